Context: an optimization exercise on an open-source flow, tuned for small area. The choices shown serve that exercise and are no tape-out recipe.
At most, simulation tests tie the RTL to the original design; equivalence was not proved.
Order is by start time. A run may have started before the one above it ended, and the first run may already hold edits.
Not every run is shown, and edits may drop behaviour that the tests do not exercise.
For runs 1 to 3, only the layout was checked, not whether the RTL still works.
Power is estimated from default activity; no workload was simulated.

==> design.v <==
module cgra_pe_out_stream #(
    parameter int DATA_WIDTH   = 16,
    parameter int NUM_THREADS  = 8,
    parameter int THREAD_W     = 3,
    parameter int IGN_WIDTH    = 16,
    parameter int QTD_WIDTH    = 64,
    parameter int FIFO_AW      = 4,
    parameter int STALL_MARGIN = 4
) (
    input  logic                   i_clk,
    input  logic                   i_rst,
    input  logic                   i_en,
    input  logic                   i_in_valid,
    input  logic [THREAD_W-1:0]    i_in_thread,
    input  logic [DATA_WIDTH-1:0]  i_in_data,
    input  logic                   i_cfg_we,
    input  logic                   i_cfg_sel,
    input  logic [THREAD_W-1:0]    i_cfg_thread,
    input  logic [QTD_WIDTH-1:0]   i_cfg_data,
    output logic                   o_out_valid,
    input  logic                   i_out_ready,
    output logic [DATA_WIDTH-1:0]  o_out_data,
    output logic [THREAD_W-1:0]    o_out_thread,
    output logic                   o_out_last,
    output logic                   o_stall,
    output logic [NUM_THREADS-1:0] o_done,
    output logic                   o_all_done,
    output logic                   o_overflow
);
    localparam int DEPTH = 1 << FIFO_AW;
    typedef struct packed {
        logic                  last;
        logic [THREAD_W-1:0]   thread;
        logic [DATA_WIDTH-1:0] data;
    } entry_t;
    logic [IGN_WIDTH-1:0]   r_ign_lim [NUM_THREADS];
    logic [IGN_WIDTH-1:0]   r_ign_cnt [NUM_THREADS];
    logic [QTD_WIDTH-1:0]   r_qtd_lim [NUM_THREADS];
    logic [QTD_WIDTH-1:0]   r_qtd_cnt [NUM_THREADS];
    logic [NUM_THREADS-1:0] r_armed;
    logic [THREAD_W+DATA_WIDTH:0] r_mem [DEPTH];
    logic [FIFO_AW-1:0]     r_wr_ptr;
    logic [FIFO_AW-1:0]     r_rd_ptr;
    logic [FIFO_AW:0]       r_count;
    logic                   r_overflow;
    logic [NUM_THREADS-1:0] w_done;
    logic [NUM_THREADS-1:0] w_cfg_hit;
    logic [NUM_THREADS-1:0] w_skip;
    logic [NUM_THREADS-1:0] w_acc_t;
    logic                   w_acc;
    logic                   w_last;
    logic                   w_full;
    logic                   w_pop;
    logic                   w_push;
    logic [31:0]            w_free;
    entry_t                 w_head;
    always_comb begin
        w_done    = '0;
        w_cfg_hit = '0;
        w_skip    = '0;
        w_acc_t   = '0;
        for (int t = 0; t < NUM_THREADS; t++) begin
            w_done[t]    = r_armed[t] && (r_qtd_cnt[t] == r_qtd_lim[t]);
            w_cfg_hit[t] = i_cfg_we && (i_cfg_thread == THREAD_W'(t));
            if (i_en && i_in_valid && (i_in_thread == THREAD_W'(t)) && !w_cfg_hit[t]
                && r_armed[t] && !w_done[t]) begin
                w_skip[t]  = r_ign_cnt[t] < r_ign_lim[t];
                w_acc_t[t] = !(r_ign_cnt[t] < r_ign_lim[t]);
            end
        end
    end
    assign w_acc  = |w_acc_t;
    assign w_last = (r_qtd_cnt[i_in_thread] + QTD_WIDTH'(1)) == r_qtd_lim[i_in_thread];
    assign w_full = r_count == (FIFO_AW+1)'(DEPTH);
    assign w_pop  = o_out_valid && i_out_ready;
    assign w_push = w_acc && (!w_full || w_pop);
    assign w_free = 32'(DEPTH) - 32'(r_count);
    assign w_head = r_mem[r_rd_ptr];
    always_ff @(posedge i_clk) begin
        if (i_rst) begin
            r_armed <= '0;
            for (int t = 0; t < NUM_THREADS; t++) begin
                r_ign_lim[t] <= '0;
                r_ign_cnt[t] <= '0;
                r_qtd_lim[t] <= '0;
                r_qtd_cnt[t] <= '0;
            end
        end else begin
            for (int t = 0; t < NUM_THREADS; t++) begin
                if (w_cfg_hit[t]) begin
                    r_ign_cnt[t] <= '0;
                    if (!i_cfg_sel) begin
                        r_ign_lim[t] <= i_cfg_data[IGN_WIDTH-1:0];
                    end else begin
                        r_qtd_lim[t] <= i_cfg_data;
                        r_qtd_cnt[t] <= '0;
                        r_armed[t]   <= 1'b1;
                    end
                end else if (w_skip[t]) begin
                    r_ign_cnt[t] <= r_ign_cnt[t] + IGN_WIDTH'(1);
                end else if (w_acc_t[t]) begin
                    r_qtd_cnt[t] <= r_qtd_cnt[t] + QTD_WIDTH'(1);
                end
            end
        end
    end
    always_ff @(posedge i_clk) begin
        if (i_rst) begin
            r_wr_ptr   <= '0;
            r_rd_ptr   <= '0;
            r_count    <= '0;
            r_overflow <= 1'b0;
        end else begin
            if (w_push) r_wr_ptr <= r_wr_ptr + FIFO_AW'(1);
            if (w_pop)  r_rd_ptr <= r_rd_ptr + FIFO_AW'(1);
            case ({w_push, w_pop})
                2'b10:   r_count <= r_count + (FIFO_AW+1)'(1);
                2'b01:   r_count <= r_count - (FIFO_AW+1)'(1);
                default: r_count <= r_count;
            endcase
            if (w_acc && w_full && !w_pop) r_overflow <= 1'b1;
        end
    end
    always_ff @(posedge i_clk) begin
        if (w_push) r_mem[r_wr_ptr] <= {w_last, i_in_thread, i_in_data};
    end
    assign o_out_valid  = r_count != '0;
    assign o_out_data   = w_head.data;
    assign o_out_thread = w_head.thread;
    assign o_out_last   = w_head.last;
    assign o_stall      = w_free <= 32'(STALL_MARGIN);
    assign o_done       = w_done;
    assign o_all_done   = (|r_armed) && (&(w_done | ~r_armed)) && (r_count == '0);
    assign o_overflow   = r_overflow;
endmodule
==> run.sh <==
#!/bin/bash
# synth_recipe.tcl (not shown) runs the flow's synth.tcl, then flattens the netlist and writes it again
# the make line also repeats each setting of config.mk as NAME=value (left out here)
make -C /OpenROAD-flow-scripts/flow DESIGN_CONFIG=/design/flow/config.mk WORK_HOME=/design/flow/orfs CLKGATE_MAP_FILE= SYNTH_SCRIPT=/design/flow/synth_recipe.tcl finish
==> config.mk <==
export PLATFORM = sky130hd
export DESIGN_NAME = cgra_pe_out_stream
export DESIGN_NICKNAME = cgra_pe_out_stream
export VERILOG_FILES = /design/flow/design.v
export SDC_FILE = /design/flow/constraint.sdc
export NUM_CORES = 4
export LEC_CHECK = 0
export CAP_MARGIN = 20
export CORE_AREA = 2.3 2.72 456.08 455.66
export DIE_AREA = 0 0 458.38 458.38
export SLEW_MARGIN = 20
==> constraint.sdc <==
create_clock -name core_clock -period 6.0 [get_ports {i_clk}]
set_input_delay 1.2000 -clock core_clock [delete_from_list [all_inputs] [get_ports {i_clk}]]
set_output_delay 1.2000 -clock core_clock [all_outputs]
set_load 0.01 [all_outputs]
==> results of run 1 <==
==> stage by stage <==
stage | area [µm²] | utilization [%] | setup TNS, ns | power [W] | worst slack (ns)
after floorplan | 82600 | - | 0 | 0.0129 | 0.616
after global placement | 90400 | 44.2 | -8.83 | 0.0142 | -0.552
after detailed placement | 90400 | 44.2 | -7.94 | 0.0142 | -0.497
after CTS | 96900 | 47.3 | 0 | 0.0261 | 0.274
after global routing | 96900 | 47.3 | 0 | 0.0267 | 0.0558
final | 97000 | 47.3 | 0 | 0.0261 | 0.0846
==> worst max-delay path, cell delays in order (launching register included) <==
cell and delay [ns]:
dfxtp_1 0.39, xnor2_1 0.76, nand4_1 0.48, nor4_1 0.47, nand4_1 0.16, buf_4 0.23, nor2_1 0.50, clkdlybuf4s50_1 0.82
==> state kept, by name (all words and copies together) (netlist names), named ones only <==
register and count:
r_qtd_cnt 512, r_qtd_lim 512, r_mem 320, r_ign_cnt 128, r_ign_lim 128, r_armed 8
r_count 5, r_rd_ptr 4, r_wr_ptr 4, r_overflow 1
==> power by group <==
group          total, W  leakage (nW)  internal (W)  switching (W)
logic           0.00266          16.6       0.00101        0.00165
registers        0.0114          13.4        0.0112       0.000174
clock network    0.0121          3.15       0.00699        0.00508
==> kinds of logic after synthesis <==
| family | count (synthesis) |
|---|---|
| AND/OR/NAND/NOR | 3715 |
| AO/OA/AOI/OAI | 1462 |
| XOR/XNOR | 1134 |
| buffers and inverters | 881 |
| flip-flops | 1626 |
| multiplexers | 374 |
| adder cells (fa/ha/maj) | 148 |
==> layer usage <==
layer | GRT usage [%] | vias to the layer above
met4 | 38.2 | 8
met5 | 0 | -
li1 | - | 33000
met2 | 63.8 | 4331
met1 | 49.1 | 37500
met3 | 7.64 | 1350
==> placed cells by master, fill, tap and decap left out, types with 24 or more instances in the layout <==
cell type / instances
clkinv_2: 31
or3_1: 99
mux2i_1: 184
buf_12: 40
edfxtp_1: 320
nor3_1: 103
ha_1: 147
dfxtp_1: 1303
nand3_1: 241
buf_4: 687
a21o_1: 44
nand4_1: 252
xor2_1: 362
a221oi_1: 61
and2_1: 35
nor4_1: 65
nor2_1: 815
a211oi_1: 24
nor2b_1: 60
o221ai_1: 37
nand2b_1: 49
nand2_1: 1669
or2_2: 26
mux2_2: 48
clkdlybuf4s50_1: 105
mux4_2: 139
o22ai_1: 103
o32ai_1: 32
and4_1: 49
xnor2_1: 772
clkbuf_1: 39
clkbuf_16: 186
o21ai_0: 154
a21oi_1: 827
clkbuf_8: 34
inv_1: 260
and3_1: 123
==> synth_stat cells, drive strengths merged, types with 25 or more instances <==
master / count / area share, %
nand2b: 58 / 0.45
mux4: 139 / 3.8
or2: 28 / 0.21
mux2i: 184 / 2.2
buf: 203 / 1.5
and2: 47 / 0.36
a221oi: 65 / 0.73
and4: 49 / 0.52
or3: 101 / 0.77
o21ai: 159 / 0.96
o22ai: 104 / 0.80
nor3: 113 / 0.72
clkbuf: 415 / 1.9
inv: 262 / 1.2
dfxtp: 1306 / 32
o221ai: 38 / 0.41
o32ai: 33 / 0.36
nand3: 243 / 1.5
a211oi: 25 / 0.23
nor2b: 63 / 0.49
nand2: 1679 / 7.6
mux2: 51 / 0.70
xnor2: 772 / 8.2
and3: 124 / 0.94
xor2: 362 / 3.8
nor4: 74 / 0.64
a21o: 44 / 0.40
edfxtp: 320 / 12
nor2: 831 / 3.8
ha: 147 / 2.2
a21oi: 827 / 5.0
nand4: 253 / 1.9
==> area by class of cell <==
cell class	count	area, µm²
Tap cell	2688	3360
Multi-Input combinational cell	6833	43200
Sequential cell	1626	35800
Antenna cell	13	32.5
Timing Repair Buffer	851	7150
Inverter	263	990
Clock buffer	258	5260
Fill cell	19800	108000
Clock inverter	89	1200
==> worst paths after layout <==
kind	endpoint
min	r_ign_lim[5][8]
min reg2reg	r_ign_lim[5][8]
max reg2reg	r_count[4]
max	o_done[4]
==> results_dict.tcl, run 1 <==
set metrics [dict create \
    status "no timing/DRC/antenna violations" \
    dr.max_layer_used "met5" \
    async_reset_ff_share_pct 0 \
    synthSimpleGateAreaFrac_pct 20.4 \
    hold_slack_ns 0.454 \
    worstReg2RegStart "r_qtd_cnt[4][11]" \
    worst_setup_path_end_kind "output port" \
    crit_start "r_qtd_cnt[4][11]" \
    hold_viol 0 \
    routed_wl_um 448000 \
    die_h_um 458 \
    whs_path_depth 2 \
    first_pass_iters 8 \
    synth_area_um2 82600 \
    ir_drop_v 0.000307 \
    drv_cap 0 \
    grt_pass1_wl_um 599000 \
    cts_tree "built" \
    numCtsBuffers 185 \
    initial_core_util_pct 40.3 \
    synth_comb_area_leader "simple AND/OR/NAND/NOR gates" \
    synth_ff_type "dfxtp_1" \
    boundaryPins 125 \
    grt_overflow 0 \
    place.gp.congestion 1.10 \
    met1_length_um 166000 \
    critPathMaxFanout 4 \
    synthCells 9340 \
    cp-start-kind "flop" \
    synth_cell_type_count 105 \
    tightest_slew_ns 1.19 \
    wl_per_cell_um 35.5 \
    drv_slew 0 \
    finalSetupViolCount 0 \
    min_from "r_ign_lim[5][8]" \
    ys_seq_elements 1626 \
    wl_met3_um 35100 \
    postCtsHoldBufs 0 \
    r2r_cells 20 \
    synth_xor_xnor_area_share_pct 12.0 \
    hold_class "flop to flop" \
    leakage_nw 33.2 \
    port_buffers 124 \
    synth_compound_area_share_pct 10.6 \
    route.detailed.drc 0 \
    fin_cells 12600 \
    grt_max_degree 130 \
    cts_sinks 1626 \
    core_um2 205000 \
    cellPowerDensity_nw_per_um2 269 \
    antenna_found_initial 24 \
    finalNetCount 10000 \
    grtUsageTotal_pct 41.5 \
    viasPerCell 6.04 \
    dpl.hpwl_um 350000 \
    grt_setup_unrepaired "no" \
    drt_iter0_drc 9513 \
    met2WireLength_um 194000 \
    fin_skew_ns 0.0671 \
    syn-num-nets 9581 \
    synthAdderAreaFrac_pct 2.25 \
    cts_root_buffer "clkbuf_16" \
    clkTransAtPathRegs_ns 0.07 \
    rows 166 \
    period_share_pct 98.6 \
    fmax_ghz 0.169 \
    htree_levels 4 \
    critPathArrivalTime_ns 4.72 \
    die_w_um 458 \
    syn2layout_area_growth_pct 17.4 \
    insertion_delay_ns 0.89 \
    slew_headroom_pct 20.4 \
    ctsLongestPathBuffers 3 \
    cts_setup_buffers 0 \
    r2r_setup_slack_ns 0.24 \
    ant_nets 0 \
    cts_resized 0 \
    synth_edf_count 320 \
    synth_mux_area_share_pct 6.72 \
    finalCriticalPeriod_ns 5.92 \
    dp_cells 12300 \
    crit_required_ns 4.80 \
    drive_gt1_share_pct 13.7 \
    path_class "flop to output port" \
    vias 76200 \
    yosys_warnings 5 \
    die-area_um2 210000 \
    grt_pass1_vias 71600 \
    syn_area_per_cell_um2 8.84 \
    yosysSeqAreaShare_pct 43.3 \
]
==> inputs of run 2 (changes only) <==
==> design.v (replaced) <==
module cgra_pe_out_stream #(
    parameter int DATA_WIDTH   = 16,
    parameter int NUM_THREADS  = 8,
    parameter int THREAD_W     = 3,
    parameter int IGN_WIDTH    = 16,
    parameter int QTD_WIDTH    = 64,
    parameter int FIFO_AW      = 4,
    parameter int STALL_MARGIN = 4
) (
    input  logic                   i_clk,
    input  logic                   i_rst,
    input  logic                   i_en,
    input  logic                   i_in_valid,
    input  logic [THREAD_W-1:0]    i_in_thread,
    input  logic [DATA_WIDTH-1:0]  i_in_data,
    input  logic                   i_cfg_we,
    input  logic                   i_cfg_sel,
    input  logic [THREAD_W-1:0]    i_cfg_thread,
    input  logic [QTD_WIDTH-1:0]   i_cfg_data,
    output logic                   o_out_valid,
    input  logic                   i_out_ready,
    output logic [DATA_WIDTH-1:0]  o_out_data,
    output logic [THREAD_W-1:0]    o_out_thread,
    output logic                   o_out_last,
    output logic                   o_stall,
    output logic [NUM_THREADS-1:0] o_done,
    output logic                   o_all_done,
    output logic                   o_overflow
);
    localparam int DEPTH = 1 << FIFO_AW;
    localparam int EW    = THREAD_W + DATA_WIDTH + 1;
    logic [IGN_WIDTH-1:0]   r_ign_lim [NUM_THREADS];
    logic [IGN_WIDTH-1:0]   r_ign_rem [NUM_THREADS];
    logic [QTD_WIDTH-1:0]   r_qtd_rem [NUM_THREADS];
    logic [NUM_THREADS-1:0] r_armed;
    logic [NUM_THREADS-1:0] r_done;
    logic [EW-1:0]          r_mem [DEPTH];
    logic [FIFO_AW-1:0]     r_wr_ptr;
    logic [FIFO_AW-1:0]     r_rd_ptr;
    logic [FIFO_AW:0]       r_count;
    logic                   r_overflow;
    logic [NUM_THREADS-1:0] w_cfg_hit;
    logic [NUM_THREADS-1:0] w_in_hit;
    logic [IGN_WIDTH-1:0]   w_ign_sel;
    logic [QTD_WIDTH-1:0]   w_qtd_sel;
    logic                   w_cons;
    logic                   w_skip;
    logic                   w_acc;
    logic                   w_last;
    logic                   w_cfg_zero;
    logic                   w_full;
    logic                   w_pop;
    logic                   w_push;
    always_comb begin
        for (int t = 0; t < NUM_THREADS; t++) begin
            w_cfg_hit[t] = i_cfg_we && (i_cfg_thread == THREAD_W'(t));
            w_in_hit[t]  = i_in_thread == THREAD_W'(t);
        end
    end
    assign w_ign_sel  = r_ign_rem[i_in_thread];
    assign w_qtd_sel  = r_qtd_rem[i_in_thread];
    assign w_cons     = i_en && i_in_valid && r_armed[i_in_thread] && !r_done[i_in_thread]
                        && !(i_cfg_we && (i_cfg_thread == i_in_thread));
    assign w_skip     = w_cons && (w_ign_sel != '0);
    assign w_acc      = w_cons && (w_ign_sel == '0);
    assign w_last     = w_qtd_sel == QTD_WIDTH'(1);
    assign w_cfg_zero = i_cfg_data == '0;
    assign w_full = r_count == (FIFO_AW+1)'(DEPTH);
    assign w_pop  = o_out_valid && i_out_ready;
    assign w_push = w_acc && (!w_full || w_pop);
    always_ff @(posedge i_clk) begin
        if (i_rst) begin
            r_armed <= '0;
            r_done  <= '0;
            for (int t = 0; t < NUM_THREADS; t++) r_ign_lim[t] <= '0;
        end else begin
            for (int t = 0; t < NUM_THREADS; t++) begin
                if (w_cfg_hit[t]) begin
                    if (!i_cfg_sel) begin
                        r_ign_lim[t] <= i_cfg_data[IGN_WIDTH-1:0];
                    end else begin
                        r_armed[t] <= 1'b1;
                        r_done[t]  <= w_cfg_zero;
                    end
                end else if (w_acc && w_in_hit[t]) begin
                    r_done[t] <= w_last;
                end
            end
        end
    end
    always_ff @(posedge i_clk) begin
        for (int t = 0; t < NUM_THREADS; t++) begin
            if (w_cfg_hit[t]) begin
                r_ign_rem[t] <= i_cfg_sel ? r_ign_lim[t] : i_cfg_data[IGN_WIDTH-1:0];
                if (i_cfg_sel) r_qtd_rem[t] <= i_cfg_data;
            end else if (w_skip && w_in_hit[t]) begin
                r_ign_rem[t] <= w_ign_sel - IGN_WIDTH'(1);
            end else if (w_acc && w_in_hit[t]) begin
                r_qtd_rem[t] <= w_qtd_sel - QTD_WIDTH'(1);
            end
        end
    end
    always_ff @(posedge i_clk) begin
        if (i_rst) begin
            r_wr_ptr   <= '0;
            r_rd_ptr   <= '0;
            r_count    <= '0;
            r_overflow <= 1'b0;
        end else begin
            if (w_push) r_wr_ptr <= r_wr_ptr + FIFO_AW'(1);
            if (w_pop)  r_rd_ptr <= r_rd_ptr + FIFO_AW'(1);
            case ({w_push, w_pop})
                2'b10:   r_count <= r_count + (FIFO_AW+1)'(1);
                2'b01:   r_count <= r_count - (FIFO_AW+1)'(1);
                default: r_count <= r_count;
            endcase
            if (w_acc && w_full && !w_pop) r_overflow <= 1'b1;
        end
    end
    always_ff @(posedge i_clk) begin
        if (w_push) r_mem[r_wr_ptr] <= {w_last, i_in_thread, i_in_data};
    end
    assign o_out_valid  = r_count != '0;
    assign {o_out_last, o_out_thread, o_out_data} = r_mem[r_rd_ptr];
    assign o_stall      = r_count >= (FIFO_AW+1)'(DEPTH - STALL_MARGIN);
    assign o_done       = r_done;
    assign o_all_done   = (|r_armed) && !(|(r_armed & ~r_done)) && (r_count == '0);
    assign o_overflow   = r_overflow;
endmodule
--- a/config.mk
+++ b/config.mk
@@ -6,6 +6,6 @@
 export NUM_CORES = 4
 export LEC_CHECK = 0
 export CAP_MARGIN = 20
-export CORE_AREA = 2.3 2.72 456.08 455.66
-export DIE_AREA = 0 0 458.38 458.38
+export CORE_MARGIN = 2
+export CORE_UTILIZATION = 65
 export SLEW_MARGIN = 20
==> run 2 against run 1 <==
Against the previous run: still clean; via count shrank 49%; cell area shrank 39%; count of clock-buffer cells in the layout shrank 112; hold slack gained 0.0023 ns; core utilization grew 27 points; maximum frequency grew 14%; first-iteration DRC count shrank 42%; routed wire length shrank 63%; die area shrank 60%; largest cell class is now flip-flops and latches; highest routed layer unchanged.
==> results_dict.tcl, run 2 <==
set metrics [dict create \
    yosysSeqAreaShare_pct 60.8 \
    clkTransAtPathRegs_ns 0.06 \
    synth_ff_type "edfxtp_1" \
    route.detailed.drc 0 \
    internal_power_w 0.0135 \
    syn2layout_area_growth_pct 12.7 \
    p_comb_share_pct 8.9 \
    tightest_slew_ns 1.13 \
    synthCells 4526 \
    reg_top3 "r_qtd_rem: 512 flops, r_mem: 320 flops" \
    synth_cell_type_count 87 \
    finalNetCount 4617 \
    drt_iter0_drc 5494 \
    synth_area_um2 52700 \
    initial_core_util_pct 65.6 \
    ir_drop_v 0.000261 \
    async_reset_ff_share_pct 0 \
    synthAdderAreaFrac_pct 0.346 \
    min_from "r_ign_lim[5][11]" \
    yosys-top-cells-count "960 x edfxtp_1, 606 x nor2_1, 520 x a21oi_1" \
    cts_root_buffer "clkbuf_16" \
    synthTopCellsByArea "edfxtp_1 55%, dfxtp_1 6.1%, mux4_2 5.2%" \
    hold_viol 0 \
    ys_seq_elements 1122 \
    synthSimpleGateAreaFrac_pct 11.2 \
    cp-start-kind "primary input" \
    grt_max_degree 112 \
    cellPowerDensity_nw_per_um2 296 \
    insertion_delay_ns 0.69 \
    routed_wl_um 164000 \
    postCtsHoldBufs 0 \
    ctsLongestPathBuffers 3 \
    cts_resized 0 \
    switching_share_pct 23.3 \
    power_frac_seq_pct 49.2 \
    slowest_delay_ns 0.85 \
    clockPowerShare_pct 41.9 \
    hold_end "r_ign_lim[5][11]" \
    worst_setup_path_end_kind "flop" \
    cp_top_family "simple AND/OR/NAND/NOR gates" \
    htree_levels 3 \
    crit_path_frequent_cell "buf_4" \
    cts_setup_buffers 0 \
    vias 38900 \
    synth_edf_count 960 \
    boundaryPins 125 \
    syn-num-nets 4633 \
    yosys_warnings 4 \
    slew_headroom_pct 23.9 \
    synth_compound_area_share_pct 14.2 \
    finalSetupViolCount 0 \
    grt_pass1_wl_um 240000 \
    synth_mux_area_share_pct 8.53 \
    final_core_util_pct 73.9 \
    die-area_um2 83400 \
    tns_ns 0 \
    drive_gt1_share_pct 13.3 \
    cts_sinks 1122 \
    crit_start "i_in_thread[2]" \
    core_um2 80400 \
    finalCriticalPeriod_ns 5.21 \
    status "no timing/DRC/antenna violations" \
    critPathMaxFanout 20 \
    power.total_w 0.0176 \
    critPathArrivalTime_ns 5.72 \
    final_common_cell "edfxtp_1" \
    drv_slew 0 \
    first_pass_iters 8 \
    crit_required_ns 6.51 \
    worstReg2RegStart "r_qtd_rem[3][0]" \
    worst-path-buf-inv 4 \
    r2r_setup_slack_ns 1.73 \
    wl_per_cell_um 29.0 \
    fmax_ghz 0.192 \
    die_w_um 289 \
    p_sw_w 0.00410 \
    crit_chain "buf_4, buf_4, nand2b_2, buf_4, o22ai_1, o22ai_1, nand4_1, nor4_2, buf_4, and4_1, nand4b_1, a31oi_1" \
    grt_overflow 0 \
    largest_reg_flops 512 \
    rows 104 \
    yosysTopAreaCell "edfxtp_1" \
    drv_cap 0 \
    synth_comb_area_leader "compound AO/OA/AOI/OAI gates" \
    synth_top_cell_area_share_pct 54.7 \
    cts_tree "built" \
    numCtsBuffers 113 \
    period_share_pct 86.8 \
    critPathSlowestCell "nor4_2" \
    r2r_cells 12 \
    place.gp.congestion 0.923 \
    path_class "primary input to flop" \
    layout_common_cells "960 x edfxtp_1, 592 x nor2_1, 520 x a21oi_1, 463 x nand2_1, 256 x a31oi_1" \
    hold_class "flop to flop" \
    synth_xor_xnor_area_share_pct 0.894 \
    synth.most_common_cell "edfxtp_1" \
    ant_nets 0 \
    dpl.hpwl_um 99500 \
    grtUsageTotal_pct 39.2 \
    viasPerCell 6.87 \
    leakage_nw 19.8 \
    fin_skew_ns 0.0270 \
    grt_pass1_vias 37100 \
    r2r-end "r_qtd_rem[6][58]" \
    die_h_um 289 \
    port_buffers 124 \
    syn_area_per_cell_um2 11.7 \
    whs_path_depth 2 \
    regMostFlops "r_qtd_rem" \
    antenna_found_initial 1 \
    grt_setup_unrepaired "no" \
]
run 2: metrics by stage:
| step | setup WS (ns) | hold WS, ns | std cells | instance area, µm² |
|---|---|---|---|---|
| final | 0.793 | 0.456 | 5668 | 59400 |
| after global routing | 0.641 | 0.469 | 5667 | 59400 |
| after CTS | 0.968 | 0.456 | 5667 | 59400 |
| after detailed placement | 0.290 | 0.447 | 5455 | 55600 |
| after global placement | 0.341 | 0.442 | 5455 | 55600 |
| after floorplan | -0.549 | 0.437 | 4526 | 52800 |
run 2: final cells by class:
type | count | area (µm²)
repair buffers | 316 | 3160
multi-input cells | 2907 | 18800
flip-flops and latches | 1122 | 32100
fillers | 5408 | 21000
diodes | 1 | 2.50
well taps | 1060 | 1330
clock inverters | 66 | 797
clock buffers | 146 | 3070
inverters | 50 | 188
run 2: logic make-up (layout without fill, tap and decap cells):
kind of cell,Yosys count,count (layout)
mux,294,294
simple gates,1352,1352
xor+xnor,53,53
compound gates,1194,1194
flops,1122,1122
other cells,0,1
buf+inv,497,578
fa+ha+maj,14,14
run 2: worst max path at each step:
stage	end	slack, ns	cells after the start
6_report	r_qtd_rem[6][58]	0.79	12
5_1_grt	r_qtd_rem[6][38]	0.64	12
3_5_place_dp	r_qtd_rem[6][58]	0.29	12
4_1_cts	r_qtd_rem[6][58]	0.97	12
2_1_floorplan	r_qtd_rem[4][0]	-0.55	18
3_3_place_gp	r_qtd_rem[4][58]	0.34	12
run 2: tightest hold or removal path, cell delays in order (launching register included):
cell	delay, ns
dfxtp_1	0.31
nand2_1	0.05
a21oi_1	0.05
run 2: power by group through the flow:
stage	Clock [W]	Combinational, W	Sequential [W]
global route	0.00770	0.00167	0.00867
detailed placement	0	0.00151	0.00884
finish	0.00739	0.00156	0.00867
global placement	0	0.00148	0.00883
CTS	0.00738	0.00152	0.00867
floorplan	0	0.000991	0.00883
run 2: per-layer routing:
metal	track usage [%]	vias to the layer above	part of all wire (%)
met5	0.227	-	0.0091
met4	16.4	2	4.3
met3	7.40	440	12
met2	62.8	2722	47
met1	53.1	18800	37
li1	-	17000	-
==> inputs of run 3 (changes only) <==
--- a/design.v
+++ b/design.v
@@ -51,14 +51,21 @@
     logic                   w_full;
     logic                   w_pop;
     logic                   w_push;
+    logic [EW-1:0]          w_head;
     always_comb begin
         for (int t = 0; t < NUM_THREADS; t++) begin
             w_cfg_hit[t] = i_cfg_we && (i_cfg_thread == THREAD_W'(t));
             w_in_hit[t]  = i_in_thread == THREAD_W'(t);
         end
     end
-    assign w_ign_sel  = r_ign_rem[i_in_thread];
-    assign w_qtd_sel  = r_qtd_rem[i_in_thread];
+    always_comb begin
+        w_ign_sel = '0;
+        w_qtd_sel = '0;
+        for (int t = 0; t < NUM_THREADS; t++) begin
+            w_ign_sel = w_ign_sel | ({IGN_WIDTH{w_in_hit[t]}} & r_ign_rem[t]);
+            w_qtd_sel = w_qtd_sel | ({QTD_WIDTH{w_in_hit[t]}} & r_qtd_rem[t]);
+        end
+    end
     assign w_cons     = i_en && i_in_valid && r_armed[i_in_thread] && !r_done[i_in_thread]
                         && !(i_cfg_we && (i_cfg_thread == i_in_thread));
     assign w_skip     = w_cons && (w_ign_sel != '0);
@@ -72,13 +79,10 @@
         if (i_rst) begin
             r_armed <= '0;
             r_done  <= '0;
-            for (int t = 0; t < NUM_THREADS; t++) r_ign_lim[t] <= '0;
         end else begin
             for (int t = 0; t < NUM_THREADS; t++) begin
                 if (w_cfg_hit[t]) begin
-                    if (!i_cfg_sel) begin
-                        r_ign_lim[t] <= i_cfg_data[IGN_WIDTH-1:0];
-                    end else begin
+                    if (i_cfg_sel) begin
                         r_armed[t] <= 1'b1;
                         r_done[t]  <= w_cfg_zero;
                     end
@@ -88,17 +92,33 @@
             end
         end
     end
+    logic [QTD_WIDTH-1:0] w_qtd_dec;
+    logic [NUM_THREADS-1:0] w_qld, w_qdc, w_qhd;
+    assign w_qtd_dec = w_qtd_sel - QTD_WIDTH'(1);
+    always_comb begin
+        for (int t = 0; t < NUM_THREADS; t++) begin
+            w_qld[t] = w_cfg_hit[t] && i_cfg_sel;
+            w_qdc[t] = !w_cfg_hit[t] && w_acc && w_in_hit[t];
+            w_qhd[t] = !w_qld[t] && !w_qdc[t];
+        end
+    end
     always_ff @(posedge i_clk) begin
         for (int t = 0; t < NUM_THREADS; t++) begin
+            r_qtd_rem[t] <= ({QTD_WIDTH{w_qld[t]}} & i_cfg_data)
+                          | ({QTD_WIDTH{w_qdc[t]}} & w_qtd_dec)
+                          | ({QTD_WIDTH{w_qhd[t]}} & r_qtd_rem[t]);
             if (w_cfg_hit[t]) begin
                 r_ign_rem[t] <= i_cfg_sel ? r_ign_lim[t] : i_cfg_data[IGN_WIDTH-1:0];
-                if (i_cfg_sel) r_qtd_rem[t] <= i_cfg_data;
             end else if (w_skip && w_in_hit[t]) begin
                 r_ign_rem[t] <= w_ign_sel - IGN_WIDTH'(1);
-            end else if (w_acc && w_in_hit[t]) begin
-                r_qtd_rem[t] <= w_qtd_sel - QTD_WIDTH'(1);
             end
         end
+    end
+    logic [IGN_WIDTH-1:0] w_lim_d;
+    assign w_lim_d = i_rst ? '0 : i_cfg_data[IGN_WIDTH-1:0];
+    always_ff @(posedge i_clk) begin
+        for (int t = 0; t < NUM_THREADS; t++)
+            if (i_rst || (w_cfg_hit[t] && !i_cfg_sel)) r_ign_lim[t] <= w_lim_d;
     end
     always_ff @(posedge i_clk) begin
         if (i_rst) begin
@@ -121,7 +141,12 @@
         if (w_push) r_mem[r_wr_ptr] <= {w_last, i_in_thread, i_in_data};
     end
     assign o_out_valid  = r_count != '0;
-    assign {o_out_last, o_out_thread, o_out_data} = r_mem[r_rd_ptr];
+    always_comb begin
+        w_head = '0;
+        for (int k = 0; k < DEPTH; k++)
+            w_head = w_head | ({EW{r_rd_ptr == FIFO_AW'(k)}} & r_mem[k]);
+    end
+    assign {o_out_last, o_out_thread, o_out_data} = w_head;
     assign o_stall      = r_count >= (FIFO_AW+1)'(DEPTH - STALL_MARGIN);
     assign o_done       = r_done;
     assign o_all_done   = (|r_armed) && !(|(r_armed & ~r_done)) && (r_count == '0);
--- a/config.mk
+++ b/config.mk
@@ -8,4 +8,6 @@
 export CAP_MARGIN = 20
 export CORE_MARGIN = 2
 export CORE_UTILIZATION = 65
+export CTS_BUF_LIST = sky130_fd_sc_hd__clkbuf_8
+export CTS_CLUSTER_SIZE = 20
 export SLEW_MARGIN = 20
==> run 3 against run 2 <==
Against the previous run: clock skew increased by 0.022 ns; first-iteration DRC count shrank 0.18%; register-to-register slack better by 0.24 ns; cell area is 7.8% lower; via count is 0.70% lower; routed wire length decreased by 3.8%; count of clock-buffer cells in the layout grew 58; total power increased by 3.9%; sequential share of layout area is 2.6 points lower; flip-flop and latch count fell by 4; final cell count down 3.8%.
==> results_dict.tcl, run 3 <==
set metrics [dict create \
    rows 100 \
    synthCells 4263 \
    critPathSlowestCell "nor4_2" \
    final_core_util_pct 73.6 \
    cts_root_buffer "clkbuf_8" \
    place.gp.congestion 0.929 \
    crit_path_frequent_cell "buf_12" \
    worstReg2RegStart "r_qtd_rem[5][34]" \
    cellPowerDensity_nw_per_um2 334 \
    ir_drop_v 0.000290 \
    min_from "r_qtd_rem[5][7]" \
    whs_path_depth 2 \
    cts_tree "built" \
    tightest_slew_ns 1.17 \
    htree_levels 4 \
    async_reset_ff_share_pct 0 \
    drv_slew 0 \
    route.detailed.drc 0 \
    viasPerCell 7.09 \
    wl_per_cell_um 29.0 \
    final_common_cell "nand2_1" \
    final-seq-area_um2 28100 \
    drt_iter0_drc 5484 \
    hold_viol 0 \
    port_buffers 124 \
    r2r_setup_slack_ns 1.97 \
    cts_sinks 1118 \
    fin_ws_ns 0.877 \
    synth_top_cell_area_share_pct 35.4 \
    synth_compound_area_share_pct 18.4 \
    pre_cts_slack_ns 0.233 \
    worst_setup_path_end_kind "flop" \
    boundaryPins 125 \
    clkTransAtPathRegs_ns 0.06 \
    status "no timing/DRC/antenna violations" \
    synth_cell_type_count 77 \
    grtUsageTotal_pct 40.3 \
    yosysTopAreaCell "edfxtp_1" \
    synth.most_common_cell "nand2_1" \
    layout_common_cells "702 x nand2_1, 576 x edfxtp_1, 542 x dfxtp_1, 266 x o21ai_0, 265 x a22oi_1" \
    grt_pass1_wl_um 234000 \
    crit_chain "clkbuf_8, buf_4, buf_12, buf_12, mux4_2, mux2i_1, a21boi_0, nand4b_1, nor2_1, nand2_1, nor4_2, o32ai_2, a221o_1" \
    leakage_nw 19.5 \
    largest_reg_flops 512 \
    grt_max_degree 86 \
    insertion_delay_ns 0.85 \
    core_um2 74400 \
    routed_wl_um 158000 \
    drive_gt1_share_pct 13.2 \
    grt_overflow 0 \
    synth_edf_count 576 \
    hold_class "flop to flop" \
    synth_comb_area_leader "compound AO/OA/AOI/OAI gates" \
    initial_core_util_pct 65.6 \
    critPathArrivalTime_ns 5.81 \
    numCtsBuffers 177 \
    finalSetupViolCount 0 \
    grt_setup_unrepaired "no" \
    syn_area_per_cell_um2 11.5 \
    multi_input_area_um2 19100 \
    first_pass_iters 9 \
    cp-start-kind "primary input" \
    regMostFlops "r_qtd_rem" \
    synthTopCellsByArea "edfxtp_1 35%, dfxtp_1 22%, nand2_1 5.4%" \
    hold_slack_ns 0.447 \
    dp_cells 5117 \
    die_h_um 278 \
    cts_resized 0 \
    dpl.hpwl_um 93500 \
    synthAdderAreaFrac_pct 0.451 \
    fillers 5081 \
    slowest_delay_ns 0.72 \
    tns_ns 0 \
    critPathMaxFanout 39 \
    fin_cells 5452 \
    synth_area_um2 48800 \
    fmax_ghz 0.195 \
    syn2layout_area_growth_pct 12.2 \
    cts_setup_buffers 0 \
    drv_cap 0 \
    crit_required_ns 6.69 \
    synth_ff_type "edfxtp_1" \
    ys_seq_elements 1118 \
    synth_xor_xnor_area_share_pct 1.55 \
    yosysSeqAreaShare_pct 57.6 \
    ant_nets 0 \
    postCtsHoldBufs 0 \
    fin_skew_ns 0.0490 \
    syn-num-nets 4373 \
    finalCriticalPeriod_ns 5.12 \
    r2r-end "r_qtd_rem[5][57]" \
    synth_mux_area_share_pct 7.87 \
    die_w_um 278 \
    period_share_pct 85.4 \
    antenna_found_initial 6 \
    reg_top3 "r_qtd_rem: 512 flops, r_mem: 320 flops" \
    vias 38700 \
    slew_headroom_pct 21.8 \
    synthSimpleGateAreaFrac_pct 10.1 \
    die-area_um2 77400 \
    r2r_cells 9 \
    hold_end "r_qtd_rem[5][7]" \
    finalNetCount 4440 \
    ctsLongestPathBuffers 3 \
    path_class "primary input to flop" \
    yosys_warnings 4 \
    yosys-top-cells-count "703 x nand2_1, 576 x edfxtp_1, 542 x dfxtp_1" \
    grt_pass1_vias 38800 \
]
run 3: cell types whose count changed after synthesis, sizes merged, moves of 253 or more:
cell,before,now
a21oi,520,150
a22oi,3,265
a31oi,256,3
dfxtp,162,542
edfxtp,960,576
nor2,606,122
o211ai,0,258
run 3: area by class of cell:
type | count | share of cell area [%]
Timing Repair Buffer | 281 | 5.03
Antenna cell | 4 | 0.0183
Tap cell | 969 | 2.21
Multi-Input combinational cell | 2727 | 34.9
Inverter | 25 | 0.176
Clock buffer | 204 | 5.12
Clock inverter | 124 | 1.21
Sequential cell | 1118 | 51.4
run 3: worst max-delay path by stage:
stage / start / depth (start not counted) / end
floorplan: i_in_thread[0] / 25 / r_count[4]
global placement: i_in_thread[1] / 13 / r_qtd_rem[2][57]
detailed placement: i_in_thread[1] / 13 / r_qtd_rem[5][57]
CTS: r_rd_ptr[3] / 7 / o_out_data[7]
global route: i_in_thread[1] / 13 / r_qtd_rem[5][57]
finish: i_in_thread[1] / 13 / r_qtd_rem[5][57]
run 3: layer usage:
metal | track usage [%] | share of wire (%) | vias up
met3 | 9.95 | 12 | 604
met2 | 62.4 | 46 | 2872
met4 | 22.0 | 5.1 | 2
met5 | 0 | 0.0076 | -
li1 | - | - | 16400
met1 | 52.5 | 37 | 18800
run 3: cell families (layout without fill, tap and decap cells):
family,after synthesis,after routing
compound gates,1304,1304
flops,1118,1118
simple gates,1102,1102
buf+inv,418,634
mux,219,219
xor+xnor,85,85
fa+ha+maj,17,17
other cells,0,4
run 3: worst max-delay path, delay by kind of cell:
family	cells	cell delay, ns
and+or+nand+nor	4	1.80
AOI/OAI and AO/OA	3	1.00
muxes	2	0.60
buffers and inverters	4	1.13
run 3: per-stage QoR:
stage / instance area, µm² / power, W
final: 54800 / 0.0183
after detailed placement: 51300 / 0.0121
after global placement: 51300 / 0.0119
after floorplan: 48900 / 0.0112
after global routing: 54800 / 0.0190
after CTS: 54700 / 0.0182
run 3: report_power, final:
| part | switching [W] | total (W) | internal, W |
|---|---|---|---|
| sequential | 0.000425 | 0.00935 | 0.00892 |
| clock | 0.00307 | 0.00630 | 0.00322 |
| combinational | 0.00155 | 0.00266 | 0.00111 |
==> inputs of run 4 (changes only) <==
--- a/design.v
+++ b/design.v
@@ -34,6 +34,7 @@
     logic [QTD_WIDTH-1:0]   r_qtd_rem [NUM_THREADS];
     logic [NUM_THREADS-1:0] r_armed;
     logic [NUM_THREADS-1:0] r_done;
+    logic [NUM_THREADS-1:0] r_fresh;
     logic [EW-1:0]          r_mem [DEPTH];
     logic [FIFO_AW-1:0]     r_wr_ptr;
     logic [FIFO_AW-1:0]     r_rd_ptr;
@@ -62,7 +63,8 @@
         w_ign_sel = '0;
         w_qtd_sel = '0;
         for (int t = 0; t < NUM_THREADS; t++) begin
-            w_ign_sel = w_ign_sel | ({IGN_WIDTH{w_in_hit[t]}} & r_ign_rem[t]);
+            w_ign_sel = w_ign_sel | ({IGN_WIDTH{w_in_hit[t] &&  r_fresh[t]}} & r_ign_lim[t])
+                                  | ({IGN_WIDTH{w_in_hit[t] && !r_fresh[t]}} & r_ign_rem[t]);
             w_qtd_sel = w_qtd_sel | ({QTD_WIDTH{w_in_hit[t]}} & r_qtd_rem[t]);
         end
     end
@@ -108,8 +110,9 @@
                           | ({QTD_WIDTH{w_qdc[t]}} & w_qtd_dec)
                           | ({QTD_WIDTH{w_qhd[t]}} & r_qtd_rem[t]);
             if (w_cfg_hit[t]) begin
-                r_ign_rem[t] <= i_cfg_sel ? r_ign_lim[t] : i_cfg_data[IGN_WIDTH-1:0];
+                r_fresh[t] <= 1'b1;
             end else if (w_skip && w_in_hit[t]) begin
+                r_fresh[t]   <= 1'b0;
                 r_ign_rem[t] <= w_ign_sel - IGN_WIDTH'(1);
             end
         end
--- a/config.mk
+++ b/config.mk
@@ -8,6 +8,8 @@
 export CAP_MARGIN = 20
 export CORE_MARGIN = 2
 export CORE_UTILIZATION = 65
-export CTS_BUF_LIST = sky130_fd_sc_hd__clkbuf_8
-export CTS_CLUSTER_SIZE = 20
+export CTS_BUF_LIST = sky130_fd_sc_hd__clkbuf_4
+export CTS_CLUSTER_DIAMETER = 80
+export CTS_CLUSTER_SIZE = 8
+export GPL_TIMING_DRIVEN = 0
 export SLEW_MARGIN = 20
==> run 4 against run 3 <==
Against the previous run: now fails the layout checks on setup timing; total power down 6.3%; via count rose by 4.9%; critical endpoint is now r_qtd_rem[6][40]; first-iteration DRC count grew 42%; maximum frequency decreased by 17%; register-to-register slack worse by 1.7 ns.
==> results_dict.tcl, run 4 <==
set metrics [dict create \
    grt_setup_unrepaired "no" \
    synthTopCellsByArea "edfxtp_1 36%, dfxtp_1 23%, a22oi_1 6.2%" \
    final_common_cell "edfxtp_1" \
    fin_skew_ns 0.123 \
    die_h_um 275 \
    synthCells 3987 \
    antenna_found_initial 19 \
    crit_chain "clkdlybuf4s15_2, buf_4, buf_6, buf_6, buf_4, buf_2, buf_4, buf_2, o211ai_1, nor4_2, nand3_1, nor2_1, nand3_1, xnor2_1, o21ai_0" \
    grt_pass1_vias 37300 \
    critPathMaxFanout 19 \
    grt_max_degree 21 \
    drt_iter0_drc 7776 \
    dr.max_layer_used "met5" \
    regMostFlops "r_qtd_rem" \
    synth_ff_type "edfxtp_1" \
    cts_sinks 1126 \
    ir_drop_v 0.000229 \
    tightest_slew_ns 1.37 \
    r2r_setup_slack_ns 0.29 \
    r2r_cells 14 \
    drv_cap 0 \
    synth_area_um2 47900 \
    cts_tree "built" \
    place.gp.congestion 1.04 \
    dpl_cell_area_um2 50800 \
    finalNetCount 4363 \
    die-area_um2 75900 \
    status "failed layout checks" \
    syn-num-nets 4094 \
    boundaryPins 125 \
    postCtsHoldBufs 0 \
    crit_end "r_qtd_rem[6][40]" \
    critPathArrivalTime_ns 7.12 \
    leakage_nw 18.6 \
    clkTransAtPathRegs_ns 0.10 \
    vias 40500 \
    numCtsBuffers 158 \
    finalSetupViolCount 76 \
    yosysSeqAreaShare_pct 59.1 \
    ys_seq_elements 1126 \
    syn_area_per_cell_um2 12.0 \
    initial_core_util_pct 65.7 \
    drive_gt1_share_pct 14.1 \
    grt_overflow 0 \
    ant_nets 0 \
    port_buffers 59 \
    tns_ns -3.83 \
    hold_slack_ns 0.442 \
    rows 99 \
    met2WireLength_um 74800 \
    grtUsageTotal_pct 48.1 \
    layout_common_cells "576 x edfxtp_1, 550 x dfxtp_1, 393 x a22oi_1, 252 x o21ai_0, 244 x nand2_1" \
    async_reset_ff_share_pct 0 \
    syn2layout_area_growth_pct 10.3 \
    violations "setup timing" \
    synth_cell_type_count 93 \
    fin_ws_ns -0.173 \
    ctsLongestPathBuffers 3 \
    insertion_delay_ns 1.18 \
    hold_viol 0 \
    cts_root_buffer "clkbuf_4" \
    fmax_ghz 0.162 \
    core_um2 73000 \
    yosys-top-cells-count "576 x edfxtp_1, 550 x dfxtp_1, 393 x a22oi_1" \
    dpl.hpwl_um 121000 \
    finalCriticalPeriod_ns 6.17 \
    synth.most_common_cell "edfxtp_1" \
    drv_slew 0 \
    hold_class "flop to flop" \
    worstReg2RegStart "r_fresh[7]" \
    largest_reg_flops 512 \
    period_share_pct 103 \
    worst_setup_path_end_kind "flop" \
    yosys_warnings 4 \
    grt_pass1_wl_um 259000 \
    r2r-end "r_done[0]" \
    route.detailed.drc 0 \
    met1_length_um 65600 \
    power.total_w 0.0171 \
    yosysTopAreaCell "edfxtp_1" \
    path_class "primary input to flop" \
    cp-start-kind "primary input" \
    critPathSlowestCell "nor2_1" \
    slowest_delay_ns 0.71 \
    postLayoutCellArea_um2 52800 \
    wl_met3_um 32100 \
    reg_top3 "r_qtd_rem: 512 flops, r_mem: 320 flops" \
    first_pass_iters 10 \
    die_w_um 275 \
    wl_per_cell_um 35.2 \
    slew_headroom_pct 8.91 \
    crit_required_ns 6.94 \
    synth_top_cell_area_share_pct 36.1 \
    cellPowerDensity_nw_per_um2 325 \
    htree_levels 4 \
    crit_start "i_in_thread[1]" \
    routed_wl_um 186000 \
    synth_edf_count 576 \
    crit_path_frequent_cell "buf_4" \
    viasPerCell 7.68 \
]
run 4: kinds of logic after synthesis:
family | Yosys count | synth area share (%)
xor gates and xnor gates | 81 | 1.58
DFF | 1126 | 59.1
adders and majority gates | 14 | 0.366
muxes | 234 | 6.68
and+or+nand+nor | 844 | 8.88
buffers and inverters | 397 | 3.62
AOI/OAI and AO/OA | 1291 | 19.8
run 4: layer usage:
| layer | up-vias | track usage, % |
|---|---|---|
| met2 | 3853 | 65.5 |
| met5 | - | 0.815 |
| met1 | 19500 | 63.5 |
| li1 | 16200 | - |
| met3 | 951 | 21.2 |
| met4 | 37 | 28.2 |
run 4: how the worst min path moves through the flow:
stage / endpoint / cells after the start / slack (ns) / startpoint
after floorplan: r_qtd_rem[2][19] / 2 / 0.41 / r_qtd_rem[2][19]
after global placement: r_qtd_rem[3][22] / 2 / 0.42 / r_qtd_rem[3][22]
after detailed placement: r_qtd_rem[5][22] / 2 / 0.43 / r_qtd_rem[5][22]
after CTS: r_qtd_rem[2][19] / 2 / 0.44 / r_qtd_rem[2][19]
after global routing: r_qtd_rem[2][19] / 2 / 0.46 / r_qtd_rem[2][19]
final: r_qtd_rem[3][22] / 2 / 0.44 / r_qtd_rem[3][22]
run 4: critical path: cells and delay by family:
| family | cells | cell delay [ns] |
|---|---|---|
| buffers and inverters | 8 | 2.81 |
| AND/OR/NAND/NOR | 4 | 1.97 |
| XOR/XNOR | 1 | 0.54 |
| AO/OA/AOI/OAI | 2 | 0.53 |
run 4: metrics by stage:
stage | setup WS [ns] | cells | util [%]
finish | -0.173 | 5280 | 72.4
global route | 0.00500 | 5264 | 72.4
CTS | 0.0634 | 5256 | 72.1
detailed placement | -2.19 | 5044 | 69.6
global placement | -3.24 | 5005 | 68.1
floorplan | 0.475 | 3987 | -
run 4: final cells by class:
class,instances,area [µm²]
inverter,24,97.6
sequential,1126,28300
antenna,21,52.6
clock inverter,16,131
fill,5153,20100
timing repair buffer,111,1490
tap,959,1200
clock buffer,188,1410
buffer,370,1710
multi-input combinational,2465,18400
run 4: what timing repair did:
| item | in CTS | in global routing |
|---|---|---|
| resized for setup | 39 | 73 |
| setup buffers | 9 | 4 |
| cloned | 1 | 0 |
| endpoints found under the setup margin | 991 | 546 |
| pin swaps | 6 | 4 |
run 4: where the power goes:
part,leakage [nW],total (W),switching [W],internal (W)
logic,7.81,0.00351,0.00210,0.00141
registers,9.91,0.00945,0.000453,0.00900
clock network,0.932,0.00418,0.00272,0.00147
total,18.6,0.0171,0.00527,0.0119
==> inputs of run 5 (changes only) <==
--- a/config.mk
+++ b/config.mk
@@ -11,5 +11,4 @@
 export CTS_BUF_LIST = sky130_fd_sc_hd__clkbuf_4
 export CTS_CLUSTER_DIAMETER = 80
 export CTS_CLUSTER_SIZE = 8
-export GPL_TIMING_DRIVEN = 0
 export SLEW_MARGIN = 20
==> run 5 against run 4 <==
Against the previous run: global-route usage shrank 4.3 points; maximum frequency increased by 22%; critical path depth down 8; now clean on timing, DRC and antenna; worst setup slack better by 1.1 ns; clock skew fell by 0.048 ns; largest cell class unchanged; first-iteration DRC count decreased by 15%; final cell count is 3.0% lower; flip-flop and latch count unchanged; non-clock buffer count is 156 lower; via count shrank 3.3%; count of clock-buffer cells in the layout increased by 21.
==> results_dict.tcl, run 5 <==
set metrics [dict create \
    dp_cells 4898 \
    vias 39200 \
    drt_iter0_drc 6575 \
    hold_viol 0 \
    yosys_warnings 4 \
    r2r-end "r_qtd_rem[2][25]" \
    wl_per_cell_um 32.9 \
    path_class "flop to output port" \
    internal_power_w 0.0121 \
    dpl.hpwl_um 100000 \
    htree_levels 4 \
    crit_required_ns 4.80 \
    first_pass_iters 9 \
    p_sw_w 0.00507 \
    fin_skew_ns 0.0746 \
    synth_cell_type_count 93 \
    critPathArrivalTime_ns 3.84 \
    status "no timing/DRC/antenna violations" \
    p_comb_share_pct 19.6 \
    period_share_pct 84.1 \
    rows 99 \
    drv_slew 0 \
    drv_cap 0 \
    routed_wl_um 168000 \
    crit_end "o_out_data[9]" \
    route.detailed.drc 0 \
    yosysSeqAreaShare_pct 59.1 \
    syn-num-nets 4094 \
    grt_pass1_vias 38600 \
    cts_setup_buffers 0 \
    worst_setup_path_end_kind "output port" \
    finalCriticalPeriod_ns 5.04 \
    grt_pass1_wl_um 245000 \
    die_h_um 275 \
    cellPowerDensity_nw_per_um2 328 \
    cts_root_buffer "clkbuf_4" \
    tns_ns 0 \
    grt_max_degree 71 \
    cts_tree "built" \
    layout_common_cells "576 x edfxtp_1, 550 x dfxtp_1, 393 x a22oi_1, 252 x o21ai_0, 240 x nand2_1" \
    postCtsHoldBufs 0 \
    cts_resized 0 \
    ir_drop_v 0.000269 \
    yosys-top-cells-count "576 x edfxtp_1, 550 x dfxtp_1, 393 x a22oi_1" \
    final_common_cell "edfxtp_1" \
    slew_headroom_pct 14.0 \
    worstReg2RegStart "r_fresh[5]" \
    largest_reg_flops 512 \
    hold_slack_ns 0.444 \
    r2r_setup_slack_ns 1.08 \
    grt_overflow 0 \
    synth_area_um2 47900 \
    fillers 5041 \
    grtUsageTotal_pct 43.8 \
    synthTopCellsByArea "edfxtp_1 36%, dfxtp_1 23%, a22oi_1 6.2%" \
    syn2layout_area_growth_pct 9.57 \
    multi_input_area_um2 18200 \
    postLayoutCellArea_um2 52500 \
    ant_nets 0 \
    clockPowerShare_pct 25.0 \
    cts_sinks 1126 \
    core_um2 73000 \
    antenna_found_initial 8 \
    dpl_cell_area_um2 50800 \
    cp-start-kind "flop" \
    synth_ff_type "edfxtp_1" \
    finalSetupViolCount 0 \
    place.gp.congestion 0.987 \
    viasPerCell 7.65 \
    syn_area_per_cell_um2 12.0 \
    port_buffers 124 \
    critPathMaxFanout 12 \
    boundaryPins 125 \
    synth_edf_count 576 \
    ys_seq_elements 1126 \
    ctsLongestPathBuffers 3 \
    leakage_nw 18.8 \
    grt_setup_unrepaired "no" \
    die_w_um 275 \
    synthCells 3987 \
    finalNetCount 4206 \
    crit_start "r_rd_ptr[2]" \
    fin_cells 5123 \
    clkTransAtPathRegs_ns 0.11 \
    numCtsBuffers 158 \
    power_frac_seq_pct 55.4 \
    tightest_slew_ns 1.29 \
    r2r_cells 13 \
    synth_top_cell_area_share_pct 36.1 \
    final-seq-area_um2 28300 \
    synth.most_common_cell "edfxtp_1" \
    die-area_um2 75900 \
    regMostFlops "r_qtd_rem" \
    fmax_ghz 0.198 \
    hold_class "flop to flop" \
    final_core_util_pct 71.9 \
    insertion_delay_ns 1.08 \
    initial_core_util_pct 65.7 \
    yosysTopAreaCell "edfxtp_1" \
    reg_top3 "r_qtd_rem: 512 flops, r_mem: 320 flops" \
    drive_gt1_share_pct 15.8 \
    switching_share_pct 29.5 \
    async_reset_ff_share_pct 0 \
]
[run 5: final cells by class]
class                   instances  area share (%)
diodes                          2         0.00954
clock buffers                 209            2.99
clock inverters                14           0.262
inverters                      24           0.172
multi-input cells            2464            34.6
flip-flops and latches       1126            53.9
well taps                     959            2.29
repair buffers                325            5.73
[run 5: kinds of logic after synthesis]
family	share of synthesized area, %
AND/OR/NAND/NOR	8.88
AO/OA/AOI/OAI	19.8
flip-flops	59.1
XOR/XNOR	1.58
multiplexers	6.68
adder cells (fa/ha/maj)	0.366
buffers and inverters	3.62
[run 5: how the worst min path moves through the flow]
stage,startpoint,endpoint,slack (ns),cells after the start
detailed placement,r_qtd_rem[4][17],r_qtd_rem[4][17],0.43,2
finish,r_qtd_rem[4][17],r_qtd_rem[4][17],0.44,2
floorplan,r_qtd_rem[2][19],r_qtd_rem[2][19],0.41,2
global placement,r_qtd_rem[2][17],r_qtd_rem[2][17],0.42,2
CTS,r_qtd_rem[4][17],r_qtd_rem[4][17],0.44,2
global route,r_qtd_rem[3][17],r_qtd_rem[3][17],0.47,2
[run 5: worst max-delay path, stage by stage (launching register included)]
cell	delay [ns]
dfxtp_1	0.50
nor2b_1	0.25
and2_1	0.78
buf_4	0.35
a22o_1	0.17
a221oi_1	0.05
nand4_1	0.15
clkdlybuf4s50_1	0.55
[run 5: routing by layer]
layer  GRT usage [%]  wire, µm  share of wire (%)
met1            58.7     60200                 36
met2            65.8     74000                 44
met3            12.0     25000                 15
met4            22.5      9110                5.4
met5               0        60              0.036
[run 5: power by group through the flow]
| stage | logic [W] | clock network [W] | registers (W) |
|---|---|---|---|
| 2_1_floorplan | 0.00224 | 0 | 0.00946 |
| 3_3_place_gp | 0.00316 | 0 | 0.00959 |
| 3_5_place_dp | 0.00326 | 0 | 0.00965 |
| 4_1_cts | 0.00328 | 0.00429 | 0.00948 |
| 5_1_grt | 0.00359 | 0.00460 | 0.00958 |
| 6_report | 0.00336 | 0.00430 | 0.00953 |
[run 5: metrics by stage]
| stage | power (W) | setup slack (ns) |
|---|---|---|
| after floorplan | 0.0117 | 0.475 |
| after global placement | 0.0127 | 0.254 |
| after detailed placement | 0.0129 | 0.378 |
| after CTS | 0.0171 | 0.901 |
| after global routing | 0.0178 | 0.749 |
| final | 0.0172 | 0.956 |
==> inputs of run 6 (changes only) <==
==> flow/run.sh (new file) <==
#!/bin/bash
# The standard layout (standard.sh, standard synthesis) with two changes:
#  - port buffers use the smallest buffer cell, sky130_fd_sc_hd__buf_1;
#  - the clock tree is built from clkbuf_4 cells in small clusters, without dummy loads.
# standard.sh's full output goes to standard.log; ORFS's own logs stay under orfs/logs.
set -euo pipefail
bash standard.sh \
    "BUFFER_PORTS_ARGS=-buffer_cell sky130_fd_sc_hd__buf_1" \
    "CTS_ARGS=-sink_clustering_enable -repair_clock_nets -buf_list sky130_fd_sc_hd__clkbuf_4 -sink_clustering_size 8 -sink_clustering_max_diameter 80 -dont_use_dummy_load" \
    finish > standard.log 2>&1
==> standard.sh (new file) <==
#!/bin/bash
# synth_recipe.tcl (not shown) runs the flow's synth.tcl, then flattens the netlist and writes it again
# the make line also repeats each setting of config.mk as NAME=value (left out here)
make -C /OpenROAD-flow-scripts/flow DESIGN_CONFIG=/design/flow/config.mk WORK_HOME=/design/flow/orfs CLKGATE_MAP_FILE= SYNTH_SCRIPT=/design/flow/synth_recipe.tcl "${@:-finish}"
--- a/config.mk
+++ b/config.mk
@@ -8,7 +8,4 @@
 export CAP_MARGIN = 20
 export CORE_MARGIN = 2
 export CORE_UTILIZATION = 65
-export CTS_BUF_LIST = sky130_fd_sc_hd__clkbuf_4
-export CTS_CLUSTER_DIAMETER = 80
-export CTS_CLUSTER_SIZE = 8
 export SLEW_MARGIN = 20
removed: run.sh
==> run 6 against run 5 <==
Against the previous run: final cell count down 0.80%; critical endpoint is now r_ign_rem[5][4]; non-clock buffer count up 19; register-to-register slack worse by 0.18 ns; still clean; worst setup slack worse by 0.056 ns.
==> results_dict.tcl, run 6 <==
set metrics [dict create \
    status "no timing/DRC/antenna violations" \
    synth_edf_count 576 \
    critPathArrivalTime_ns 5.82 \
    postCtsHoldBufs 0 \
    path_class "flop to flop" \
    grtUsageTotal_pct 43.6 \
    die_w_um 275 \
    viasPerCell 7.69 \
    wl_per_cell_um 33.1 \
    largest_reg_flops 512 \
    fmax_ghz 0.196 \
    synth_area_um2 47900 \
    slowest_delay_ns 1.00 \
    crit_path_frequent_cell "buf_4" \
    async_reset_ff_share_pct 0 \
    final_common_cell "edfxtp_1" \
    drv_cap 0 \
    antenna_found_initial 12 \
    ys_seq_elements 1126 \
    critPathMaxFanout 16 \
    cp_top_family "compound AO/OA/AOI/OAI gates" \
    grt_overflow 0 \
    synth.most_common_cell "edfxtp_1" \
    reg_top3 "r_qtd_rem: 512 flops, r_mem: 320 flops" \
    die_h_um 275 \
    crit_chain "mux2i_1, o22ai_1, a2111oi_0, nand2_1, nand4bb_1, and3b_1, nand3_1, o31ai_2, buf_4, nor2_1, buf_4" \
    cts_resized 0 \
    cellPowerDensity_nw_per_um2 321 \
    dpl.hpwl_um 101000 \
    insertion_delay_ns 1.09 \
    initial_core_util_pct 65.7 \
    critPathSlowestCell "dfxtp_1" \
    synthTopCellsByArea "edfxtp_1 36%, dfxtp_1 23%, a22oi_1 6.2%" \
    first_pass_iters 9 \
    cts_sinks 1126 \
    regMostFlops "r_qtd_rem" \
    finalNetCount 4225 \
    yosys-top-cells-count "576 x edfxtp_1, 550 x dfxtp_1, 393 x a22oi_1" \
    syn-num-nets 4094 \
    worst-path-buf-inv 2 \
    cts_root_buffer "clkbuf_4" \
    cts_tree "built" \
    clkTransAtPathRegs_ns 0.10 \
    synth_cell_type_count 93 \
    leakage_nw 18.3 \
    synthCells 3987 \
    finalCriticalPeriod_ns 5.10 \
    yosys_warnings 4 \
    place.gp.congestion 1.02 \
    ant_nets 0 \
    numCtsBuffers 158 \
    tightest_slew_ns 1.30 \
    synth_ff_type "edfxtp_1" \
    fin_skew_ns 0.122 \
    ir_drop_v 0.000222 \
    vias 39100 \
    cp-start-kind "flop" \
    yosysTopAreaCell "edfxtp_1" \
    port_buffers 124 \
    drive_gt1_share_pct 14.8 \
    core_um2 73000 \
    syn_area_per_cell_um2 12.0 \
    hold_class "flop to flop" \
    slew_headroom_pct 13.2 \
    rows 99 \
    routed_wl_um 168000 \
    die-area_um2 75900 \
    hold_slack_ns 0.444 \
    yosysSeqAreaShare_pct 59.1 \
    drt_iter0_drc 7089 \
    finalSetupViolCount 0 \
    cts_setup_buffers 0 \
    hold_viol 0 \
    power.total_w 0.0165 \
    syn2layout_area_growth_pct 7.41 \
    worst_setup_path_end_kind "flop" \
    drv_slew 0 \
    grt_pass1_wl_um 244000 \
    synth_top_cell_area_share_pct 36.1 \
    grt_max_degree 66 \
    crit_required_ns 6.72 \
    layout_common_cells "576 x edfxtp_1, 550 x dfxtp_1, 393 x a22oi_1, 252 x o21ai_0, 240 x nand2_1" \
    grt_setup_unrepaired "no" \
    boundaryPins 125 \
    period_share_pct 85.0 \
    tns_ns 0 \
    htree_levels 4 \
    grt_pass1_vias 37800 \
    ctsLongestPathBuffers 3 \
    route.detailed.drc 0 \
]
==> run 6: cell counts after synthesis <==
Identical to the previous run, type by type.
==> run 6: cells by family after synthesis <==
kind of cell / share of synthesized area (%)
AOI/OAI and AO/OA: 19.8
DFF: 59.1
and+or+nand+nor: 8.88
buffers and inverters: 3.62
muxes: 6.68
xor gates and xnor gates: 1.58
adders and majority gates: 0.366
==> run 6: power by group <==
group          internal (W)  switching [W]
Clock               0.00121        0.00248
Combinational       0.00134        0.00194
Sequential          0.00900       0.000524
==> run 6: per-layer routing <==
metal  track usage (%)  wire length [µm]  vias up
met5                 0                97        -
met4              21.4              9360       16
met3              11.6             24100      775
met2              65.0             73100     3528
met1              59.6             61400    19000
li1                  -                 -    15800
==> run 6: cell type report <==
| type | instances | area (µm²) |
|---|---|---|
| sequential | 1126 | 28300 |
| fill | 5225 | 21500 |
| multi-input combinational | 2464 | 18200 |
| timing repair buffer | 344 | 2490 |
| tap | 959 | 1200 |
| clock buffer | 158 | 1190 |
| inverter | 24 | 90.1 |
| antenna | 7 | 17.5 |
==> run 6: worst register-to-register path, stage by stage (launching register included) <==
cell and delay [ns]:
dfxtp_1 1.00, mux2i_1 0.40, o22ai_1 0.14, a2111oi_0 0.57, nand2_1 0.24, nand4bb_1 0.39
and3b_1 0.35, nand3_1 0.16, o31ai_2 1.00, buf_4 0.29, nor2_1 0.05, buf_4 0.24
==> run 6: final timing paths <==
| kind | endpoint | start | slack, ns | cells past startpoint |
|---|---|---|---|---|
| worst max-delay path | r_ign_rem[5][4] | r_fresh[3] | 0.90 | 11 |
| worst min-delay path | r_qtd_rem[6][19] | r_qtd_rem[6][19] | 0.44 | 2 |
| worst max register to register | r_ign_rem[5][4] | r_fresh[3] | 0.90 | 11 |
| worst min register to register | r_qtd_rem[6][19] | r_qtd_rem[6][19] | 0.44 | 2 |
==> run 6: per-stage QoR <==
stage	std cells	utilization, %	setup slack (ns)	cell area [µm²]
after floorplan	3987	-	0.475	47900
after global placement	4917	68.8	0.314	50200
after detailed placement	4917	68.8	0.150	50200
after CTS	5075	70.5	0.890	51400
after global routing	5079	70.5	0.722	51400
final	5082	70.5	0.900	51400
==> inputs of run 7 (changes only) <==
--- a/design.v
+++ b/design.v
@@ -63,8 +63,8 @@
         w_ign_sel = '0;
         w_qtd_sel = '0;
         for (int t = 0; t < NUM_THREADS; t++) begin
-            w_ign_sel = w_ign_sel | ({IGN_WIDTH{w_in_hit[t] &&  r_fresh[t]}} & r_ign_lim[t])
-                                  | ({IGN_WIDTH{w_in_hit[t] && !r_fresh[t]}} & r_ign_rem[t]);
+            w_ign_sel = w_ign_sel | ({IGN_WIDTH{w_in_hit[t]}}
+                                     & (r_fresh[t] ? r_ign_lim[t] : r_ign_rem[t]));
             w_qtd_sel = w_qtd_sel | ({QTD_WIDTH{w_in_hit[t]}} & r_qtd_rem[t]);
         end
     end
==> run.sh (new file) <==
#!/bin/bash
# synth_recipe.tcl (not shown) runs the flow's synth.tcl, then flattens the netlist and writes it again
# the make line also repeats each setting of config.mk as NAME=value (left out here)
make -C /OpenROAD-flow-scripts/flow DESIGN_CONFIG=/design/flow/config.mk WORK_HOME=/design/flow/orfs CLKGATE_MAP_FILE= SYNTH_SCRIPT=/design/flow/synth_recipe.tcl finish
--- a/config.mk
+++ b/config.mk
@@ -8,4 +8,7 @@
 export CAP_MARGIN = 20
 export CORE_MARGIN = 2
 export CORE_UTILIZATION = 65
+export CTS_BUF_LIST = sky130_fd_sc_hd__clkbuf_4
+export CTS_CLUSTER_DIAMETER = 80
+export CTS_CLUSTER_SIZE = 8
 export SLEW_MARGIN = 20
removed: flow/run.sh
removed: standard.sh
==> run 7 against run 6 <==
Against the previous run: critical path depth rose by 8; clock power increased by 16%; final cell count decreased by 0.83%.
==> results_dict.tcl, run 7 <==
set metrics [dict create \
    status "no timing/DRC/antenna violations" \
    synth_ff_type "edfxtp_1" \
    syn-num-nets 4055 \
    synth_edf_count 576 \
    clockPowerShare_pct 26.4 \
    core_um2 71700 \
    hold_slack_ns 0.445 \
    hold_viol 0 \
    wl_met3_um 19400 \
    cellPowerDensity_nw_per_um2 315 \
    grtUsageTotal_pct 40.7 \
    critPathSlowestCell "dfxtp_1" \
    cts_resized 0 \
    routed_wl_um 154000 \
    synth_cell_type_count 72 \
    die_h_um 274 \
    yosysTopAreaCell "edfxtp_1" \
    fmax_ghz 0.189 \
    numCtsBuffers 158 \
    route.detailed.drc 0 \
    synth_area_um2 47300 \
    slew_headroom_pct 18.8 \
    final_common_cell "edfxtp_1" \
    fillers 4961 \
    worst-path-buf-inv 5 \
    r2r-end "r_count[4]" \
    vias 37000 \
    async_reset_ff_share_pct 0 \
    yosysSeqAreaShare_pct 59.8 \
    cts_sinks 1126 \
    regMostFlops "r_qtd_rem" \
    grt_setup_unrepaired "no" \
    period_share_pct 88.3 \
    cts_setup_buffers 0 \
    port_buffers 124 \
    drv_cap 0 \
    final-seq-area_um2 28300 \
    cp-start-kind "flop" \
    cts_root_buffer "clkbuf_4" \
    drv_slew 0 \
    synth_top_cell_area_share_pct 36.6 \
    min_from "r_qtd_rem[5][12]" \
    worstReg2RegStart "r_fresh[5]" \
    drt_iter0_drc 5256 \
    ys_seq_elements 1126 \
    htree_levels 4 \
    viasPerCell 7.34 \
    finalCriticalPeriod_ns 5.30 \
    cts_tree "built" \
    antenna_found_initial 14 \
    dpl.hpwl_um 88200 \
    worst_setup_path_end_kind "flop" \
    syn_area_per_cell_um2 12.0 \
    die-area_um2 75000 \
    path_class "flop to flop" \
    first_pass_iters 6 \
    grt_max_degree 67 \
    leakage_nw 19.2 \
    whs_path_depth 2 \
    ir_drop_v 0.000210 \
    layout_common_cells "576 x edfxtp_1, 550 x dfxtp_1, 508 x a22oi_1, 397 x nand2_1, 377 x o21ai_0" \
    reg_top3 "r_qtd_rem: 512 flops, r_mem: 320 flops" \
    postCtsHoldBufs 0 \
    slowest_delay_ns 0.88 \
    largest_reg_flops 512 \
    crit_path_frequent_cell "inv_1" \
    r2r_cells 19 \
    met2WireLength_um 72200 \
    switching_share_pct 27.8 \
    ant_nets 0 \
    power_frac_seq_pct 58.0 \
    r2r_setup_slack_ns 0.70 \
    critPathMaxFanout 11 \
    die_w_um 274 \
    wl_per_cell_um 30.6 \
    multi_input_area_um2 17600 \
    synthCells 3945 \
    p_comb_share_pct 15.6 \
    grt_overflow 0 \
    rows 98 \
    ctsLongestPathBuffers 3 \
    grt_pass1_wl_um 227000 \
    boundaryPins 125 \
    grt_pass1_vias 37200 \
    syn2layout_area_growth_pct 8.97 \
    p_sw_w 0.00451 \
    place.gp.congestion 0.918 \
    yosys_warnings 4 \
    drive_gt1_share_pct 13.6 \
    cp_top_family "simple AND/OR/NAND/NOR gates" \
    synthTopCellsByArea "edfxtp_1 37%, dfxtp_1 23%, a22oi_1 8.1%" \
    finalSetupViolCount 0 \
    initial_core_util_pct 66.0 \
    crit_chain "buf_4, mux2i_1, o22ai_1, nor4_1, ha_1, and4_1, nand4_1, nor3b_2, buf_4, inv_1, ha_1, inv_1, fa_1, inv_1, a21o_1, a21oi_1, xnor2_1, or3_1, a21oi_1" \
    tns_ns 0 \
    crit_required_ns 6.98 \
    internal_power_w 0.0117 \
    synth.most_common_cell "edfxtp_1" \
    yosys-top-cells-count "576 x edfxtp_1, 550 x dfxtp_1, 508 x a22oi_1" \
    hold_class "flop to flop" \
    met1_length_um 54700 \
    tightest_slew_ns 1.22 \
    fin_skew_ns 0.0730 \
    insertion_delay_ns 1.08 \
    critPathArrivalTime_ns 6.28 \
    clkTransAtPathRegs_ns 0.10 \
    power.total_w 0.0162 \
    hold_end "r_qtd_rem[5][12]" \
    dr.max_layer_used "met5" \
    finalNetCount 4141 \
]
==> run 7: changes by cell type in the layout (fill, tap and decap cells not counted), moves of 40 or more <==
cell / previous run / this run
a221o_1: 142 / 10
nand2_1: 240 / 397
o21ai_0: 252 / 377
nor2_1: 236 / 84
buf_4: 191 / 151
mux2_2: 51 / 10
o21ai_1: 81 / 1
mux2i_1: 116 / 197
o22ai_1: 25 / 68
a22oi_1: 393 / 508
clkdlybuf4s50_1: 0 / 120
buf_1: 120 / 0
==> run 7: worst max path at each step <==
stage	from	end	depth (start not counted)
3_3_place_gp	i_in_thread[0]	r_count[4]	21
6_report	r_fresh[5]	r_count[4]	19
5_1_grt	r_fresh[5]	r_count[4]	19
2_1_floorplan	i_in_thread[0]	r_count[4]	21
4_1_cts	r_fresh[5]	r_count[4]	19
3_5_place_dp	i_in_thread[0]	r_count[4]	21
==> run 7: through the flow <==
stage / cells / util (%) / area, µm² / setup WS (ns)
global route: 5035 / 71.8 / 51500 / 0.493
global placement: 4819 / 69.4 / 49800 / 0.420
finish: 5040 / 71.9 / 51500 / 0.702
detailed placement: 4820 / 69.5 / 49800 / 0.326
floorplan: 3945 / - / 47300 / 0.255
CTS: 5029 / 71.8 / 51500 / 0.786
==> run 7: logic make-up (layout without fill, tap and decap cells) <==
family | after synthesis | count (layout) | synth area share [%]
multiplexers | 293 | 293 | 8.50
other | 0 | 10 | 0
adder cells (fa/ha/maj) | 17 | 17 | 0.465
AND/OR/NAND/NOR | 782 | 782 | 7.85
AO/OA/AOI/OAI | 1247 | 1247 | 18.1
buffers and inverters | 392 | 527 | 3.59
flip-flops | 1126 | 1126 | 59.8
XOR/XNOR | 88 | 88 | 1.63
==> run 7: layout make-up <==
| cell class | instances | area share, % |
|---|---|---|
| Multi-Input combinational cell | 2427 | 34.2 |
| Clock inverter | 16 | 0.466 |
| Timing Repair Buffer | 287 | 5.07 |
| Inverter | 31 | 0.231 |
| Tap cell | 950 | 2.31 |
| Antenna cell | 10 | 0.0485 |
| Sequential cell | 1126 | 54.9 |
| Clock buffer | 193 | 2.81 |
==> run 7: tightest hold or removal path: stages (launching register included) <==
cell and delay (ns):
dfxtp_1 0.32, nand2_1 0.05, nand2_1 0.04
==> run 7: routing by layer <==
metal  vias up  track usage (%)
met3       638             10.7
li1      15400                -
met5         -                0
met2      2966             64.2
met4        16             21.1
met1     18000             51.9
==> run 7: power groups by stage <==
stage	Clock [W]	Sequential (W)	Combinational, W
global route	0.00462	0.00948	0.00275
detailed placement	0	0.00955	0.00248
finish	0.00429	0.00942	0.00253
floorplan	0	0.00940	0.00180
CTS	0.00430	0.00938	0.00249
global placement	0	0.00949	0.00235
==> inputs of run 8 (changes only) <==
==> flow/run.sh (new file) <==
#!/bin/bash
# The standard layout (standard.sh, standard synthesis) with two changes:
#  - port buffers use the smallest buffer cell, sky130_fd_sc_hd__buf_1;
#  - the clock tree is built from clkbuf_4 cells in small clusters, without dummy loads.
# standard.sh's full output goes to standard.log; ORFS's own logs stay under orfs/logs.
set -euo pipefail
bash standard.sh \
    "BUFFER_PORTS_ARGS=-buffer_cell sky130_fd_sc_hd__buf_1" \
    "CTS_ARGS=-sink_clustering_enable -repair_clock_nets -buf_list sky130_fd_sc_hd__clkbuf_4 -sink_clustering_size 8 -sink_clustering_max_diameter 80 -dont_use_dummy_load" \
    finish > standard.log 2>&1
==> standard.sh (new file) <==
#!/bin/bash
# synth_recipe.tcl (not shown) runs the flow's synth.tcl, then flattens the netlist and writes it again
# the make line also repeats each setting of config.mk as NAME=value (left out here)
make -C /OpenROAD-flow-scripts/flow DESIGN_CONFIG=/design/flow/config.mk WORK_HOME=/design/flow/orfs CLKGATE_MAP_FILE= SYNTH_SCRIPT=/design/flow/synth_recipe.tcl "${@:-finish}"
--- a/config.mk
+++ b/config.mk
@@ -8,7 +8,4 @@
 export CAP_MARGIN = 20
 export CORE_MARGIN = 2
 export CORE_UTILIZATION = 65
-export CTS_BUF_LIST = sky130_fd_sc_hd__clkbuf_4
-export CTS_CLUSTER_DIAMETER = 80
-export CTS_CLUSTER_SIZE = 8
 export SLEW_MARGIN = 20
removed: run.sh
==> run 8 against run 7 <==
Against the previous run: flip-flop and latch count stayed put; synthesized area stayed put; largest power group unchanged; first-iteration DRC count is 6.9% higher; still clean on timing, DRC and antenna; routed wire length is 0.59% lower; register-to-register slack better by 0.28 ns; hold slack better by 0.00089 ns; worst setup slack better by 0.28 ns; highest routed layer unchanged; critical path depth is 7 lower; die area stayed put; core utilization is 1.9 points lower; final cell count is 1.4% lower; sequential power hardly changed.
==> results_dict.tcl, run 8 <==
set metrics [dict create \
    status "no timing/DRC/antenna violations" \
    cts_setup_buffers 0 \
    cts_resized 0 \
    die-area_um2 75000 \
    cts_sinks 1126 \
    boundaryPins 125 \
    dp_cells 4806 \
    finalSetupViolCount 0 \
    rows 98 \
    critPathSlowestCell "dfxtp_1" \
    path_class "flop to flop" \
    r2r_setup_slack_ns 0.98 \
    yosys_warnings 4 \
    clkTransAtPathRegs_ns 0.09 \
    leakage_nw 18.5 \
    port_buffers 124 \
    whs_path_depth 2 \
    slowest_delay_ns 0.93 \
    route.detailed.drc 0 \
    cp-start-kind "flop" \
    syn2layout_area_growth_pct 6.08 \
    crit_required_ns 6.88 \
    grt_setup_unrepaired "no" \
    synth_area_um2 47300 \
    vias 36700 \
    worst_setup_path_end_kind "flop" \
    antenna_found_initial 10 \
    synth_edf_count 576 \
    power_frac_seq_pct 60.7 \
    ctsLongestPathBuffers 3 \
    r2r-end "r_qtd_rem[0][44]" \
    synth_cell_type_count 72 \
    switching_share_pct 27.9 \
    p_comb_share_pct 16.0 \
    finalCriticalPeriod_ns 5.02 \
    htree_levels 4 \
    first_pass_iters 8 \
    drive_gt1_share_pct 12.3 \
    synthCells 3945 \
    drv_cap 0 \
    yosysTopAreaCell "edfxtp_1" \
    drv_slew 0 \
    async_reset_ff_share_pct 0 \
    die_h_um 274 \
    grtUsageTotal_pct 40.4 \
    synth.most_common_cell "edfxtp_1" \
    regMostFlops "r_qtd_rem" \
    slew_headroom_pct 17.6 \
    grt_pass1_wl_um 225000 \
    routed_wl_um 153000 \
    tns_ns 0 \
    r2r_cells 12 \
    cts_root_buffer "clkbuf_4" \
    fillers 5145 \
    numCtsBuffers 158 \
    grt_pass1_vias 36400 \
    wl_per_cell_um 30.8 \
    finalNetCount 4127 \
    critPathMaxFanout 21 \
    grt_overflow 0 \
    critPathArrivalTime_ns 5.90 \
    synth_ff_type "edfxtp_1" \
    die_w_um 274 \
    place.gp.congestion 0.948 \
    grt_max_degree 107 \
    syn_area_per_cell_um2 12.0 \
    core_um2 71700 \
    period_share_pct 83.6 \
    syn-num-nets 4055 \
    worstReg2RegStart "r_fresh[6]" \
    tightest_slew_ns 1.24 \
    ant_nets 0 \
    p_sw_w 0.00434 \
    dpl.hpwl_um 87200 \
    drt_iter0_drc 5621 \
    postCtsHoldBufs 0 \
    viasPerCell 7.38 \
    synthTopCellsByArea "edfxtp_1 37%, dfxtp_1 23%, a22oi_1 8.1%" \
    fmax_ghz 0.199 \
    clockPowerShare_pct 23.3 \
    crit_chain "buf_4, mux2i_1, o22ai_1, nor4_1, ha_1, nand4_1, nor4_1, and4_1, buf_4, nand3_2, buf_12, o21ai_0" \
    synth_top_cell_area_share_pct 36.6 \
    hold_viol 0 \
    hold_end "r_qtd_rem[0][10]" \
    yosys-top-cells-count "576 x edfxtp_1, 550 x dfxtp_1, 508 x a22oi_1" \
    insertion_delay_ns 1.03 \
    fin_cells 4970 \
    fin_skew_ns 0.0859 \
    final_common_cell "edfxtp_1" \
    min_from "r_qtd_rem[0][10]" \
    ir_drop_v 0.000230 \
    ys_seq_elements 1126 \
    reg_top3 "r_qtd_rem: 512 flops, r_mem: 320 flops" \
    largest_reg_flops 512 \
    initial_core_util_pct 66.0 \
    cts_tree "built" \
    layout_common_cells "576 x edfxtp_1, 550 x dfxtp_1, 508 x a22oi_1, 397 x nand2_1, 377 x o21ai_0" \
    hold_class "flop to flop" \
    yosysSeqAreaShare_pct 59.8 \
    cellPowerDensity_nw_per_um2 309 \
    internal_power_w 0.0112 \
]
## run 8: cell types whose count changed in the layout (fill, tap and decap cells not counted), moves of 3 or more
| cell | delta |
|---|---|
| clkdlybuf4s50_1 | -120 |
| buf_1 | +119 |
| clkbuf_4 | -32 |
| buf_4 | -14 |
| bufinv_16 | -5 |
| diode_2 | -5 |
| clkinv_4 | -4 |
| clkinvlp_4 | -3 |
## run 8: worst max-delay path by stage
stage                   start          endpoint  slack, ns  depth (start not counted)
6_report           r_fresh[6]  r_qtd_rem[0][44]       0.98                         12
5_1_grt            r_fresh[4]        r_count[4]       0.65                         20
4_1_cts            r_fresh[4]        r_count[4]       1.06                         20
3_5_place_dp   i_in_thread[0]  r_qtd_rem[2][18]       0.14                         12
3_3_place_gp   i_in_thread[0]  r_qtd_rem[6][18]       0.21                         12
2_1_floorplan  i_in_thread[0]        r_count[4]       0.26                         21
## run 8: power groups by stage
stage | combinational, W | sequential, W | clock [W]
detailed placement | 0.00242 | 0.00956 | 0
CTS | 0.00243 | 0.00939 | 0.00365
floorplan | 0.00180 | 0.00940 | 0
global route | 0.00270 | 0.00948 | 0.00394
finish | 0.00248 | 0.00943 | 0.00362
global placement | 0.00232 | 0.00950 | 0
## run 8: final cells by class
class | count | area (µm²) | area share [%]
multi-input combinational | 2427 | 17600 | 35.1
antenna | 5 | 12.5 | 0.0249
clock buffer | 158 | 1190 | 2.36
tap | 950 | 1190 | 2.37
sequential | 1126 | 28300 | 56.4
timing repair buffer | 273 | 1750 | 3.48
inverter | 31 | 119 | 0.237
## run 8: stage by stage
| step | utilization, % | hold slack, ns | area [µm²] | total power [W] | setup slack [ns] |
|---|---|---|---|---|---|
| final | 70.0 | 0.446 | 50200 | 0.0155 | 0.984 |
| after detailed placement | 68.2 | 0.431 | 49000 | 0.0120 | 0.142 |
| after global placement | 68.2 | 0.426 | 48900 | 0.0118 | 0.212 |
| after global routing | 70.0 | 0.461 | 50200 | 0.0161 | 0.649 |
| after CTS | 69.9 | 0.445 | 50100 | 0.0155 | 1.06 |
| after floorplan | - | 0.410 | 47300 | 0.0112 | 0.255 |
## run 8: per-layer routing
| metal | vias up | part of all wire [%] | GRT usage, % |
|---|---|---|---|
| li1 | 15300 | - | - |
| met1 | 17900 | 36 | 52.6 |
| met3 | 574 | 13 | 10.0 |
| met5 | - | 0.024 | 0 |
| met4 | 6 | 4.9 | 20.2 |
| met2 | 2897 | 46 | 63.4 |
## run 8: cells by family (layout without fill, tap and decap cells)
family / count (synthesis) / count (layout) / synth area share (%)
fa+ha+maj: 17 / 17 / 0.465
mux: 293 / 293 / 8.50
buf+inv: 392 / 462 / 3.59
other cells: 0 / 5 / 0
simple gates: 782 / 782 / 7.85
compound gates: 1247 / 1247 / 18.1
flops: 1126 / 1126 / 59.8
xor+xnor: 88 / 88 / 1.63
## run 8: critical path, delay by kind of cell, from the launching register on
family / cells / cell delay [ns]
DFF: 1 / 0.93
AOI/OAI and AO/OA: 2 / 0.30
buffers and inverters: 3 / 1.08
and+or+nand+nor: 5 / 2.06
muxes: 1 / 0.21
adders and majority gates: 1 / 0.30
==> inputs of run 9 (changes only) <==
==> flow/run.sh (replaced) <==
#!/bin/bash
# The standard layout (standard.sh) with three changes:
#  - combinational logic mapped by an area-oriented ABC script (flow/abc_area.script), run
#    in place of ORFS's through a copy of ORFS's scripts folder; registers are unchanged;
#  - port buffers use the smallest buffer cell, sky130_fd_sc_hd__buf_1;
#  - the clock tree is built from clkbuf_4 cells in small clusters, without dummy loads.
# standard.sh's full output goes to standard.log; ORFS's own logs stay under orfs/logs.
set -euo pipefail
here=$(pwd)
mkdir -p scripts
for f in "$FLOW_HOME"/scripts/*; do ln -sf "$f" scripts/; done
rm -f scripts/abc_area.script
cp flow/abc_area.script scripts/abc_area.script
bash standard.sh SCRIPTS_DIR="$here/scripts" ABC_AREA=1 \
    "BUFFER_PORTS_ARGS=-buffer_cell sky130_fd_sc_hd__buf_1" \
    "CTS_ARGS=-sink_clustering_enable -repair_clock_nets -buf_list sky130_fd_sc_hd__clkbuf_4 -sink_clustering_size 8 -sink_clustering_max_diameter 80 -dont_use_dummy_load" \
    finish > standard.log 2>&1
==> flow/abc_area.script (new file) <==
&get -n
&st
&dch
&nf -R 1000
&st
&syn2
&dch
&nf -R 1000
&put
buffer -c
topo
stime -c
upsize -c
dnsize -c
==> run 9 against run 8 <==
Against the previous run: via count increased by 2.3%; clock skew grew 0.041 ns; non-clock buffer count up 23; sequential share of layout area hardly changed; sequential power grew 0.6%; first-iteration DRC count fell by 0.69%; die area decreased by 0.61%; worst setup slack worse by 0.078 ns; register-to-register slack better by 0.03 ns; routed wire length is 1.3% higher; critical path type is now primary input to flop; highest routed layer unchanged.
==> results_dict.tcl, run 9 <==
set metrics [dict create \
    status "no timing/DRC/antenna violations" \
    cts_setup_buffers 0 \
    reg_top3 "r_qtd_rem: 512 flops, r_mem: 320 flops" \
    synthCells 4288 \
    worst-path-buf-inv 7 \
    critPathMaxFanout 15 \
    hold_end "r_qtd_rem[7][13]" \
    fin_skew_ns 0.127 \
    core_um2 71600 \
    synthTopCellsByArea "edfxtp_1 37%, dfxtp_1 23%, nand2_1 5.5%" \
    grt_max_degree 67 \
    drv_cap 0 \
    finalSetupViolCount 0 \
    viasPerCell 7.04 \
    cp-start-kind "primary input" \
    htree_levels 4 \
    yosysTopAreaCell "edfxtp_1" \
    slowest_delay_ns 0.60 \
    crit_chain "clkbuf_4, buf_4, or3_1, buf_4, o22ai_1, nor4_1, nand2_1, nor3_1, nand3_1, nor3_1, buf_4, inv_1, ha_1, inv_1, fa_1, inv_1, a21o_1, a21oi_1, xnor2_1, or3_1, a21oi_1" \
    final_core_util_pct 70.1 \
    die_w_um 273 \
    r2r_cells 20 \
    grt_overflow 0 \
    route.detailed.drc 0 \
    yosysSeqAreaShare_pct 60.2 \
    syn_area_per_cell_um2 11.0 \
    regMostFlops "r_qtd_rem" \
    cts_sinks 1126 \
    first_pass_iters 8 \
    final_common_cell "nand2_1" \
    slew_headroom_pct 18.5 \
    hold_class "flop to flop" \
    crit_required_ns 6.90 \
    routed_wl_um 155000 \
    fmax_ghz 0.196 \
    synth_edf_count 576 \
    synth_cell_type_count 65 \
    grt_pass1_vias 35900 \
    dpl.hpwl_um 88500 \
    ctsLongestPathBuffers 3 \
    whs_path_depth 2 \
    fillers 5470 \
    die_h_um 273 \
    r2r_setup_slack_ns 1.01 \
    initial_core_util_pct 65.7 \
    path_class "primary input to flop" \
    period_share_pct 84.9 \
    clkTransAtPathRegs_ns 0.09 \
    grt_pass1_wl_um 229000 \
    vias 37600 \
    ant_nets 0 \
    wl_per_cell_um 29.1 \
    rows 98 \
    cellPowerDensity_nw_per_um2 322 \
    synth_area_um2 47000 \
    min_from "r_qtd_rem[7][13]" \
    worst_setup_path_end_kind "flop" \
    power.total_w 0.0162 \
    insertion_delay_ns 1.07 \
    tightest_slew_ns 1.22 \
    syn2layout_area_growth_pct 6.75 \
    synth_top_cell_area_share_pct 36.8 \
    multi_input_area_um2 17300 \
    cts_tree "built" \
    async_reset_ff_share_pct 0 \
    postLayoutCellArea_um2 50200 \
    ys_seq_elements 1126 \
    syn-num-nets 4398 \
    r2r-end "r_count[4]" \
    die-area_um2 74500 \
    grt_setup_unrepaired "no" \
    final-seq-area_um2 28300 \
    antenna_found_initial 6 \
    numCtsBuffers 158 \
    yosys_warnings 4 \
    postCtsHoldBufs 0 \
    yosys-top-cells-count "691 x nand2_1, 576 x edfxtp_1, 550 x dfxtp_1" \
    layout_common_cells "683 x nand2_1, 576 x edfxtp_1, 550 x dfxtp_1, 330 x a22oi_1, 270 x o211ai_1" \
    boundaryPins 125 \
    place.gp.congestion 0.922 \
    critPathSlowestCell "or3_1" \
    cts_root_buffer "clkbuf_4" \
    synth_ff_type "edfxtp_1" \
    hold_viol 0 \
    drt_iter0_drc 5582 \
    dpl_cell_area_um2 49000 \
    ir_drop_v 0.000237 \
    cp_top_family "simple AND/OR/NAND/NOR gates" \
    grtUsageTotal_pct 41.1 \
    worstReg2RegStart "r_fresh[0]" \
    leakage_nw 18.0 \
    port_buffers 124 \
    critPathArrivalTime_ns 6.00 \
    drive_gt1_share_pct 9.61 \
    synth.most_common_cell "nand2_1" \
    finalNetCount 4491 \
    finalCriticalPeriod_ns 5.09 \
    largest_reg_flops 512 \
    drv_slew 0 \
    cts_resized 0 \
]
## run 9: worst max-delay path by stage
stage | from | endpoint | slack, ns | cells past startpoint
finish | i_in_thread[0] | r_count[4] | 0.91 | 21
global route | i_in_thread[2] | r_count[4] | 0.68 | 21
CTS | r_fresh[3] | r_count[4] | 1.02 | 18
detailed placement | i_in_thread[0] | r_count[4] | -0.02 | 21
global placement | i_in_thread[0] | r_count[4] | 0.05 | 21
floorplan | i_in_thread[0] | r_mem[7][0] | 0.001 | 16
## run 9: routing by layer
metal,GRT usage (%),up-vias,wire [µm]
met1,55.7,18100,58800
met2,63.6,2684,70400
met4,20.8,4,7790
li1,-,16200,-
met5,0,-,24
met3,8.06,520,18100
## run 9: metrics by stage
stage | hold slack [ns] | setup WS (ns) | TNS (ns) | std cells
after floorplan | 0.442 | 0.00119 | 0 | 4288
after global placement | 0.452 | 0.0504 | 0 | 5170
after detailed placement | 0.459 | -0.0247 | -0.0247 | 5171
after CTS | 0.480 | 1.02 | 0 | 5329
after global routing | 0.505 | 0.681 | 0 | 5331
final | 0.482 | 0.906 | 0 | 5331
## run 9: worst reg2reg max path, cell delays in order (launching register included)
cell     delay, ns
dfxtp_1       0.83
buf_4         0.31
mux2i_1       0.21
o22ai_1       0.10
or2_2         0.30
nor3_1        0.35
nand2_1       0.19
nor3_1        0.45
nand3_1       0.20
nor3_1        0.26
buf_4         0.20
inv_1         0.05
ha_1          0.23
inv_1         0.12
fa_1          0.22
inv_1         0.05
a21o_1        0.17
a21oi_1       0.16
xnor2_1       0.08
or3_1         0.30
a21oi_1       0.12
## run 9: logic make-up (layout without fill, tap and decap cells)
| group | after synthesis | after routing | share of synthesized area (%) |
|---|---|---|---|
| flip-flops | 1126 | 1126 | 60.2 |
| XOR/XNOR | 82 | 82 | 1.54 |
| AO/OA/AOI/OAI | 1219 | 1219 | 18.1 |
| multiplexers | 223 | 223 | 4.75 |
| AND/OR/NAND/NOR | 1197 | 1197 | 11.2 |
| adder cells (fa/ha/maj) | 17 | 17 | 0.468 |
| buffers and inverters | 424 | 515 | 3.64 |
| other | 0 | 2 | 0 |
## run 9: layout make-up
class,instances,share of cell area [%]
antenna,2,0.00997
clock buffer,158,2.36
inverter,61,0.456
multi-input combinational,2738,34.5
sequential,1126,56.4
tap,950,2.37
timing repair buffer,296,3.88
## run 9: power breakdown
part | switching [W] | internal (W) | total, W
registers | 0.000503 | 0.00899 | 0.00949
logic | 0.00188 | 0.00115 | 0.00302
clock network | 0.00245 | 0.00121 | 0.00366
==> inputs of run 10 (changes only) <==
==> flow/run.sh (replaced) <==
#!/bin/bash
# The standard layout (standard.sh, standard synthesis) with two changes:
#  - port buffers use the smallest buffer cell, sky130_fd_sc_hd__buf_1;
#  - the clock tree is built from clkbuf_4 cells in small clusters, without dummy loads.
# standard.sh's full output goes to standard.log; ORFS's own logs stay under orfs/logs.
set -euo pipefail
bash standard.sh \
    "BUFFER_PORTS_ARGS=-buffer_cell sky130_fd_sc_hd__buf_1" \
    "CTS_ARGS=-sink_clustering_enable -repair_clock_nets -buf_list sky130_fd_sc_hd__clkbuf_4 -sink_clustering_size 8 -sink_clustering_max_diameter 80 -dont_use_dummy_load" \
    finish > standard.log 2>&1
--- a/config.mk
+++ b/config.mk
@@ -5,7 +5,7 @@
 export SDC_FILE = /design/flow/constraint.sdc
 export NUM_CORES = 4
 export LEC_CHECK = 0
-export CAP_MARGIN = 20
+export CAP_MARGIN = 5
 export CORE_MARGIN = 2
 export CORE_UTILIZATION = 65
-export SLEW_MARGIN = 20
+export SLEW_MARGIN = 5
removed: flow/abc_area.script
==> run 10 against run 9 <==
Against the previous run: still clean on timing, DRC and antenna; die area up 0.62%; combinational power is 18% lower; via count down 2.1%; register-to-register slack got worse by 0.097 ns; hold slack got worse by 0.037 ns; first-iteration DRC count shrank 7.9%; global-route usage down 0.67 points; critical path type is now flop to flop; flip-flop and latch count is the same.
==> results_dict.tcl, run 10 <==
set metrics [dict create \
    route.detailed.drc 0 \
    cts_sinks 1126 \
    multi_input_area_um2 17600 \
    postCtsHoldBufs 0 \
    fin_ws_ns 0.913 \
    cts_resized 0 \
    cts_root_buffer "clkbuf_4" \
    finalNetCount 4126 \
    htree_levels 4 \
    ctsLongestPathBuffers 3 \
    tns_ns 0 \
    critPathMaxFanout 66 \
    synth_area_um2 47300 \
    crit_chain "buf_4, mux2i_1, o22ai_1, nor4_1, ha_1, nand4_1, nor4_1, and4_1, buf_4, a31oi_4, buf_4, a22oi_1, o21ai_0" \
    path_class "flop to flop" \
    whs_path_depth 2 \
    finalCriticalPeriod_ns 5.09 \
    first_pass_iters 7 \
    final_common_cell "edfxtp_1" \
    cellPowerDensity_nw_per_um2 310 \
    syn2layout_area_growth_pct 6.00 \
    antenna_found_initial 12 \
    grt_overflow 0 \
    grt_max_degree 107 \
    ys_seq_elements 1126 \
    drv_cap 0 \
    critPathArrivalTime_ns 5.90 \
    insertion_delay_ns 1.05 \
    worst_setup_path_end_kind "flop" \
    syn_area_per_cell_um2 12.0 \
    die_h_um 274 \
    clkTransAtPathRegs_ns 0.09 \
    yosysTopAreaCell "edfxtp_1" \
    drv_slew 0 \
    async_reset_ff_share_pct 0 \
    initial_core_util_pct 66.0 \
    grt_setup_unrepaired "no" \
    crit_start "r_fresh[4]" \
    regMostFlops "r_qtd_rem" \
    dpl.hpwl_um 87100 \
    synthTopCellsByArea "edfxtp_1 37%, dfxtp_1 23%, a22oi_1 8.1%" \
    pre_cts_slack_ns 0.171 \
    synth_edf_count 576 \
    yosys_warnings 4 \
    tightest_slew_ns 1.29 \
    synth_cell_type_count 72 \
    final-seq-area_um2 28300 \
    critPathSlowestCell "dfxtp_1" \
    worst-path-buf-inv 3 \
    period_share_pct 84.8 \
    reg_top3 "r_qtd_rem: 512 flops, r_mem: 320 flops" \
    status "no timing/DRC/antenna violations" \
    wl_per_cell_um 30.7 \
    drt_iter0_drc 5139 \
    routed_wl_um 153000 \
    crit_required_ns 6.81 \
    cp-start-kind "flop" \
    die-area_um2 75000 \
    syn-num-nets 4055 \
    fmax_ghz 0.197 \
    grt_pass1_vias 36600 \
    cp_top_family "simple AND/OR/NAND/NOR gates" \
    yosys-top-cells-count "576 x edfxtp_1, 550 x dfxtp_1, 508 x a22oi_1" \
    vias 36700 \
    rows 98 \
    hold_class "flop to flop" \
    layout_common_cells "576 x edfxtp_1, 550 x dfxtp_1, 508 x a22oi_1, 397 x nand2_1, 377 x o21ai_0" \
    port_buffers 124 \
    worstReg2RegStart "r_fresh[4]" \
    cts_tree "built" \
    synth_top_cell_area_share_pct 36.6 \
    r2r-end "r_qtd_rem[6][53]" \
    fin_skew_ns 0.0874 \
    leakage_nw 18.5 \
    largest_reg_flops 512 \
    grt_pass1_wl_um 225000 \
    boundaryPins 125 \
    synth_ff_type "edfxtp_1" \
    slew_headroom_pct 13.9 \
    yosysSeqAreaShare_pct 59.8 \
    hold_viol 0 \
    fillers 5160 \
    place.gp.congestion 0.948 \
    r2r_cells 13 \
    die_w_um 274 \
    numCtsBuffers 158 \
    r2r_setup_slack_ns 0.91 \
    synth.most_common_cell "edfxtp_1" \
    finalSetupViolCount 0 \
    crit_path_frequent_cell "buf_4" \
    min_from "r_qtd_rem[5][20]" \
    viasPerCell 7.39 \
    slowest_delay_ns 0.94 \
    ant_nets 0 \
    ir_drop_v 0.000214 \
    drive_gt1_share_pct 12.1 \
    core_um2 71700 \
    synthCells 3945 \
    cts_setup_buffers 0 \
    grtUsageTotal_pct 40.4 \
    hold_end "r_qtd_rem[5][20]" \
]
run 10: changes by cell type in the layout (fill, tap and decap cells not counted), sizes merged, moves of 71 or more:
cell    change
nor2       -94
o21ai     +103
a22oi     +178
o211ai    -252
a222oi     -71
nand2     -293
mux4       +86
run 10: layout make-up:
class | count | share of cell area (%)
Sequential cell | 1126 | 56.4
Multi-Input combinational cell | 2427 | 35.1
Timing Repair Buffer | 272 | 3.44
Tap cell | 950 | 2.37
Clock buffer | 158 | 2.37
Inverter | 31 | 0.237
Antenna cell | 8 | 0.0399
run 10: tightest hold or removal path: cells and delay by family, from the launching register on:
kind             cells  cell delay [ns]
DFF                  1             0.31
and+or+nand+nor      2             0.09
run 10: worst max path at each step:
stage                       endpoint  cells after the start
floorplan                 r_count[4]                     21
global placement    r_qtd_rem[6][18]                     12
detailed placement  r_qtd_rem[2][18]                     12
CTS                       r_count[4]                     20
global route              r_count[4]                     20
finish              r_qtd_rem[6][53]                     13
run 10: routing by layer:
metal  GRT usage (%)  up-vias  part of all wire, %
met5               0        -                0.028
met4            20.6        6                  5.0
met3            10.1      629                   12
met2            63.4     2866                   46
met1            52.5    18000                   37
li1                -    15300                    -
run 10: kinds of logic after synthesis:
logic type / share of synthesized area [%]
compound gates: 18.1
xor+xnor: 1.63
fa+ha+maj: 0.465
buf+inv: 3.59
flops: 59.8
mux: 8.50
simple gates: 7.85
run 10: power breakdown:
group          switching, W  total, W  internal (W)  leakage, nW
clock               0.00242   0.00362       0.00121        0.727
sequential         0.000466   0.00943       0.00896         9.83
combinational       0.00145   0.00248       0.00102         7.94
total               0.00433    0.0155        0.0112         18.5
run 10: metrics by stage:
step | power [W] | hold slack (ns) | util (%) | area, µm² | instances
after floorplan | 0.0112 | 0.410 | - | 47300 | 3945
after global placement | 0.0118 | 0.426 | 68.2 | 48900 | 4806
after detailed placement | 0.0120 | 0.432 | 68.2 | 48900 | 4806
after CTS | 0.0155 | 0.446 | 69.9 | 50100 | 4964
after global routing | 0.0161 | 0.461 | 69.9 | 50100 | 4967
final | 0.0155 | 0.445 | 69.9 | 50100 | 4972
==> inputs of run 11 (changes only) <==
--- a/flow/run.sh
+++ b/flow/run.sh
@@ -6,5 +6,5 @@
 set -euo pipefail
 bash standard.sh \
     "BUFFER_PORTS_ARGS=-buffer_cell sky130_fd_sc_hd__buf_1" \
-    "CTS_ARGS=-sink_clustering_enable -repair_clock_nets -buf_list sky130_fd_sc_hd__clkbuf_4 -sink_clustering_size 8 -sink_clustering_max_diameter 80 -dont_use_dummy_load" \
+    "CTS_ARGS=-sink_clustering_enable -repair_clock_nets -buf_list sky130_fd_sc_hd__clkbuf_4 -sink_clustering_size 10 -sink_clustering_max_diameter 50 -dont_use_dummy_load" \
     finish > standard.log 2>&1
--- a/config.mk
+++ b/config.mk
@@ -5,7 +5,7 @@
 export SDC_FILE = /design/flow/constraint.sdc
 export NUM_CORES = 4
 export LEC_CHECK = 0
-export CAP_MARGIN = 5
+export CAP_MARGIN = 20
 export CORE_MARGIN = 2
 export CORE_UTILIZATION = 65
-export SLEW_MARGIN = 5
+export SLEW_MARGIN = 20
==> run 11 against run 10 <==
Against the previous run: flip-flop and latch count unchanged; core utilization fell by 0.16 points; synthesized area stayed put; die area stayed put; total power down 1.3%; largest cell class unchanged.
==> results_dict.tcl, run 11 <==
set metrics [dict create \
    critPathMaxFanout 21 \
    critPathSlowestCell "dfxtp_1" \
    cp-start-kind "flop" \
    tightest_slew_ns 1.26 \
    die-area_um2 75000 \
    reg_top3 "r_qtd_rem: 512 flops, r_mem: 320 flops" \
    hold_viol 0 \
    boundaryPins 125 \
    finalSetupViolCount 0 \
    fin_skew_ns 0.123 \
    async_reset_ff_share_pct 0 \
    synth_cell_type_count 72 \
    ctsLongestPathBuffers 3 \
    grt_pass1_vias 36200 \
    first_pass_iters 8 \
    period_share_pct 84.5 \
    antenna_found_initial 11 \
    hold_end "r_qtd_rem[0][10]" \
    worstReg2RegStart "r_fresh[6]" \
    cts_root_buffer "clkbuf_4" \
    initial_core_util_pct 66.0 \
    worst-path-buf-inv 3 \
    yosysSeqAreaShare_pct 59.8 \
    synthTopCellsByArea "edfxtp_1 37%, dfxtp_1 23%, a22oi_1 8.1%" \
    fmax_ghz 0.197 \
    yosysTopAreaCell "edfxtp_1" \
    vias 36500 \
    ir_drop_v 0.000228 \
    synth_top_cell_area_share_pct 36.6 \
    whs_path_depth 2 \
    slowest_delay_ns 0.93 \
    synth_ff_type "edfxtp_1" \
    die_h_um 274 \
    regMostFlops "r_qtd_rem" \
    largest_reg_flops 512 \
    crit_chain "buf_4, mux2i_1, o22ai_1, nor4_1, ha_1, nand4_1, nor4_1, and4_1, buf_4, nand3_2, buf_12, o21ai_0" \
    cts_sinks 1126 \
    finalCriticalPeriod_ns 5.07 \
    grt_overflow 0 \
    fin_cells 4950 \
    cellPowerDensity_nw_per_um2 306 \
    r2r_cells 12 \
    route.detailed.drc 0 \
    core_um2 71700 \
    grt_setup_unrepaired "no" \
    cts_setup_buffers 0 \
    r2r-end "r_qtd_rem[0][52]" \
    critPathArrivalTime_ns 5.99 \
    port_buffers 124 \
    drive_gt1_share_pct 11.8 \
    final_common_cell "edfxtp_1" \
    synthCells 3945 \
    synth.most_common_cell "edfxtp_1" \
    grt_max_degree 107 \
    yosys-top-cells-count "576 x edfxtp_1, 550 x dfxtp_1, 508 x a22oi_1" \
    cp_top_family "simple AND/OR/NAND/NOR gates" \
    syn_area_per_cell_um2 12.0 \
    clkTransAtPathRegs_ns 0.11 \
    syn-num-nets 4055 \
    postCtsHoldBufs 0 \
    grt_pass1_wl_um 224000 \
    yosys_warnings 4 \
    ant_nets 0 \
    finalNetCount 4106 \
    htree_levels 4 \
    slew_headroom_pct 16.2 \
    status "no timing/DRC/antenna violations" \
    min_from "r_qtd_rem[0][10]" \
    path_class "flop to flop" \
    drv_cap 0 \
    dp_cells 4806 \
    viasPerCell 7.38 \
    routed_wl_um 153000 \
    dpl.hpwl_um 87200 \
    drt_iter0_drc 5684 \
    synth_area_um2 47300 \
    tns_ns 0 \
    cts_tree "built" \
    numCtsBuffers 137 \
    wl_per_cell_um 30.8 \
    ys_seq_elements 1126 \
    drv_slew 0 \
    place.gp.congestion 0.948 \
    synth_edf_count 576 \
    worst_setup_path_end_kind "flop" \
    power.total_w 0.0153 \
    leakage_nw 18.4 \
    grtUsageTotal_pct 40.3 \
    cts_resized 0 \
    r2r_setup_slack_ns 0.93 \
    dpl_cell_area_um2 49000 \
    hold_class "flop to flop" \
    layout_common_cells "576 x edfxtp_1, 550 x dfxtp_1, 508 x a22oi_1, 397 x nand2_1, 377 x o21ai_0" \
    syn2layout_area_growth_pct 5.76 \
    postLayoutCellArea_um2 50000 \
    die_w_um 274 \
    insertion_delay_ns 1.07 \
    rows 98 \
    crit_required_ns 6.92 \
]
==> run 11: cell counts after synthesis <==
No cell type changed its count.
==> run 11: worst reg2reg max path, cell delays in order, from the launching register on <==
cell and delay, ns:
dfxtp_1 0.93, buf_4 0.34, mux2i_1 0.22, o22ai_1 0.10, nor4_1 0.57, ha_1 0.31, nand4_1 0.09, nor4_1 0.47
and4_1 0.36, buf_4 0.34, nand3_2 0.64, buf_12 0.43, o21ai_0 0.20
==> run 11: layout make-up <==
| cell class | instances | area, µm² |
|---|---|---|
| clock buffers | 137 | 1030 |
| flip-flops and latches | 1126 | 28300 |
| well taps | 950 | 1190 |
| inverters | 31 | 119 |
| repair buffers | 273 | 1750 |
| diodes | 6 | 15.0 |
| multi-input cells | 2427 | 17600 |
| fillers | 5176 | 21700 |
==> run 11: logic make-up after synthesis <==
family	after synthesis	share of synthesized area [%]
mux	293	8.50
compound gates	1247	18.1
flops	1126	59.8
xor+xnor	88	1.63
fa+ha+maj	17	0.465
simple gates	782	7.85
buf+inv	392	3.59
==> run 11: worst max-delay path by stage <==
stage / startpoint / cells past startpoint / end / slack (ns)
floorplan: i_in_thread[0] / 21 / r_count[4] / 0.26
global placement: i_in_thread[0] / 12 / r_qtd_rem[6][18] / 0.21
detailed placement: i_in_thread[0] / 12 / r_qtd_rem[2][18] / 0.14
CTS: r_fresh[4] / 20 / r_count[4] / 1.06
global route: r_fresh[4] / 20 / r_count[4] / 0.67
finish: r_fresh[6] / 12 / r_qtd_rem[0][52] / 0.93
==> run 11: layer usage <==
metal | wire length (µm) | track usage, % | vias up | part of all wire (%)
met5 | 72 | 0 | - | 0.047
met4 | 7120 | 20.2 | 10 | 4.7
met3 | 18800 | 10.0 | 554 | 12
met2 | 70700 | 63.2 | 2770 | 46
met1 | 55800 | 52.4 | 18000 | 37
li1 | - | - | 15200 | -
==> run 11: where the power goes <==
group / switching (W) / total, W / internal, W
Clock: 0.00237 / 0.00342 / 0.00105
Sequential: 0.000470 / 0.00943 / 0.00896
Combinational: 0.00145 / 0.00248 / 0.00103
==> run 11: metrics by stage <==
stage	hold WS, ns	setup slack, ns	util, %
2_1_floorplan	0.410	0.255	-
3_3_place_gp	0.426	0.212	68.2
5_1_grt	0.458	0.667	69.7
3_5_place_dp	0.431	0.142	68.2
6_report	0.443	0.929	69.7
4_1_cts	0.444	1.06	69.7
==> inputs of run 12 (changes only) <==
--- a/flow/run.sh
+++ b/flow/run.sh
@@ -6,5 +6,5 @@
 set -euo pipefail
 bash standard.sh \
     "BUFFER_PORTS_ARGS=-buffer_cell sky130_fd_sc_hd__buf_1" \
-    "CTS_ARGS=-sink_clustering_enable -repair_clock_nets -buf_list sky130_fd_sc_hd__clkbuf_4 -sink_clustering_size 10 -sink_clustering_max_diameter 50 -dont_use_dummy_load" \
+    "CTS_ARGS=-sink_clustering_enable -repair_clock_nets -buf_list sky130_fd_sc_hd__clkbuf_4 -sink_clustering_size 12 -sink_clustering_max_diameter 40 -dont_use_dummy_load" \
     finish > standard.log 2>&1
--- a/config.mk
+++ b/config.mk
@@ -5,7 +5,7 @@
 export SDC_FILE = /design/flow/constraint.sdc
 export NUM_CORES = 4
 export LEC_CHECK = 0
-export CAP_MARGIN = 20
+export CAP_MARGIN = 5
 export CORE_MARGIN = 2
 export CORE_UTILIZATION = 65
-export SLEW_MARGIN = 20
+export SLEW_MARGIN = 5
==> run 12 against run 11 <==
Against the previous run: still clean on timing, DRC and antenna; combinational power about the same; first-iteration DRC count down 7.3%; synthesized area unchanged; critical path type unchanged.
==> results_dict.tcl, run 12 <==
set metrics [dict create \
    regMostFlops "r_qtd_rem" \
    largest_reg_flops 512 \
    rows 98 \
    synthCells 3945 \
    cp_top_family "simple AND/OR/NAND/NOR gates" \
    r2r_setup_slack_ns 0.91 \
    yosysTopAreaCell "edfxtp_1" \
    crit_required_ns 6.87 \
    postCtsHoldBufs 0 \
    synth_top_cell_area_share_pct 36.6 \
    drv_cap 0 \
    synth_area_um2 47300 \
    synth_ff_type "edfxtp_1" \
    worst_setup_path_end_kind "flop" \
    critPathSlowestCell "dfxtp_1" \
    r2r-end "r_qtd_rem[6][59]" \
    insertion_delay_ns 1.06 \
    fmax_ghz 0.196 \
    numCtsBuffers 145 \
    first_pass_iters 7 \
    yosys_warnings 4 \
    cts_resized 0 \
    path_class "flop to flop" \
    async_reset_ff_share_pct 0 \
    final_common_cell "edfxtp_1" \
    die-area_um2 75000 \
    wl_per_cell_um 30.9 \
    routed_wl_um 153000 \
    tightest_slew_ns 1.29 \
    drt_iter0_drc 5268 \
    reg_top3 "r_qtd_rem: 512 flops, r_mem: 320 flops" \
    use_met2_pct 63.2 \
    power.total_w 0.0154 \
    ant_nets 0 \
    die_h_um 274 \
    fillers 5179 \
    slowest_delay_ns 0.90 \
    drv_slew 0 \
    cp_num_cells 13 \
    worst-path-buf-inv 3 \
    ir_drop_v 0.000262 \
    grtUsageTotal_pct 40.4 \
    syn_area_per_cell_um2 12.0 \
    viasPerCell 7.39 \
    ys_seq_elements 1126 \
    htree_levels 4 \
    grt_pass1_wl_um 225000 \
    finalCriticalPeriod_ns 5.09 \
    cellPowerDensity_nw_per_um2 308 \
    critPathMaxFanout 66 \
    leakage_nw 18.4 \
    cts_sinks 1126 \
    cts_setup_buffers 0 \
    initial_core_util_pct 66.0 \
    crit_path_frequent_cell "buf_4" \
    drive_gt1_share_pct 11.8 \
    grtUsageMet1_pct 52.6 \
    antenna_found_initial 13 \
    synth_edf_count 576 \
    yosysSeqAreaShare_pct 59.8 \
    clkTransAtPathRegs_ns 0.08 \
    boundaryPins 125 \
    status "no timing/DRC/antenna violations" \
    finalNetCount 4113 \
    crit_chain "buf_4, mux2i_1, o22ai_1, nor4_1, ha_1, nand4_1, nor4_1, and4_1, buf_4, a31oi_4, buf_4, a22oi_1, o21ai_0" \
    cts_root_buffer "clkbuf_4" \
    cp-start-kind "flop" \
    port_buffers 124 \
    grt_overflow 0 \
    r2r_cells 13 \
    synth.most_common_cell "edfxtp_1" \
    dpl.hpwl_um 87100 \
    place.gp.congestion 0.948 \
    route.detailed.drc 0 \
    synth_cell_type_count 72 \
    crit_start "r_fresh[4]" \
    core_um2 71700 \
    die_w_um 274 \
    layout_common_cells "576 x edfxtp_1, 550 x dfxtp_1, 508 x a22oi_1, 397 x nand2_1, 377 x o21ai_0" \
    synthTopCellsByArea "edfxtp_1 37%, dfxtp_1 23%, a22oi_1 8.1%" \
    grt_pass1_vias 36400 \
    ctsLongestPathBuffers 3 \
    worstReg2RegStart "r_fresh[4]" \
    period_share_pct 84.8 \
    hold_viol 0 \
    hold_class "flop to flop" \
    tns_ns 0 \
    slew_headroom_pct 13.8 \
    vias 36600 \
    fin_skew_ns 0.110 \
    cts_tree "built" \
    grt_max_degree 107 \
    crit_end "r_qtd_rem[6][59]" \
    grt_setup_unrepaired "no" \
    finalSetupViolCount 0 \
    critPathArrivalTime_ns 5.96 \
    syn2layout_area_growth_pct 5.80 \
    syn-num-nets 4055 \
    yosys-top-cells-count "576 x edfxtp_1, 550 x dfxtp_1, 508 x a22oi_1" \
    busiest_layer "met2" \
    met3_usage_pct 10.4 \
]
run 12: how the worst min path moves through the flow:
stage | start | endpoint | slack (ns) | depth (start not counted)
after floorplan | r_qtd_rem[7][16] | r_qtd_rem[7][16] | 0.41 | 2
after global placement | r_qtd_rem[1][13] | r_qtd_rem[1][13] | 0.43 | 2
after global routing | r_qtd_rem[1][0] | r_qtd_rem[1][0] | 0.46 | 2
final | r_qtd_rem[3][10] | r_qtd_rem[3][10] | 0.44 | 2
after detailed placement | r_qtd_rem[4][20] | r_qtd_rem[4][20] | 0.43 | 2
after CTS | r_qtd_rem[3][10] | r_qtd_rem[3][10] | 0.44 | 2
run 12: area by class of cell:
class                   instances  area, µm²  share of cell area [%]
diodes                         10       25.0                  0.0500
clock buffers                 145       1090                    2.17
inverters                      31        119                   0.237
multi-input cells            2427      17600                    35.2
flip-flops and latches       1126      28300                    56.6
well taps                     950       1190                    2.37
repair buffers                272       1730                    3.45
run 12: worst register-to-register path, stage by stage, from the launching register on:
cell and delay [ns]:
dfxtp_1 0.90, buf_4 0.35, mux2i_1 0.27, o22ai_1 0.12, nor4_1 0.53, ha_1 0.30
nand4_1 0.09, nor4_1 0.47, and4_1 0.35, buf_4 0.34, a31oi_4 0.12, buf_4 0.45
a22oi_1 0.55, o21ai_0 0.13
run 12: per-stage QoR:
stage               worst slack (ns)  hold WS (ns)  util, %  area (µm²)  cells
floorplan                      0.255         0.410        -       47300   3945
global placement               0.212         0.426     68.2       48900   4806
detailed placement             0.171         0.432     68.2       48900   4806
CTS                             1.04         0.444     69.7       50000   4951
global route                   0.682         0.459     69.8       50000   4956
finish                         0.910         0.443     69.8       50100   4961
run 12: power by group:
| part | switching (W) | internal, W | total [W] |
|---|---|---|---|
| Combinational | 0.00145 | 0.00102 | 0.00248 |
| Clock | 0.00238 | 0.00111 | 0.00349 |
| Sequential | 0.000468 | 0.00896 | 0.00943 |
run 12: layer usage:
metal | vias to the layer above | wire (µm)
met3 | 623 | 19100
met5 | - | 37
met2 | 2857 | 69900
met4 | 6 | 8010
li1 | 15300 | -
met1 | 17900 | 56100
run 12: cell families after synthesis:
| family | synth area share, % |
|---|---|
| xor+xnor | 1.63 |
| fa+ha+maj | 0.465 |
| compound gates | 18.1 |
| mux | 8.50 |
| flops | 59.8 |
| buf+inv | 3.59 |
| simple gates | 7.85 |
==> inputs of run 13 (changes only) <==
--- a/flow/run.sh
+++ b/flow/run.sh
@@ -6,5 +6,5 @@
 set -euo pipefail
 bash standard.sh \
     "BUFFER_PORTS_ARGS=-buffer_cell sky130_fd_sc_hd__buf_1" \
-    "CTS_ARGS=-sink_clustering_enable -repair_clock_nets -buf_list sky130_fd_sc_hd__clkbuf_4 -sink_clustering_size 12 -sink_clustering_max_diameter 40 -dont_use_dummy_load" \
+    "CTS_ARGS=-sink_clustering_enable -repair_clock_nets -buf_list sky130_fd_sc_hd__clkbuf_4 -sink_clustering_size 10 -sink_clustering_max_diameter 50 -dont_use_dummy_load" \
     finish > standard.log 2>&1
==> run 13 against run 12 <==
Against the previous run: non-clock buffer count is the same; global-route usage about the same; critical path depth unchanged; largest power group unchanged.
==> results_dict.tcl, run 13 <==
set metrics [dict create \
    hold_viol 0 \
    vias 36500 \
    fmax_ghz 0.195 \
    dpl.hpwl_um 87100 \
    finalCriticalPeriod_ns 5.12 \
    grt_pass1_wl_um 225000 \
    boundaryPins 125 \
    slew_headroom_pct 13.6 \
    synth_area_um2 47300 \
    die_h_um 274 \
    hold_end "r_qtd_rem[0][10]" \
    min_from "r_qtd_rem[0][10]" \
    syn_area_per_cell_um2 12.0 \
    grt_pass1_vias 36400 \
    drt_iter0_drc 5419 \
    tightest_slew_ns 1.30 \
    synthCells 3945 \
    htree_levels 4 \
    cts_sinks 1126 \
    route.detailed.drc 0 \
    fin_cells 4950 \
    core_um2 71700 \
    finalNetCount 4103 \
    drv_cap 0 \
    fin_ws_ns 0.879 \
    postCtsHoldBufs 0 \
    ctsLongestPathBuffers 3 \
    finalSetupViolCount 0 \
    synth_ff_type "edfxtp_1" \
    synthTopCellsByArea "edfxtp_1 37%, dfxtp_1 23%, a22oi_1 8.1%" \
    viasPerCell 7.37 \
    clkTransAtPathRegs_ns 0.11 \
    yosysSeqAreaShare_pct 59.8 \
    cts_tree "built" \
    grt_setup_unrepaired "no" \
    r2r_setup_slack_ns 0.88 \
    synth_cell_type_count 72 \
    critPathArrivalTime_ns 5.95 \
    final_core_util_pct 69.7 \
    cellPowerDensity_nw_per_um2 306 \
    first_pass_iters 6 \
    ys_seq_elements 1126 \
    drive_gt1_share_pct 11.6 \
    worstReg2RegStart "r_fresh[4]" \
    cp-start-kind "flop" \
    die_w_um 274 \
    die-area_um2 75000 \
    r2r-end "r_qtd_rem[6][59]" \
    grt_overflow 0 \
    synth_edf_count 576 \
    largest_reg_flops 512 \
    r2r_cells 13 \
    worst_setup_path_end_kind "flop" \
    ir_drop_v 0.000229 \
    status "no timing/DRC/antenna violations" \
    tns_ns 0 \
    syn2layout_area_growth_pct 5.64 \
    port_buffers 124 \
    reg_top3 "r_qtd_rem: 512 flops, r_mem: 320 flops" \
    path_class "flop to flop" \
    place.gp.congestion 0.948 \
    antenna_found_initial 13 \
    yosys_warnings 4 \
    regMostFlops "r_qtd_rem" \
    cts_setup_buffers 0 \
    period_share_pct 85.3 \
    ant_nets 0 \
    syn-num-nets 4055 \
    wl_per_cell_um 30.9 \
    rows 98 \
    fin_skew_ns 0.119 \
    cts_root_buffer "clkbuf_4" \
    synth_top_cell_area_share_pct 36.6 \
    leakage_nw 18.4 \
    synth.most_common_cell "edfxtp_1" \
    grtUsageTotal_pct 40.4 \
    routed_wl_um 153000 \
    hold_class "flop to flop" \
    pre_cts_slack_ns 0.171 \
    hold_slack_ns 0.445 \
    initial_core_util_pct 66.0 \
    whs_path_depth 2 \
    insertion_delay_ns 1.08 \
    critPathMaxFanout 66 \
    final_common_cell "edfxtp_1" \
    numCtsBuffers 135 \
    async_reset_ff_share_pct 0 \
    grt_max_degree 107 \
    yosysTopAreaCell "edfxtp_1" \
    yosys-top-cells-count "576 x edfxtp_1, 550 x dfxtp_1, 508 x a22oi_1" \
    drv_slew 0 \
    layout_common_cells "576 x edfxtp_1, 550 x dfxtp_1, 508 x a22oi_1, 397 x nand2_1, 377 x o21ai_0" \
    dp_cells 4806 \
    cts_resized 0 \
    crit_required_ns 6.83 \
]
run 13: cell counts after synthesis:
No cell type changed its count.
run 13: kinds of logic after synthesis:
logic type	Yosys count	synth area share, %
compound gates	1247	18.1
xor+xnor	88	1.63
fa+ha+maj	17	0.465
buf+inv	392	3.59
flops	1126	59.8
mux	293	8.50
simple gates	782	7.85
run 13: critical path: stages, from the launching register on:
cell     delay, ns
dfxtp_1       0.92
buf_4         0.35
mux2i_1       0.27
o22ai_1       0.12
nor4_1        0.55
ha_1          0.30
nand4_1       0.09
nor4_1        0.43
and4_1        0.34
buf_4         0.34
a31oi_4       0.12
buf_4         0.44
a22oi_1       0.36
o21ai_0       0.13
run 13: layout make-up:
type	count	area (µm²)
well taps	950	1190
diodes	9	22.5
repair buffers	272	1730
flip-flops and latches	1126	28300
clock buffers	135	1010
inverters	31	119
fillers	5197	21800
multi-input cells	2427	17600
run 13: worst max path at each step:
| stage | startpoint | end | slack [ns] | cells past startpoint |
|---|---|---|---|---|
| after floorplan | i_in_thread[0] | r_count[4] | 0.26 | 21 |
| after global placement | i_in_thread[0] | r_qtd_rem[6][18] | 0.21 | 12 |
| after detailed placement | i_in_thread[0] | r_qtd_rem[2][18] | 0.17 | 12 |
| after CTS | r_fresh[4] | r_qtd_rem[0][52] | 1.04 | 12 |
| after global routing | r_fresh[4] | r_count[4] | 0.71 | 20 |
| final | r_fresh[4] | r_qtd_rem[6][59] | 0.88 | 13 |
run 13: through the flow:
stage               area (µm²)  total power [W]
finish                   50000           0.0153
global route             50000           0.0159
CTS                      50000           0.0152
detailed placement       48900           0.0120
global placement         48900           0.0118
floorplan                47300           0.0112
run 13: routing by layer:
metal  global-route usage, %  wire [µm]
met1                    52.5      55800
met4                    20.1       7480
met2                    63.3      70400
met5                       0         41
met3                    10.4      19100
run 13: power by group:
part	internal [W]	switching, W
clock	0.00104	0.00237
sequential	0.00896	0.000465
combinational	0.00102	0.00145
total	0.0110	0.00429
==> inputs of run 14 (changes only) <==
--- a/config.mk
+++ b/config.mk
@@ -8,4 +8,5 @@
 export CAP_MARGIN = 5
 export CORE_MARGIN = 2
 export CORE_UTILIZATION = 65
+export PLACE_DENSITY = 0.75
 export SLEW_MARGIN = 5
==> run 14 against run 13 <==
Against the previous run: clock skew decreased by 0.019 ns; total power grew 0.30%; synthesized area stayed put; register-to-register slack better by 0.36 ns; non-clock buffer count grew 24; maximum frequency is 3.0% higher; synthesized cell count stayed put; cell area rose by 0.38%; critical endpoint is now r_qtd_rem[6][52]; largest cell class unchanged; highest routed layer unchanged.
==> results_dict.tcl, run 14 <==
set metrics [dict create \
    drv_cap 0 \
    yosysSeqAreaShare_pct 59.8 \
    die_w_um 274 \
    cts_sinks 1126 \
    rows 98 \
    leakage_nw 18.5 \
    crit_chain "clkbuf_4, buf_12, nor2b_1, buf_4, a221o_1, a222oi_1, ha_1, o21ai_0, nor2_1, and4_1, nand2b_1, nor3_1, xor2_1, o21ai_0" \
    cp_num_cells 14 \
    cts_setup_buffers 0 \
    largest_reg_flops 512 \
    numCtsBuffers 135 \
    synth.most_common_cell "edfxtp_1" \
    drive_gt1_share_pct 12.1 \
    place.gp.congestion 0.938 \
    slew_headroom_pct 6.63 \
    multi_input_area_um2 17600 \
    syn2layout_area_growth_pct 6.04 \
    ant_nets 0 \
    hold_viol 0 \
    r2r_setup_slack_ns 1.24 \
    worstReg2RegStart "r_fresh[7]" \
    synth_edf_count 576 \
    final-seq-area_um2 28300 \
    wl_per_cell_um 30.9 \
    cts_root_buffer "clkbuf_4" \
    drv_slew 0 \
    drt_iter0_drc 6341 \
    cts_tree "built" \
    dpl.hpwl_um 87800 \
    ir_drop_v 0.000214 \
    cellPowerDensity_nw_per_um2 306 \
    path_class "primary input to flop" \
    finalSetupViolCount 0 \
    reg_top3 "r_qtd_rem: 512 flops, r_mem: 320 flops" \
    synth_area_um2 47300 \
    grt_setup_unrepaired "no" \
    routed_wl_um 154000 \
    crit_path_frequent_cell "o21ai_0" \
    fillers 5077 \
    hold_class "flop to flop" \
    yosysTopAreaCell "edfxtp_1" \
    regMostFlops "r_qtd_rem" \
    die-area_um2 75000 \
    synthCells 3945 \
    yosys-top-cells-count "576 x edfxtp_1, 550 x dfxtp_1, 508 x a22oi_1" \
    syn-num-nets 4055 \
    clkTransAtPathRegs_ns 0.10 \
    synthTopCellsByArea "edfxtp_1 37%, dfxtp_1 23%, a22oi_1 8.1%" \
    fin_skew_ns 0.100 \
    layout_common_cells "576 x edfxtp_1, 550 x dfxtp_1, 508 x a22oi_1, 397 x nand2_1, 377 x o21ai_0" \
    r2r_cells 18 \
    finalNetCount 4127 \
    critPathArrivalTime_ns 5.85 \
    syn_area_per_cell_um2 12.0 \
    initial_core_util_pct 66.0 \
    first_pass_iters 7 \
    vias 37200 \
    grt_overflow 0 \
    tns_ns 0 \
    synth_ff_type "edfxtp_1" \
    worst_setup_path_end_kind "flop" \
    insertion_delay_ns 1.07 \
    slowest_delay_ns 0.62 \
    viasPerCell 7.46 \
    antenna_found_initial 18 \
    worst-path-buf-inv 3 \
    postLayoutCellArea_um2 50200 \
    dpl_cell_area_um2 49100 \
    ys_seq_elements 1126 \
    r2r-end "r_count[4]" \
    critPathSlowestCell "a222oi_1" \
    crit_required_ns 6.88 \
    route.detailed.drc 0 \
    period_share_pct 82.8 \
    status "no timing/DRC/antenna violations" \
    hold_end "r_qtd_rem[7][8]" \
    grtUsageTotal_pct 40.5 \
    tightest_slew_ns 1.40 \
    cp_top_family "simple AND/OR/NAND/NOR gates" \
    boundaryPins 125 \
    synth_cell_type_count 72 \
    cts_resized 0 \
    grt_max_degree 67 \
    final_common_cell "edfxtp_1" \
    htree_levels 4 \
    min_from "r_qtd_rem[7][8]" \
    die_h_um 274 \
    yosys_warnings 4 \
    grt_pass1_vias 36700 \
    whs_path_depth 2 \
    fmax_ghz 0.201 \
    async_reset_ff_share_pct 0 \
    port_buffers 124 \
    grt_pass1_wl_um 226000 \
    core_um2 71700 \
    cp-start-kind "primary input" \
    critPathMaxFanout 40 \
    ctsLongestPathBuffers 3 \
    synth_top_cell_area_share_pct 36.6 \
    postCtsHoldBufs 0 \
    finalCriticalPeriod_ns 4.97 \
]
[run 14: worst register-to-register path: stages (launching register included)]
cell     delay [ns]
dfxtp_1        0.75
buf_4          0.40
mux2i_1        0.31
o22ai_1        0.11
nor2_1         0.18
nand2_1        0.15
nor3_1         0.50
nand4_1        0.31
nor3b_2        0.30
inv_1          0.08
ha_1           0.24
inv_1          0.12
fa_1           0.23
inv_1          0.07
a21o_1         0.18
a21oi_1        0.18
xnor2_1        0.09
or3_1          0.30
a21oi_1        0.15
[run 14: how the worst max path moves through the flow]
stage                   start                to  slack [ns]
5_1_grt        i_in_thread[1]  r_qtd_rem[2][63]        0.91
3_3_place_gp   i_in_thread[1]  r_qtd_rem[6][52]        0.35
4_1_cts           r_rd_ptr[0]        o_out_last        1.23
6_report       i_in_thread[1]  r_qtd_rem[6][52]        1.03
2_1_floorplan  i_in_thread[0]        r_count[4]        0.26
3_5_place_dp   i_in_thread[1]  r_qtd_rem[1][52]        0.22
[run 14: layout make-up]
cell class	instances	share of cell area (%)
diodes	12	0.0599
clock buffers	135	2.02
repair buffers	296	3.83
multi-input cells	2427	35.1
well taps	950	2.37
flip-flops and latches	1126	56.4
inverters	31	0.237
[run 14: metrics by stage]
stage	utilization, %	std cells	hold WS (ns)	total power, W	setup WS, ns
2_1_floorplan	-	3945	0.410	0.0112	0.255
3_3_place_gp	68.5	4830	0.421	0.0118	0.352
3_5_place_dp	68.5	4830	0.430	0.0120	0.222
4_1_cts	69.9	4965	0.445	0.0153	1.23
5_1_grt	69.9	4974	0.466	0.0159	0.908
6_report	69.9	4977	0.443	0.0154	1.03
[run 14: logic make-up after synthesis]
group | after synthesis | share of synthesized area [%]
AND/OR/NAND/NOR | 782 | 7.85
flip-flops | 1126 | 59.8
AO/OA/AOI/OAI | 1247 | 18.1
adder cells (fa/ha/maj) | 17 | 0.465
multiplexers | 293 | 8.50
XOR/XNOR | 88 | 1.63
buffers and inverters | 392 | 3.59
[run 14: report_power, final]
part           internal, W  total [W]  switching, W
sequential         0.00896    0.00943      0.000474
combinational      0.00104    0.00253       0.00148
clock              0.00104    0.00340       0.00236
[run 14: layer usage]
| layer | routed length [µm] | GRT usage (%) | share of wire (%) |
|---|---|---|---|
| met5 | 116 | 0 | 0.076 |
| met4 | 8110 | 22.2 | 5.3 |
| met3 | 20800 | 10.1 | 14 |
| met2 | 70800 | 63.5 | 46 |
| met1 | 53800 | 52.1 | 35 |

static timing again, ports no longer ideal:
The flow's constraints put no driver on any port. The routed layouts listed below were extracted and timed again, unchanged, in two steps.
Step 1 sets driving cells, clkbuf_16 on the clock port and buf_2 on the other inputs (assumed; they add their load-dependent delay and slew).
Step 2 also shifts input and output timing later by t, the mid clock arrival at the registers, as if the neighbouring blocks saw the same clock.
a / b / c = no drivers / after step 1 / after step 2; a / b = the first two.
run	shift t [ns]	setup slack, ns	hold slack, ns
run 1	0.957	0.085 / -0.020 / -0.659	0.454 / 0.454 / 0.454
run 2	0.756	0.793 / 0.781 / 0.025	0.456 / 0.456 / 0.456
run 3	0.897	0.877 / 0.824 / -0.072	0.447 / 0.447 / 0.447
run 4	1.186	-0.173 / -0.128 / -1.313	0.442 / 0.442 / 0.442
run 5	1.109	0.956 / 0.885 / 0.139	0.444 / 0.444 / 0.444
run 6	1.105	0.900 / 0.900 / -0.144	0.444 / 0.444 / 0.444
run 7	1.111	0.702 / 0.702 / 0.155	0.445 / 0.445 / 0.445
run 8	1.059	0.984 / 0.984 / 0.051	0.446 / 0.446 / 0.446
run 9	1.075	0.906 / 0.947 / -0.128	0.482 / 0.482 / 0.482
run 10	1.076	0.913 / 0.913 / -0.059	0.445 / 0.445 / 0.445
run 11	1.074	0.929 / 0.929 / -0.017	0.443 / 0.443 / 0.443
run 12	1.079	0.910 / 0.910 / 0.098	0.443 / 0.443 / 0.443
run 13	1.089	0.879 / 0.879 / 0.050	0.445 / 0.445 / 0.445
run 14	1.090	1.030 / 0.992 / -0.098	0.443 / 0.443 / 0.443
With both steps, setup timing fails in 7 of these runs, where it was met with ideal ports. For run 4, which loses most, drivers alone change the setup slack by +0.045 ns; drivers and shift together by -1.140 ns.
